From an optimization exercise on the open Yosys and OpenROAD flow, aimed at small area and a short achievable clock period; shortcuts taken in it are not production practice.
In this exercise RTL edits were held to simulation tests only and were not proved equivalent to the original.
Runs are listed by start time; runs that overlapped did not see each other's results, and the first one shown may already differ from the original design.
The series may have gaps, and a smaller design here may also do less where the tests do not look.
Power and IR drop assume default switching activity.

==> flow/design.v <==
`timescale 1ns/1ps
`default_nettype none
module sync_fifo #(
  parameter int WIDTH = 32,
  parameter int DEPTH = 16
) (
  input  wire logic     bus_clk,
  input  wire logic     reset,
  input  wire logic     wr_en,
  input  wire logic [WIDTH-1:0] din,
  input  wire logic     rd_en,
  output logic [WIDTH-1:0] dout,
  output logic          full,
  output logic          empty
);
  localparam int AW = $clog2(DEPTH);
  logic [WIDTH-1:0] mem [DEPTH];
  logic [AW-1:0] wr_ptr;
  logic [AW-1:0] rd_ptr;
  logic [AW:0]   count;
  logic          do_wr;
  logic          do_rd;
  function automatic logic [AW-1:0] next_ptr(input logic [AW-1:0] ptr);
    if (ptr == AW'(DEPTH - 1)) begin
      next_ptr = '0;
    end else begin
      next_ptr = ptr + 1'b1;
    end
  endfunction
  assign do_wr = wr_en && !full;
  assign do_rd = rd_en && !empty;
  assign full  = (count == (AW+1)'(DEPTH));
  assign empty = (count == '0);
  assign dout = mem[rd_ptr];
  always_ff @(posedge bus_clk) begin
    if (do_wr) begin
      mem[wr_ptr] <= din;
    end
  end
  always_ff @(posedge bus_clk) begin
    if (reset) begin
      wr_ptr <= '0;
      rd_ptr <= '0;
      count  <= '0;
    end else begin
      if (do_wr) begin
        wr_ptr <= next_ptr(wr_ptr);
      end
      if (do_rd) begin
        rd_ptr <= next_ptr(rd_ptr);
      end
      case ({do_wr, do_rd})
        2'b10:   count <= count + 1'b1;
        2'b01:   count <= count - 1'b1;
        default: count <= count;
      endcase
    end
  end
endmodule
`default_nettype wire
`timescale 1ns/1ps
`default_nettype none
module xike_regs (
  input  wire logic                        bus_clk,
  input  wire logic                        reset,
  input  wire logic                        reg_wren,
  input  wire logic                        reg_rden,
  input  wire logic [5-1:0] reg_addr,
  input  wire logic [15:0]                 reg_wdata,
  input  wire logic                        in_drop,
  output logic      [15:0]                 reg_rdata,
  output logic                             mua_en
);
  logic [15:0] ctrl_reg;
  logic [15:0] ovf_cnt;
  assign mua_en = ctrl_reg[0];
  always_ff @(posedge bus_clk) begin
    if (reset) begin
      ctrl_reg <= '0;
    end else if (reg_wren && (reg_addr == 5'd0)) begin
      ctrl_reg <= reg_wdata;
    end
  end
  always_ff @(posedge bus_clk) begin
    if (reset) begin
      ovf_cnt <= '0;
    end else if (in_drop && (ovf_cnt != '1)) begin
      ovf_cnt <= ovf_cnt + 1'b1;
    end
  end
  always_ff @(posedge bus_clk) begin
    if (reset) begin
      reg_rdata <= '0;
    end else if (reg_rden) begin
      case (reg_addr)
        5'd0: reg_rdata <= ctrl_reg;
        5'd1:  reg_rdata <= ovf_cnt;
        default:        reg_rdata <= '0;
      endcase
    end
  end
endmodule
`default_nettype wire
`timescale 1ns/1ps
`default_nettype none
module raw_comb (
  input  wire logic                                          bus_clk,
  input  wire logic                                          reset,
  input  wire logic [(3 + 12 + 16)-1:0]                     in_sample,
  input  wire logic                                          in_empty,
  input  wire logic                                          comb_ready,
  output logic                                               in_rden,
  output logic                                               comb_valid,
  output logic [5*(12 + 16)-1:0]          comb_frame
);
  localparam int N  = 5;
  localparam int LW = (12 + 16);
  logic [N-1:0]               lane_wr;
  logic                       frame_done;
  logic [3-1:0]  in_stream;
  assign in_stream = in_sample[(3 + 12 + 16)-1 -: 3];
  assign in_rden = !in_empty && !comb_valid;
  always_comb begin
    for (int i = 0; i < N; i++) begin
      lane_wr[i] = in_rden && (in_stream == 3'(i));
    end
  end
  assign frame_done = lane_wr[N-1];
  always_ff @(posedge bus_clk) begin
    for (int i = 0; i < N; i++) begin
      if (lane_wr[i]) begin
        comb_frame[i*LW +: LW] <= in_sample[LW-1:0];
      end
    end
  end
  always_ff @(posedge bus_clk) begin
    if (reset) begin
      comb_valid <= 1'b0;
    end else if (frame_done) begin
      comb_valid <= 1'b1;
    end else if (comb_valid && comb_ready) begin
      comb_valid <= 1'b0;
    end
  end
endmodule
`default_nettype wire
`timescale 1ns/1ps
`default_nettype none
module mua_filter (
  input  wire logic                                          bus_clk,
  input  wire logic                                          reset,
  input  wire logic                                          comb_valid,
  input  wire logic [5*(12 + 16)-1:0]     comb_frame,
  input  wire logic                                          mua_ready,
  output logic                                               comb_ready,
  output logic                                               mua_valid,
  output logic [5*(12 + 20)-1:0]          mua_frame
);
  localparam int N  = 5;
  localparam int DW = 20;
  localparam int LW = (12 + 16);
  localparam int WW = (12 + 20);
  localparam int IW = $clog2(32);
  logic [16-1:0]        hist [N][32];
  logic [N-1:0][32-1:0] hist_seen;
  logic [N-1:0][IW-1:0]           idx;
  logic                           advance;
  logic                           accept;
  logic                           s1_valid;
  logic [N*LW-1:0]                s1_frame;
  logic [N-1:0][16-1:0] s1_prev;
  function automatic logic [DW-1:0] first_diff(input logic [16-1:0] cur,
                                               input logic [16-1:0] prev);
    logic [DW-1:0] cur_ext;
    logic [DW-1:0] prev_ext;
    cur_ext    = {{(DW - 16){1'b0}}, cur};
    prev_ext   = {{(DW - 16){1'b0}}, prev};
    first_diff = cur_ext - prev_ext;
  endfunction
  assign advance    = !(mua_valid && !mua_ready);
  assign comb_ready = advance;
  assign accept     = comb_valid && comb_ready;
  always_comb begin
    for (int l = 0; l < N; l++) begin
      idx[l] = comb_frame[l*LW + 16 +: IW];
    end
  end
  always_ff @(posedge bus_clk) begin
    if (accept) begin
      for (int l = 0; l < N; l++) begin
        hist[l][idx[l]] <= comb_frame[l*LW +: 16];
      end
    end
  end
  always_ff @(posedge bus_clk) begin
    if (reset) begin
      hist_seen <= '0;
    end else if (accept) begin
      for (int l = 0; l < N; l++) begin
        hist_seen[l][idx[l]] <= 1'b1;
      end
    end
  end
  always_ff @(posedge bus_clk) begin
    if (advance) begin
      s1_frame <= comb_frame;
      for (int l = 0; l < N; l++) begin
        s1_prev[l] <= hist_seen[l][idx[l]] ? hist[l][idx[l]] : '0;
      end
    end
  end
  always_ff @(posedge bus_clk) begin
    if (advance) begin
      for (int l = 0; l < N; l++) begin
        mua_frame[l*WW + DW +: 12] <= s1_frame[l*LW + 16 +: 12];
        mua_frame[l*WW +: DW] <= first_diff(s1_frame[l*LW +: 16], s1_prev[l]);
      end
    end
  end
  always_ff @(posedge bus_clk) begin
    if (reset) begin
      s1_valid  <= 1'b0;
      mua_valid <= 1'b0;
    end else if (advance) begin
      s1_valid  <= comb_valid;
      mua_valid <= s1_valid;
    end
  end
endmodule
`default_nettype wire
`timescale 1ns/1ps
`default_nettype none
module mua_serializer (
  input  wire logic                                          bus_clk,
  input  wire logic                                          reset,
  input  wire logic                                          mua_valid,
  input  wire logic [5*(12 + 20)-1:0]     mua_frame,
  input  wire logic                                          host_full,
  output logic                                               mua_ready,
  output logic                                               word_valid,
  output logic [(12 + 20)-1:0]                            word
);
  localparam int N  = 5;
  localparam int CW = $clog2(N);
  logic                                 busy;
  logic [CW-1:0]                        lane_cnt;
  logic [N-1:0][(12 + 20)-1:0]       frame_q;
  assign mua_ready  = !busy;
  assign word_valid = busy && !host_full;
  assign word       = frame_q[lane_cnt];
  always_ff @(posedge bus_clk) begin
    if (mua_valid && mua_ready) begin
      frame_q <= mua_frame;
    end
  end
  always_ff @(posedge bus_clk) begin
    if (reset) begin
      busy     <= 1'b0;
      lane_cnt <= '0;
    end else if (mua_valid && mua_ready) begin
      busy     <= 1'b1;
      lane_cnt <= '0;
    end else if (word_valid) begin
      if (lane_cnt == CW'(N - 1)) begin
        busy <= 1'b0;
      end else begin
        lane_cnt <= lane_cnt + 1'b1;
      end
    end
  end
endmodule
`default_nettype wire
`timescale 1ns/1ps
`default_nettype none
module xike_top (
  input  wire logic                        bus_clk,
  input  wire logic                        reset,
  input  wire logic                        sample_valid,
  input  wire logic [30:0]                 sample,
  input  wire logic                        reg_wren,
  input  wire logic                        reg_rden,
  input  wire logic [5-1:0] reg_addr,
  input  wire logic [15:0]                 reg_wdata,
  input  wire logic                        host_rden,
  output logic      [15:0]                 reg_rdata,
  output logic      [31:0]                 host_data,
  output logic                             host_empty
);
  logic                                      mua_en;
  logic                                      in_wren;
  logic                                      in_drop;
  logic                                      in_full;
  logic                                      in_empty;
  logic                                      in_rden;
  logic [(3 + 12 + 16)-1:0]                 in_sample;
  logic                                      comb_valid;
  logic                                      comb_ready;
  logic [5*(12 + 16)-1:0] comb_frame;
  logic                                      mua_valid;
  logic                                      mua_ready;
  logic [5*(12 + 20)-1:0] mua_frame;
  logic                                      word_valid;
  logic [(12 + 20)-1:0]                   word;
  logic                                      host_full;
  assign in_wren = sample_valid && mua_en && !in_full;
  assign in_drop = sample_valid && mua_en && in_full;
  xike_regs i_xike_regs (
    .bus_clk  (bus_clk  ),
    .reset    (reset    ),
    .reg_wren (reg_wren ),
    .reg_rden (reg_rden ),
    .reg_addr (reg_addr ),
    .reg_wdata(reg_wdata),
    .in_drop  (in_drop  ),
    .reg_rdata(reg_rdata),
    .mua_en   (mua_en   )
  );
  sync_fifo #(.WIDTH((3 + 12 + 16)), .DEPTH(16)) i_in_fifo (
    .bus_clk(bus_clk  ),
    .reset  (reset    ),
    .wr_en  (in_wren  ),
    .din    (sample   ),
    .rd_en  (in_rden  ),
    .dout   (in_sample),
    .full   (in_full  ),
    .empty  (in_empty )
  );
  raw_comb i_raw_comb (
    .bus_clk   (bus_clk   ),
    .reset     (reset     ),
    .in_sample (in_sample ),
    .in_empty  (in_empty  ),
    .comb_ready(comb_ready),
    .in_rden   (in_rden   ),
    .comb_valid(comb_valid),
    .comb_frame(comb_frame)
  );
  mua_filter i_mua_filter (
    .bus_clk   (bus_clk   ),
    .reset     (reset     ),
    .comb_valid(comb_valid),
    .comb_frame(comb_frame),
    .mua_ready (mua_ready ),
    .comb_ready(comb_ready),
    .mua_valid (mua_valid ),
    .mua_frame (mua_frame )
  );
  mua_serializer i_mua_serializer (
    .bus_clk   (bus_clk   ),
    .reset     (reset     ),
    .mua_valid (mua_valid ),
    .mua_frame (mua_frame ),
    .host_full (host_full ),
    .mua_ready (mua_ready ),
    .word_valid(word_valid),
    .word      (word      )
  );
  sync_fifo #(.WIDTH((12 + 20)), .DEPTH(64)) i_host_fifo (
    .bus_clk(bus_clk   ),
    .reset  (reset     ),
    .wr_en  (word_valid),
    .din    (word      ),
    .rd_en  (host_rden ),
    .dout   (host_data ),
    .full   (host_full ),
    .empty  (host_empty)
  );
endmodule
`default_nettype wire
==> flow/run.sh <==
#!/bin/bash
# synth_recipe.tcl (not shown) runs the flow's synth.tcl, then flattens the netlist and writes it again
# the make line also repeats each setting of config.mk as NAME=value (left out here)
make -C /OpenROAD-flow-scripts/flow DESIGN_CONFIG=/design/flow/config.mk WORK_HOME=/design/flow/orfs CLKGATE_MAP_FILE= SYNTH_SCRIPT=/design/flow/synth_recipe.tcl finish
==> flow/config.mk <==
export PLATFORM = sky130hd
export DESIGN_NAME = xike_top
export DESIGN_NICKNAME = xike_top
export VERILOG_FILES = /design/flow/design.v
export SDC_FILE = /design/flow/constraint.sdc
export NUM_CORES = 4
export LEC_CHECK = 0
export CAP_MARGIN = 20
export CORE_MARGIN = 2
export CORE_UTILIZATION = 45
export SLEW_MARGIN = 20
==> flow/constraint.sdc <==
create_clock -name core_clock -period 10.0 [get_ports {bus_clk}]
set_input_delay 2.0000 -clock core_clock [delete_from_list [all_inputs] [get_ports {bus_clk}]]
set_output_delay 2.0000 -clock core_clock [all_outputs]
set_load 0.01 [all_outputs]
==> results of run 1 <==
==> power by group through the flow <==
stage / Combinational, uW / Sequential (uW) / Clock [uW]
global route: 7270 / 29100 / 22800
floorplan: 4430 / 29200 / 0
finish: 6860 / 29000 / 21500
detailed placement: 6540 / 29800 / 0
global placement: 6420 / 29700 / 0
CTS: 6560 / 29300 / 21900
==> cells in the final DEF, fill, tap and decap left out, types with 39 or more instances in the layout <==
cell type                            n
sky130_fd_sc_hd__a211oi_1           65
sky130_fd_sc_hd__a21oi_1           402
sky130_fd_sc_hd__buf_4             357
sky130_fd_sc_hd__buf_8              43
sky130_fd_sc_hd__bufinv_16          40
sky130_fd_sc_hd__clkbuf_1          158
sky130_fd_sc_hd__clkbuf_16         609
sky130_fd_sc_hd__clkdlybuf4s50_1   105
sky130_fd_sc_hd__clkinv_1          103
sky130_fd_sc_hd__clkinv_2           86
sky130_fd_sc_hd__dfxtp_1           244
sky130_fd_sc_hd__edfxtp_1         5562
sky130_fd_sc_hd__ha_1              120
sky130_fd_sc_hd__inv_1             143
sky130_fd_sc_hd__mux2i_1           125
sky130_fd_sc_hd__mux4_2           1526
sky130_fd_sc_hd__nand2_1           300
sky130_fd_sc_hd__nand2b_1           39
sky130_fd_sc_hd__nand3_1            65
sky130_fd_sc_hd__nor2_1            474
sky130_fd_sc_hd__nor2_4             72
sky130_fd_sc_hd__nor2b_1            96
sky130_fd_sc_hd__nor3_1             61
sky130_fd_sc_hd__o22ai_1            50
sky130_fd_sc_hd__xnor2_1            49
==> cells by family after synthesis <==
kind of cell               Yosys count  synth area share, %
buffers and inverters              672                1.330
muxes                             1676                16.08
xor gates and xnor gates            84               0.3291
DFF                               5819                77.02
adders and majority gates          127               0.7344
and+or+nand+nor                   1277                2.585
AOI/OAI and AO/OA                  725                1.919
==> metrics by stage <==
step	hold slack [ns]	power, uW	setup slack [ns]
final	0.3980	57350	2.589
after global routing	0.4106	59170	2.188
after CTS	0.3929	57740	2.391
after detailed placement	0.4045	36310	3.546
after global placement	0.4001	36090	3.489
after floorplan	0.4003	33600	2.239
==> Yosys cell counts (32+ instances only) <==
| master | instances | area, sq um |
|---|---|---|
| sky130_fd_sc_hd__a31oi_1 | 32 | 200.2 |
| sky130_fd_sc_hd__nand2b_1 | 40 | 250.2 |
| sky130_fd_sc_hd__buf_1 | 62 | 232.7 |
| sky130_fd_sc_hd__mux4_2 | 1526 | 34370 |
| sky130_fd_sc_hd__o22ai_1 | 79 | 494.2 |
| sky130_fd_sc_hd__clkbuf_1 | 246 | 923.4 |
| sky130_fd_sc_hd__a21oi_1 | 402 | 2012 |
| sky130_fd_sc_hd__edfxtp_1 | 5562 | 167000 |
| sky130_fd_sc_hd__inv_1 | 143 | 536.8 |
| sky130_fd_sc_hd__mux2i_1 | 125 | 1251 |
| sky130_fd_sc_hd__nand2_1 | 301 | 1130 |
| sky130_fd_sc_hd__nor2_1 | 562 | 2110 |
| sky130_fd_sc_hd__xor2_1 | 35 | 306.5 |
| sky130_fd_sc_hd__xnor2_1 | 49 | 429.2 |
| sky130_fd_sc_hd__nand3_1 | 65 | 325.3 |
| sky130_fd_sc_hd__dfxtp_1 | 257 | 5145 |
| sky130_fd_sc_hd__nor3_1 | 69 | 345.3 |
| sky130_fd_sc_hd__ha_1 | 120 | 1501 |
| sky130_fd_sc_hd__nor2b_1 | 97 | 606.8 |
| sky130_fd_sc_hd__buf_2 | 175 | 875.8 |
| sky130_fd_sc_hd__a211oi_1 | 65 | 488.0 |
==> final timing paths <==
kind	startpoint	end	slack [ns]	cells after the start
min reg2reg	i_mua_filter.mua_frame[139]	i_mua_serializer.frame_q[139]	0.40	0
max reg2reg	i_mua_serializer.busy	i_host_fifo.mem[18][20]	5.54	8
max	flip-flop	host_data[8]	2.59	9
min	i_mua_filter.mua_frame[139]	i_mua_serializer.frame_q[139]	0.40	0
==> layout make-up <==
class | instances | area (sq um) | share of cell area [%]
Sequential cell | 5819 | 172200 | 67.69
Multi-Input combinational cell | 3889 | 49490 | 19.45
Clock buffer | 780 | 16010 | 6.292
Tap cell | 6630 | 8295 | 3.261
Timing Repair Buffer | 536 | 4995 | 1.963
Clock inverter | 289 | 2836 | 1.115
Inverter | 145 | 544.3 | 0.2139
Antenna cell | 13 | 32.53 | 0.01279
==> metal layers <==
layer	share of wire (%)	vias up	routed length, um	track usage, %
met3	6.8	879	37520	2.904
met5	0.0060	-	33	0
li1	-	44270	-	-
met4	3.1	4	17050	6.313
met1	40	57250	220200	29.64
met2	50	4244	273700	36.31
==> metrics.log, run 1 <==
INFO  metric die_w = 708.8 um
INFO  metric dpl-instance-area = about 0.23 sq mm
INFO  metric hold_viol_final = 0
INFO  metric pin_count = 107
INFO  metric fillerInstances = 38180
INFO  metric synth_area_per_cell = 21.54 sq um
INFO  metric rsz0062_at_grt = no
INFO  metric largest_register_ffs = 2560
INFO  metric worstPathMaxFanout = 37
INFO  metric cts_htree_levels = 6
INFO  metric p_int = 43410 uW
INFO  metric timing.critical_path.arrival = 5.41 ns
INFO  metric numCtsBuffers = 598
INFO  metric sequential_share_of_power = 50.5%
INFO  metric leakagePower = 0.07880 uW
INFO  metric switching_share = between 20% and 30%
INFO  metric synth_enable_flop_cells = 5562
INFO  metric critical_path.max_stage_delay = approximately 0.92 ns
INFO  metric cts_hold_repair.buffers = 0
INFO  metric max_slew_margin = 20.09%
INFO  metric unique_masters_post_synth = 75
INFO  metric maxClockFrequency = 0.1349 GHz
INFO  metric areaGrowthSynthToFinish = 13.81%
INFO  metric worst_setup_path_end_kind = primary output
INFO  metric rows = 258
INFO  metric report.final.slew_viol_count = 0
INFO  metric share_clk_of_total_power = 37.6%
INFO  metric overflow = 0
INFO  metric share_of_synthesized_flip_flops_with_an_asynchronous_set_or_reset = 0%
INFO  metric drv_cap = 0
INFO  metric wire_length_of_the_first_global_routing_pass = approximately 780000 um
INFO  metric vdd.ir_drop.worst = 0.1864 mV
INFO  metric totalWireLength = 548500 um
INFO  metric timing.final.crit_period = 7.411 ns
INFO  metric cp_num_buf_inv = 3
INFO  metric syn-instance-count = 10380
INFO  metric power.density = 225.4 mW/mm^2
INFO  metric finish.instance_area = ~0.25 sq mm
INFO  metric seq_area_frac_synth = 77.02%
INFO  metric critical_path.cell_chain = buf_4, buf_4, mux4_2, nor2b_1, a211oi_1, a21oi_1, o22ai_1, nor2_1, clkdlybuf4s50_1
INFO  metric timing.setup.critical_path_class = reg2out
INFO  metric dp_hpwl = 308500 um
INFO  metric antenna_found_initial = 40
INFO  metric layout.cells.non_filler = between 15000 and 20000
INFO  metric routedWlPerCell = just over 30 um
INFO  metric post_cts_resized = 0
INFO  metric routed-via-count = between 100k and 150k
INFO  metric via_count_of_the_first_global_routing_pass = between 100k and 150k
INFO  metric power.combinational.fraction = 12.0%
INFO  metric tightest_slew = 1.191 ns
INFO  metric clkSlewWorstSetupHoldPaths = 0.06 ns
INFO  metric report.final.setup_viol = 0
INFO  metric core_area = around 0.49 sq mm
INFO  metric numClockSinks = 5819
INFO  metric routed_via_density = 5.892
INFO  metric detail_route.first_pass.iterations = 5
INFO  metric fp.dieH = between 700 and 800 um
INFO  metric synth_nets = 10570
INFO  metric synthesis.area = 0.2235 sq mm
INFO  metric clk-insertion-delay-late = 1.09 ns
INFO  metric detail_route.iter0.violations = 11860
INFO  metric placed_cells = 16970
INFO  metric ys_warn_count = 6
INFO  metric synth_flop_type = sky130_fd_sc_hd__edfxtp_1
INFO  metric crit_path_frequent_cell = sky130_fd_sc_hd__buf_4
INFO  metric tritoncts_clock_tree = done
INFO  metric switching_power = roughly 14000 uW
INFO  metric category_of_the_worst_setup_path_launch_point = flip-flop
INFO  metric worstPathRequired = 8.00 ns
INFO  metric ant_nets = 0
INFO  metric status = timing/DRC/antenna clean
INFO  metric io_buffers = 106
INFO  metric postCtsSetupBuffers = 0
INFO  metric totalNegativeSetupSlack = 0 ns
INFO  metric gpl.final_weighted_congestion = 0.8065
INFO  metric initial_core_util = 45.23%
INFO  metric number_of_buffers_on_the_longest_clock_path = 4
INFO  metric post_route_cells_drive_above_1_share = 25.93%
INFO  metric cts.root.buffer_cell = sky130_fd_sc_hd__clkbuf_16
INFO  metric layout_worst_path_cycle_share = 74.11%
INFO  metric crit_slowest_cell = sky130_fd_sc_hd__dfxtp_4
INFO  metric ys_seq_elements = a little under 6000
INFO  metric timing.hold.worst.class = reg2reg
INFO  metric grt_use_total = 21.58%
INFO  metric die_area = ~0.5 sq mm
INFO  metric grt_max_degree = 182
INFO  metric detail_route.drc_violations = 0
INFO  metric final_util = 51.47%
INFO  metric num-nets-final = 11170
INFO  metric critical-path-top-delay-family = buffers and inverters
INFO  metric finalClockSkew = roughly 0.065 ns
==> inputs of run 2 (changes only) <==
--- a/flow/design.v
+++ b/flow/design.v
@@ -4,34 +4,27 @@
   parameter int WIDTH = 32,
   parameter int DEPTH = 16
 ) (
-  input  wire logic     bus_clk,
-  input  wire logic     reset,
-  input  wire logic     wr_en,
+  input  wire logic             bus_clk,
+  input  wire logic             reset,
+  input  wire logic             wr_en,
   input  wire logic [WIDTH-1:0] din,
-  input  wire logic     rd_en,
-  output logic [WIDTH-1:0] dout,
-  output logic          full,
-  output logic          empty
+  input  wire logic             rd_en,
+  output logic      [WIDTH-1:0] dout,
+  output logic                  full,
+  output logic                  empty
 );
   localparam int AW = $clog2(DEPTH);
   logic [WIDTH-1:0] mem [DEPTH];
-  logic [AW-1:0] wr_ptr;
-  logic [AW-1:0] rd_ptr;
-  logic [AW:0]   count;
-  logic          do_wr;
-  logic          do_rd;
-  function automatic logic [AW-1:0] next_ptr(input logic [AW-1:0] ptr);
-    if (ptr == AW'(DEPTH - 1)) begin
-      next_ptr = '0;
-    end else begin
-      next_ptr = ptr + 1'b1;
-    end
-  endfunction
+  logic [AW-1:0]    wr_ptr;
+  logic [AW-1:0]    rd_ptr;
+  logic [AW:0]      count;
+  logic             do_wr;
+  logic             do_rd;
   assign do_wr = wr_en && !full;
   assign do_rd = rd_en && !empty;
-  assign full  = (count == (AW+1)'(DEPTH));
+  assign full  = count[AW];
   assign empty = (count == '0);
-  assign dout = mem[rd_ptr];
+  assign dout  = mem[rd_ptr];
   always_ff @(posedge bus_clk) begin
     if (do_wr) begin
       mem[wr_ptr] <= din;
@@ -44,10 +37,10 @@
       count  <= '0;
     end else begin
       if (do_wr) begin
-        wr_ptr <= next_ptr(wr_ptr);
+        wr_ptr <= wr_ptr + 1'b1;
       end
       if (do_rd) begin
-        rd_ptr <= next_ptr(rd_ptr);
+        rd_ptr <= rd_ptr + 1'b1;
       end
       case ({do_wr, do_rd})
         2'b10:   count <= count + 1'b1;
@@ -57,6 +50,84 @@
     end
   end
 endmodule
+module host_fifo #(
+  parameter int WIDTH = 29,
+  parameter int DEPTH = 64
+) (
+  input  wire logic             bus_clk,
+  input  wire logic             reset,
+  input  wire logic             wr_en,
+  input  wire logic [WIDTH-1:0] din,
+  input  wire logic             rd_en,
+  output logic      [WIDTH-1:0] dout,
+  output logic                  full,
+  output logic                  empty
+);
+  localparam int BD = DEPTH - 1;
+  localparam int AW = $clog2(BD);
+  logic [WIDTH-1:0] mem [BD];
+  logic [AW-1:0]    wr_ptr;
+  logic [AW-1:0]    rd_ptr;
+  logic [AW-1:0]    bcnt;
+  logic             hv;
+  logic             push;
+  logic             pop;
+  logic             body_nz;
+  logic             to_body;
+  logic             from_body;
+  function automatic logic [AW-1:0] next_ptr(input logic [AW-1:0] ptr);
+    if (ptr == AW'(BD - 1)) begin
+      next_ptr = '0;
+    end else begin
+      next_ptr = ptr + 1'b1;
+    end
+  endfunction
+  assign empty     = !hv;
+  assign push      = wr_en && !full;
+  assign pop       = rd_en && hv;
+  assign body_nz   = (bcnt != '0);
+  assign to_body   = push && hv && !(pop && !body_nz);
+  assign from_body = pop && body_nz;
+  always_ff @(posedge bus_clk) begin
+    if (push) begin
+      mem[wr_ptr] <= din;
+    end
+  end
+  always_ff @(posedge bus_clk) begin
+    if (pop) begin
+      if (body_nz) begin
+        dout <= mem[rd_ptr];
+      end else begin
+        dout <= din;
+      end
+    end else if (!hv) begin
+      dout <= din;
+    end
+  end
+  always_ff @(posedge bus_clk) begin
+    if (reset) begin
+      hv     <= 1'b0;
+      full   <= 1'b0;
+      wr_ptr <= '0;
+      rd_ptr <= '0;
+      bcnt   <= '0;
+    end else begin
+      hv   <= body_nz || push || (hv && !pop);
+      full <= (full && !pop) || (push && !pop && hv && (bcnt == AW'(BD - 1)));
+      if (to_body) begin
+        wr_ptr <= next_ptr(wr_ptr);
+      end
+      if (from_body) begin
+        rd_ptr <= next_ptr(rd_ptr);
+      end
+      case ({to_body, from_body})
+        2'b10:   bcnt <= bcnt + 1'b1;
+        2'b01:   bcnt <= bcnt - 1'b1;
+        default: bcnt <= bcnt;
+      endcase
+    end
+  end
+endmodule
 `default_nettype wire
 `timescale 1ns/1ps
 `default_nettype none
@@ -147,48 +218,40 @@
 `timescale 1ns/1ps
 `default_nettype none
 module mua_filter (
-  input  wire logic                                          bus_clk,
-  input  wire logic                                          reset,
-  input  wire logic                                          comb_valid,
-  input  wire logic [5*(12 + 16)-1:0]     comb_frame,
-  input  wire logic                                          mua_ready,
-  output logic                                               comb_ready,
-  output logic                                               mua_valid,
-  output logic [5*(12 + 20)-1:0]          mua_frame
+  input  wire logic                                   bus_clk,
+  input  wire logic                                   reset,
+  input  wire logic                                   comb_valid,
+  input  wire logic [5*(12 + 16)-1:0] comb_frame,
+  input  wire logic                                   mua_ready,
+  output logic                                        comb_ready,
+  output logic                                        mua_valid,
+  output logic [5*(12 + 17)-1:0]       mua_frame
 );
   localparam int N  = 5;
-  localparam int DW = 20;
+  localparam int QW = (12 + 17);
   localparam int LW = (12 + 16);
-  localparam int WW = (12 + 20);
+  localparam int DAW = 16;
   localparam int IW = $clog2(32);
-  logic [16-1:0]        hist [N][32];
+  logic [DAW-1:0]                 hist [N][32];
   logic [N-1:0][32-1:0] hist_seen;
   logic [N-1:0][IW-1:0]           idx;
   logic                           advance;
   logic                           accept;
   logic                           s1_valid;
   logic [N*LW-1:0]                s1_frame;
-  logic [N-1:0][16-1:0] s1_prev;
-  function automatic logic [DW-1:0] first_diff(input logic [16-1:0] cur,
-                                               input logic [16-1:0] prev);
-    logic [DW-1:0] cur_ext;
-    logic [DW-1:0] prev_ext;
-    cur_ext    = {{(DW - 16){1'b0}}, cur};
-    prev_ext   = {{(DW - 16){1'b0}}, prev};
-    first_diff = cur_ext - prev_ext;
-  endfunction
+  logic [N-1:0][DAW-1:0]          s1_prev;
   assign advance    = !(mua_valid && !mua_ready);
   assign comb_ready = advance;
-  assign accept     = comb_valid && comb_ready;
+  assign accept     = comb_valid && advance;
   always_comb begin
     for (int l = 0; l < N; l++) begin
-      idx[l] = comb_frame[l*LW + 16 +: IW];
+      idx[l] = comb_frame[l*LW + DAW +: IW];
     end
   end
   always_ff @(posedge bus_clk) begin
     if (accept) begin
       for (int l = 0; l < N; l++) begin
-        hist[l][idx[l]] <= comb_frame[l*LW +: 16];
+        hist[l][idx[l]] <= comb_frame[l*LW +: DAW];
       end
     end
   end
@@ -212,8 +275,8 @@
   always_ff @(posedge bus_clk) begin
     if (advance) begin
       for (int l = 0; l < N; l++) begin
-        mua_frame[l*WW + DW +: 12] <= s1_frame[l*LW + 16 +: 12];
-        mua_frame[l*WW +: DW] <= first_diff(s1_frame[l*LW +: 16], s1_prev[l]);
+        mua_frame[l*QW + 17 +: 12] <= s1_frame[l*LW + DAW +: 12];
+        mua_frame[l*QW +: 17] <= {1'b0, s1_frame[l*LW +: DAW]} - {1'b0, s1_prev[l]};
       end
     end
   end
@@ -231,20 +294,20 @@
 `timescale 1ns/1ps
 `default_nettype none
 module mua_serializer (
-  input  wire logic                                          bus_clk,
-  input  wire logic                                          reset,
-  input  wire logic                                          mua_valid,
-  input  wire logic [5*(12 + 20)-1:0]     mua_frame,
-  input  wire logic                                          host_full,
-  output logic                                               mua_ready,
-  output logic                                               word_valid,
-  output logic [(12 + 20)-1:0]                            word
+  input  wire logic                               bus_clk,
+  input  wire logic                               reset,
+  input  wire logic                               mua_valid,
+  input  wire logic [5*(12 + 17)-1:0] mua_frame,
+  input  wire logic                               host_full,
+  output logic                                    mua_ready,
+  output logic                                    word_valid,
+  output logic [(12 + 17)-1:0]                     word
 );
   localparam int N  = 5;
   localparam int CW = $clog2(N);
-  logic                                 busy;
-  logic [CW-1:0]                        lane_cnt;
-  logic [N-1:0][(12 + 20)-1:0]       frame_q;
+  logic                      busy;
+  logic [CW-1:0]             lane_cnt;
+  logic [N-1:0][(12 + 17)-1:0] frame_q;
   assign mua_ready  = !busy;
   assign word_valid = busy && !host_full;
   assign word       = frame_q[lane_cnt];
@@ -298,9 +361,10 @@
   logic [5*(12 + 16)-1:0] comb_frame;
   logic                                      mua_valid;
   logic                                      mua_ready;
-  logic [5*(12 + 20)-1:0] mua_frame;
+  logic [5*(12 + 17)-1:0]     mua_frame;
   logic                                      word_valid;
-  logic [(12 + 20)-1:0]                   word;
+  logic [(12 + 17)-1:0]                       word;
+  logic [(12 + 17)-1:0]                       host_q;
   logic                                      host_full;
   assign in_wren = sample_valid && mua_en && !in_full;
   assign in_drop = sample_valid && mua_en && in_full;
@@ -355,15 +419,16 @@
     .word_valid(word_valid),
     .word      (word      )
   );
-  sync_fifo #(.WIDTH((12 + 20)), .DEPTH(64)) i_host_fifo (
+  host_fifo #(.WIDTH((12 + 17)), .DEPTH(64)) i_host_fifo (
     .bus_clk(bus_clk   ),
     .reset  (reset     ),
     .wr_en  (word_valid),
     .din    (word      ),
     .rd_en  (host_rden ),
-    .dout   (host_data ),
+    .dout   (host_q    ),
     .full   (host_full ),
     .empty  (host_empty)
   );
+  assign host_data = {host_q[(12 + 17)-1:17], {(20-17){host_q[16]}}, host_q[16:0]};
 endmodule
 `default_nettype wire
==> run 2 against run 1 <==
Still clean. Via count increased by 0.54%. Final cell count is 0.10% higher. Sequential power about the same. Critical path depth down 3. Setup slack better by 2.7 ns. Cell area is essentially flat. First-iteration DRC count rose by 2.6%. Combinational power shrank 12%. Non-clock buffer count is 9 lower. Die area is essentially flat. Critical path type is now reg2reg. Largest power group unchanged.
==> metrics.log, run 2 <==
INFO  metric share_clk_of_total_power = 38.1% (was 37.6%)
INFO  metric final_cell_mix = sky130_fd_sc_hd__edfxtp_1, sky130_fd_sc_hd__mux4_2, sky130_fd_sc_hd__clkbuf_16, sky130_fd_sc_hd__nor2_1, sky130_fd_sc_hd__nand2_1 (was sky130_fd_sc_hd__edfxtp_1, sky130_fd_sc_hd__mux4_2, sky130_fd_sc_hd__clkbuf_16, sky130_fd_sc_hd__nor2_1, sky130_fd_sc_hd__a21oi_1)
INFO  metric vdd.ir_drop.worst = 0.1859 mV (was 0.1864 mV)
INFO  metric detail_route.drc_violations = 0 (unchanged)
INFO  metric wire_length_of_the_first_global_routing_pass = 775600 um (was 783900 um)
INFO  metric numCtsBuffers = 596 (was 598)
INFO  metric drv_cap = 0 (unchanged)
INFO  metric share_of_synthesized_flip_flops_with_an_asynchronous_set_or_reset = 0% (unchanged)
INFO  metric fin_total_pwr = 56170 uW (was 57350 uW)
INFO  metric routedWlPerCell = 29.81 um (was 30.30 um)
INFO  metric layout_worst_path_cycle_share = 47.57% (was 74.11%)
INFO  metric clk-insertion-delay-late = 1.06 ns (was 1.09 ns)
INFO  metric cell_type_with_the_largest_total_area_after_synthesis = sky130_fd_sc_hd__edfxtp_1 (unchanged)
INFO  metric critical_path.cell_chain = buf_4, buf_4, mux4_2, mux4_2, a2111oi_0, nor3_1 (was buf_4, buf_4, mux4_2, nor2b_1, a211oi_1, a21oi_1, o22ai_1, nor2_1, clkdlybuf4s50_1)
INFO  metric io_buffers = 106 (unchanged)
INFO  metric synth_most_common_cell = sky130_fd_sc_hd__edfxtp_1 (unchanged)
INFO  metric rsz0062_at_grt = no (unchanged)
INFO  metric grt_use_total = 21.27% (was 21.58%)
INFO  metric detail_route.iter0.violations = 12170 (was 11860)
INFO  metric dp_hpwl = 307700 um (was 308500 um)
INFO  metric critPathCapture = i_host_fifo.dout[8] (was host_data[8])
INFO  metric totalWireLength = 540100 um (was 548500 um)
INFO  metric maxClockFrequency = 0.2102 GHz (was 0.1349 GHz)
INFO  metric reg2reg_slack = 5.24 ns (was 5.54 ns)
INFO  metric netlist.area_leader.share = 74.78% (was 74.72%)
INFO  metric synth_enable_flop_cells = 5562 (unchanged)
INFO  metric timing.final.crit_period = 4.757 ns (was 7.411 ns)
INFO  metric core_area = 0.4939 sq mm (was 0.4942 sq mm)
INFO  metric switching_share = 23.82% (was 24.30%)
INFO  metric areaGrowthSynthToFinish = 13.79% (was 13.81%)
INFO  metric largest_register_ffs = 2560 (unchanged)
INFO  metric die_area = 0.5020 sq mm (was 0.5024 sq mm)
INFO  metric die_w = 708.5 um (was 708.8 um)
INFO  metric switching_power = 13380 uW (was 13940 uW)
INFO  metric fillerInstances = 38230 (was 38180)
INFO  metric synth.area.top_cells = sky130_fd_sc_hd__edfxtp_1, sky130_fd_sc_hd__mux4_2, sky130_fd_sc_hd__dfxtp_1, sky130_fd_sc_hd__nor2_1, sky130_fd_sc_hd__a21oi_1 (unchanged)
INFO  metric cts_hold_repair.buffers = 0 (unchanged)
INFO  metric numClockSinks = 5820 (was 5819)
INFO  metric cts.root.buffer_cell = sky130_fd_sc_hd__clkbuf_16 (unchanged)
INFO  metric report.final.setup_viol = 0 (unchanged)
INFO  metric timing.setup.critical_path_class = reg2reg (was reg2out)
INFO  metric synth_area_per_cell = 21.21 sq um (was 21.54 sq um)
INFO  metric multi_input_comb_area = 0.04931 sq mm (was 0.04949 sq mm)
INFO  metric grt_max_degree = 177 (was 182)
INFO  metric power.combinational.fraction = 10.8% (was 12.0%)
INFO  metric initial_core_util = 45.22% (was 45.23%)
INFO  metric synthesis.area = 0.2234 sq mm (was 0.2235 sq mm)
INFO  metric synth_nets = 10720 (was 10570)
INFO  metric final_util = 51.46% (was 51.47%)
INFO  metric worst_setup_path_end_kind = flip-flop (was primary output)
INFO  metric unique_masters_post_synth = 75 (unchanged)
INFO  metric crit-reg2reg-capture = i_host_fifo.dout[8] (was i_host_fifo.mem[18][20])
INFO  metric p_int = 42790 uW (was 43410 uW)
INFO  metric timing.critical_path.arrival = 5.54 ns (was 5.41 ns)
INFO  metric overflow = 0 (unchanged)
INFO  metric worstPathMaxFanout = 46 (was 37)
INFO  metric number_of_buffers_on_the_longest_clock_path = 4 (unchanged)
INFO  metric hold_viol_final = 0 (unchanged)
INFO  metric rows = 258 (unchanged)
INFO  metric tightest_slew = 1.397 ns (was 1.191 ns)
INFO  metric fp.dieH = 708.5 um (was 708.8 um)
INFO  metric antenna_found_initial = 43 (was 40)
INFO  metric routed-via-count = 107200 (was 106700)
INFO  metric sequential_share_of_power = 51.1% (was 50.5%)
INFO  metric gpl.final_weighted_congestion = 0.8411 (was 0.8065)
INFO  metric final-seq-area = 0.1722 sq mm (about the same)
INFO  metric post_cts_resized = 0 (unchanged)
INFO  metric pin_count = 107 (unchanged)
INFO  metric crit_slowest_cell = sky130_fd_sc_hd__dfxtp_4 (unchanged)
INFO  metric timing.hold.worst.class = reg2reg (unchanged)
INFO  metric tritoncts_clock_tree = done (unchanged)
INFO  metric post_route_cells_drive_above_1_share = 24.86% (was 25.93%)
INFO  metric ys_warn_count = 6 (unchanged)
INFO  metric cts_htree_levels = 6 (unchanged)
INFO  metric status = timing/DRC/antenna clean (unchanged)
INFO  metric critical_path.max_stage_delay = 0.99 ns (was 0.92 ns)
INFO  metric report.final.slew_viol_count = 0 (unchanged)
INFO  metric postCtsSetupBuffers = 0 (unchanged)
INFO  metric routed_via_density = 5.918 (was 5.892)
INFO  metric yosys-top-cells-count = sky130_fd_sc_hd__edfxtp_1, sky130_fd_sc_hd__mux4_2, sky130_fd_sc_hd__nor2_1 (unchanged)
INFO  metric synth_flop_type = sky130_fd_sc_hd__edfxtp_1 (unchanged)
INFO  metric detail_route.first_pass.iterations = 6 (was 5)
INFO  metric leakagePower = 0.07905 uW (was 0.07880 uW)
INFO  metric max_slew_margin = 6.840% (was 20.09%)
INFO  metric ant_nets = 0 (unchanged)
INFO  metric via_count_of_the_first_global_routing_pass = 108900 (was 108700)
INFO  metric seq_area_frac_synth = 77.09% (was 77.02%)
INFO  metric worst-r2r-cell-count = 6 (was 8)
INFO  metric totalNegativeSetupSlack = 0 ns (unchanged)
INFO  metric finalClockSkew = 0.06382 ns (was 0.06485 ns)
INFO  metric layout_setup_ws = 5.243 ns (was 2.589 ns)
INFO  metric worstPathRequired = 10.79 ns (was 8.00 ns)
INFO  metric syn-instance-count = 10530 (was 10380)
INFO  metric clkSlewWorstSetupHoldPaths = 0.06 ns (about the same)
INFO  metric num-nets-final = 11310 (was 11170)
INFO  metric category_of_the_worst_setup_path_launch_point = flip-flop (unchanged)
INFO  metric ys_seq_elements = 5820 (was 5819)
INFO  metric pre_cts_slack = 4.583 ns (was 3.546 ns)
INFO  metric power.density = 221.0 mW/mm^2 (was 225.4 mW/mm^2)
INFO  metric leading_cell_type_in_the_layout_fill_and_taps_excluded = sky130_fd_sc_hd__edfxtp_1 (unchanged)
## run 2: kinds of logic after synthesis
group | count (synthesis) | synth area share [%]
flip-flops | 5820 | 77.09
XOR/XNOR | 92 | 0.3607
AO/OA/AOI/OAI | 774 | 2.129
buffers and inverters | 678 | 1.329
multiplexers | 1651 | 15.66
AND/OR/NAND/NOR | 1387 | 2.697
adder cells (fa/ha/maj) | 128 | 0.7405
## run 2: final cells by class
cell class | instances | area share, %
flip-flops and latches | 5820 | 67.76
multi-input cells | 4032 | 19.40
clock inverters | 315 | 1.104
inverters | 148 | 0.2186
clock buffers | 762 | 6.290
repair buffers | 527 | 2.014
diodes | 16 | 0.01575
well taps | 6500 | 3.200
## run 2: per-layer routing
metal / track usage, % / vias up / share of wire (%)
met5: 0 / - / 0.0048
met4: 5.869 / 4 / 2.7
met3: 2.950 / 817 / 6.8
met2: 35.66 / 4085 / 50
met1: 29.41 / 57640 / 40
li1: - / 44680 / -
## run 2: worst min-delay path by stage
stage	slack [ns]	cells after the start	from	end
after floorplan	0.40	0	i_mua_filter.s1_frame[100]	i_mua_filter.mua_frame[104]
after global placement	0.40	0	i_mua_filter.s1_frame[136]	i_mua_filter.mua_frame[141]
after detailed placement	0.40	0	i_mua_filter.s1_frame[110]	i_mua_filter.mua_frame[114]
after CTS	0.40	0	i_mua_filter.s1_frame[74]	i_mua_filter.mua_frame[77]
after global routing	0.41	0	i_mua_filter.s1_frame[74]	i_mua_filter.mua_frame[77]
final	0.41	0	i_mua_filter.mua_frame[17]	i_mua_serializer.frame_q[17]
## run 2: per-stage QoR
stage	instance area [sq um]	hold WS, ns	std cells
floorplan	223400	0.4003	10530
global placement	234100	0.4006	16960
detailed placement	234200	0.4045	16960
CTS	253000	0.3981	18040
global route	254100	0.4093	18110
finish	254200	0.4098	18120
## run 2: critical path, delay by kind of cell (launching register included)
| family | cells | cell delay, ns |
|---|---|---|
| mux | 2 | 1.16 |
| buf+inv | 2 | 1.38 |
| simple gates | 1 | 0.09 |
| compound gates | 1 | 0.80 |
| flops | 1 | 0.99 |
## run 2: power groups by stage
stage,combinational (uW),sequential [uW],clock [uW]
6_report,6070,28700,21400
4_1_cts,5740,29000,21800
3_3_place_gp,5620,29500,0
5_1_grt,6470,28800,22800
2_1_floorplan,3870,29000,0
3_5_place_dp,5720,29500,0
==> inputs of run 3 (changes only) <==
--- a/flow/design.v
+++ b/flow/design.v
@@ -52,29 +52,36 @@
 endmodule
 module host_fifo #(
   parameter int WIDTH = 29,
+  parameter int OWIDTH = 32,
+  parameter int SBIT = 16,
   parameter int DEPTH = 64
 ) (
-  input  wire logic             bus_clk,
-  input  wire logic             reset,
-  input  wire logic             wr_en,
-  input  wire logic [WIDTH-1:0] din,
-  input  wire logic             rd_en,
-  output logic      [WIDTH-1:0] dout,
-  output logic                  full,
-  output logic                  empty
+  input  wire logic              bus_clk,
+  input  wire logic              reset,
+  input  wire logic              wr_en,
+  input  wire logic [WIDTH-1:0]  din,
+  input  wire logic              rd_en,
+  output logic      [OWIDTH-1:0] dout,
+  output logic                   full,
+  output logic                   empty
 );
   localparam int BD = DEPTH - 1;
   localparam int AW = $clog2(BD);
-  logic [WIDTH-1:0] mem [BD];
-  logic [AW-1:0]    wr_ptr;
-  logic [AW-1:0]    rd_ptr;
-  logic [AW-1:0]    bcnt;
-  logic             hv;
-  logic             push;
-  logic             pop;
-  logic             body_nz;
-  logic             to_body;
-  logic             from_body;
+  localparam int EXT = OWIDTH - WIDTH;
+  logic [WIDTH-1:0]  mem [BD];
+  logic [OWIDTH-1:0] head;
+  logic [WIDTH-1:0]  head_new;
+  logic [OWIDTH-1:0] head_wide;
+  logic [AW-1:0]     wr_ptr;
+  logic [AW-1:0]     rd_ptr;
+  logic [AW-1:0]     bcnt;
+  logic              hv;
+  logic              push;
+  logic              pop;
+  logic              body_nz;
+  logic              to_body;
+  logic              from_body;
+  logic              head_ld;
   function automatic logic [AW-1:0] next_ptr(input logic [AW-1:0] ptr);
     if (ptr == AW'(BD - 1)) begin
       next_ptr = '0;
@@ -82,38 +89,37 @@
       next_ptr = ptr + 1'b1;
     end
   endfunction
-  assign empty     = !hv;
   assign push      = wr_en && !full;
   assign pop       = rd_en && hv;
   assign body_nz   = (bcnt != '0);
   assign to_body   = push && hv && !(pop && !body_nz);
   assign from_body = pop && body_nz;
+  assign head_ld   = pop || !hv;
+  assign head_new  = from_body ? mem[rd_ptr] : din;
+  assign head_wide = {head_new[WIDTH-1:SBIT+1], {EXT{head_new[SBIT]}}, head_new[SBIT:0]};
   always_ff @(posedge bus_clk) begin
     if (push) begin
       mem[wr_ptr] <= din;
     end
   end
   always_ff @(posedge bus_clk) begin
-    if (pop) begin
-      if (body_nz) begin
-        dout <= mem[rd_ptr];
-      end else begin
-        dout <= din;
-      end
-    end else if (!hv) begin
-      dout <= din;
-    end
+    head <= head_ld ? head_wide : dout;
+  end
+  always_ff @(posedge bus_clk) begin
+    dout <= head_ld ? head_wide : head;
   end
   always_ff @(posedge bus_clk) begin
     if (reset) begin
       hv     <= 1'b0;
+      empty  <= 1'b1;
       full   <= 1'b0;
       wr_ptr <= '0;
       rd_ptr <= '0;
       bcnt   <= '0;
     end else begin
-      hv   <= body_nz || push || (hv && !pop);
-      full <= (full && !pop) || (push && !pop && hv && (bcnt == AW'(BD - 1)));
+      hv    <= body_nz || push || (hv && !rd_en);
+      empty <= !(body_nz || push || (!empty && !rd_en));
+      full  <= (full && !pop) || (push && !pop && hv && (bcnt == AW'(BD - 1)));
       if (to_body) begin
         wr_ptr <= next_ptr(wr_ptr);
       end
@@ -144,6 +150,15 @@
 );
   logic [15:0] ctrl_reg;
   logic [15:0] ovf_cnt;
+  logic [15:0] rd_sel;
+  logic [15:0] rd_hold;
+  always_comb begin
+    case (reg_addr)
+      5'd0: rd_sel = ctrl_reg;
+      5'd1:  rd_sel = ovf_cnt;
+      default:        rd_sel = '0;
+    endcase
+  end
   assign mua_en = ctrl_reg[0];
   always_ff @(posedge bus_clk) begin
     if (reset) begin
@@ -161,13 +176,16 @@
   end
   always_ff @(posedge bus_clk) begin
     if (reset) begin
+      rd_hold <= '0;
+    end else begin
+      rd_hold <= reg_rden ? rd_sel : reg_rdata;
+    end
+  end
+  always_ff @(posedge bus_clk) begin
+    if (reset) begin
       reg_rdata <= '0;
-    end else if (reg_rden) begin
-      case (reg_addr)
-        5'd0: reg_rdata <= ctrl_reg;
-        5'd1:  reg_rdata <= ovf_cnt;
-        default:        reg_rdata <= '0;
-      endcase
+    end else begin
+      reg_rdata <= reg_rden ? rd_sel : rd_hold;
     end
   end
 endmodule
@@ -364,8 +382,7 @@
   logic [5*(12 + 17)-1:0]     mua_frame;
   logic                                      word_valid;
   logic [(12 + 17)-1:0]                       word;
-  logic [(12 + 17)-1:0]                       host_q;
-  logic                                      host_full;
+    logic                                      host_full;
   assign in_wren = sample_valid && mua_en && !in_full;
   assign in_drop = sample_valid && mua_en && in_full;
   xike_regs i_xike_regs (
@@ -419,16 +436,15 @@
     .word_valid(word_valid),
     .word      (word      )
   );
-  host_fifo #(.WIDTH((12 + 17)), .DEPTH(64)) i_host_fifo (
+  host_fifo #(.WIDTH((12 + 17)), .OWIDTH((12 + 20)), .SBIT(16), .DEPTH(64)) i_host_fifo (
     .bus_clk(bus_clk   ),
     .reset  (reset     ),
     .wr_en  (word_valid),
     .din    (word      ),
     .rd_en  (host_rden ),
-    .dout   (host_q    ),
+    .dout   (host_data ),
     .full   (host_full ),
     .empty  (host_empty)
   );
-  assign host_data = {host_q[(12 + 17)-1:17], {(20-17){host_q[16]}}, host_q[16:0]};
 endmodule
 `default_nettype wire
==> flow/flow/run.sh (new file) <==
#!/bin/bash
set -euo pipefail
bash standard.sh SETUP_SLACK_MARGIN=6.6 finish > standard_flow.log 2>&1
==> flow/standard.sh (new file) <==
#!/bin/bash
# synth_recipe.tcl (not shown) runs the flow's synth.tcl, then flattens the netlist and writes it again
# the make line also repeats each setting of config.mk as NAME=value (left out here)
make -C /OpenROAD-flow-scripts/flow DESIGN_CONFIG=/design/flow/config.mk WORK_HOME=/design/flow/orfs CLKGATE_MAP_FILE= SYNTH_SCRIPT=/design/flow/synth_recipe.tcl "${@:-finish}"
--- a/flow/config.mk
+++ b/flow/config.mk
@@ -7,5 +7,8 @@
 export LEC_CHECK = 0
 export CAP_MARGIN = 20
 export CORE_MARGIN = 2
-export CORE_UTILIZATION = 45
+export CORE_UTILIZATION = 60
+export CTS_CLUSTER_DIAMETER = 120
+export CTS_CLUSTER_SIZE = 20
+export PLACE_DENSITY = 0.7
 export SLEW_MARGIN = 20
removed: flow/run.sh
==> run 3 against run 2 <==
Total power decreased by 13%. Critical path type is now reg2out. Setup slack improved by 1.1 ns. Sequential share of layout area grew 2.7 points.
==> metrics.log, run 3 <==
INFO  metric cts_htree_levels = 5 (was 6)
INFO  metric hold_path_startpoint = i_mua_filter.mua_frame[26] (was i_mua_filter.mua_frame[17])
INFO  metric numCtsBuffers = 331 (was 596)
INFO  metric die_w = 616.7 um (was 708.5 um)
INFO  metric overflow = 0 (unchanged)
INFO  metric report.final.setup_viol = 0 (unchanged)
INFO  metric hold_path_end = i_mua_serializer.frame_q[26] (was i_mua_serializer.frame_q[17])
INFO  metric worstPathMaxFanout = 2 (was 46)
INFO  metric routed_via_density = 6.697 (was 5.918)
INFO  metric initial_core_util = 60.38% (was 45.22%)
INFO  metric synth.area.top_cells = sky130_fd_sc_hd__edfxtp_1, sky130_fd_sc_hd__mux4_2, sky130_fd_sc_hd__dfxtp_1, sky130_fd_sc_hd__mux2i_1, sky130_fd_sc_hd__nor2_1 (was sky130_fd_sc_hd__edfxtp_1, sky130_fd_sc_hd__mux4_2, sky130_fd_sc_hd__dfxtp_1, sky130_fd_sc_hd__nor2_1, sky130_fd_sc_hd__a21oi_1)
INFO  metric clkSlewWorstSetupHoldPaths = 0.08 ns (was 0.06 ns)
INFO  metric totalNegativeSetupSlack = 0 ns (unchanged)
INFO  metric detail_route.iter0.violations = 14030 (was 12170)
INFO  metric timing.setup.critical_path_class = reg2out (was reg2reg)
INFO  metric rsz0062_at_grt = yes (was no)
INFO  metric antenna_found_initial = 43 (unchanged)
INFO  metric vdd.ir_drop.worst = 0.1619 mV (was 0.1859 mV)
INFO  metric leading_cell_type_in_the_layout_fill_and_taps_excluded = sky130_fd_sc_hd__edfxtp_1 (unchanged)
INFO  metric unique_masters_post_synth = 75 (unchanged)
INFO  metric wire_length_of_the_first_global_routing_pass = 765600 um (was 775600 um)
INFO  metric cts.root.buffer_cell = sky130_fd_sc_hd__clkbuf_16 (unchanged)
INFO  metric reg2reg_slack = 6.61 ns (was 5.24 ns)
INFO  metric rows = 224 (was 258)
INFO  metric core_area = 0.3730 sq mm (was 0.4939 sq mm)
INFO  metric routedWlPerCell = 32.99 um (was 29.81 um)
INFO  metric detail_route.first_pass.iterations = 8 (was 6)
INFO  metric leakagePower = 0.07579 uW (was 0.07905 uW)
INFO  metric gpl.final_weighted_congestion = 0.8737 (was 0.8411)
INFO  metric timing.hold.worst.class = reg2reg (unchanged)
INFO  metric critical_path.cell_chain = buf_6 (was buf_4, buf_4, mux4_2, mux4_2, a2111oi_0, nor3_1)
INFO  metric yosys-top-cells-count = sky130_fd_sc_hd__edfxtp_1, sky130_fd_sc_hd__mux4_2, sky130_fd_sc_hd__nor2_1 (unchanged)
INFO  metric power.density = 198.5 mW/mm^2 (was 221.0 mW/mm^2)
INFO  metric synth_enable_flop_cells = 5533 (was 5562)
INFO  metric fp.dieH = 616.7 um (was 708.5 um)
INFO  metric critical_path.max_stage_delay = 0.53 ns (was 0.99 ns)
INFO  metric seq_area_frac_synth = 76.78% (was 77.09%)
INFO  metric synth_nets = 10860 (was 10720)
INFO  metric worstPathRequired = 8.00 ns (was 10.79 ns)
INFO  metric ant_nets = 0 (unchanged)
INFO  metric share_of_synthesized_flip_flops_with_an_asynchronous_set_or_reset = 0% (unchanged)
INFO  metric num-nets-final = 11260 (was 11310)
INFO  metric critical-path-top-delay-family = flip-flops (was buffers and inverters)
INFO  metric placed_cells = 15580 (was 16960)
INFO  metric maxClockFrequency = 0.2739 GHz (was 0.2102 GHz)
INFO  metric number_of_buffers_on_the_longest_clock_path = 4 (unchanged)
INFO  metric crit_slowest_cell = sky130_fd_sc_hd__dfxtp_4 (unchanged)
INFO  metric max_slew_margin = 24.72% (was 6.840%)
INFO  metric netlist.area_leader.share = 73.77% (was 74.78%)
INFO  metric category_of_the_worst_setup_path_launch_point = flip-flop (unchanged)
INFO  metric grt_use_total = 28.05% (was 21.27%)
INFO  metric hold_depth = 0 (unchanged)
INFO  metric io_buffers = 106 (unchanged)
INFO  metric post_route_cells_drive_above_1_share = 24.12% (was 24.86%)
INFO  metric numClockSinks = 5872 (was 5820)
INFO  metric tritoncts_clock_tree = done (unchanged)
INFO  metric synth_flop_type = sky130_fd_sc_hd__edfxtp_1 (unchanged)
INFO  metric via_count_of_the_first_global_routing_pass = 108400 (was 108900)
INFO  metric synth_most_common_cell = sky130_fd_sc_hd__edfxtp_1 (unchanged)
INFO  metric finalClockSkew = 0.05725 ns (was 0.06382 ns)
INFO  metric tightest_slew = 1.121 ns (was 1.397 ns)
INFO  metric synthesis.area = 0.2252 sq mm (was 0.2234 sq mm)
INFO  metric pin_count = 107 (unchanged)
INFO  metric hold_viol_final = 0 (unchanged)
INFO  metric status = timing/DRC/antenna clean (unchanged)
INFO  metric layout_worst_path_cycle_share = 36.51% (was 47.57%)
INFO  metric routed-via-count = 108700 (was 107200)
INFO  metric crit-reg2reg-capture = i_host_fifo.head[8] (was i_host_fifo.dout[8])
INFO  metric totalWireLength = 535300 um (was 540100 um)
INFO  metric clk-insertion-delay-late = 0.98 ns (was 1.06 ns)
INFO  metric timing.final.crit_period = 3.651 ns (was 4.757 ns)
INFO  metric largest_register_ffs = 2560 (unchanged)
INFO  metric layout.cells.non_filler = 16230 (was 18120)
INFO  metric grt_max_degree = 180 (was 177)
INFO  metric detail_route.drc_violations = 0 (unchanged)
INFO  metric ys_seq_elements = 5872 (was 5820)
INFO  metric worst_setup_path_end_kind = primary output (was flip-flop)
INFO  metric synth_area_per_cell = 21.10 sq um (was 21.21 sq um)
INFO  metric die_area = 0.3803 sq mm (was 0.5020 sq mm)
INFO  metric areaGrowthSynthToFinish = 9.057% (was 13.79%)
INFO  metric worst-r2r-cell-count = 9 (was 6)
INFO  metric drv_cap = 0 (unchanged)
INFO  metric cp_num_buf_inv = 1 (was 2)
INFO  metric syn-instance-count = 10670 (was 10530)
INFO  metric final_cell_mix = sky130_fd_sc_hd__edfxtp_1, sky130_fd_sc_hd__mux4_2, sky130_fd_sc_hd__nor2_1, sky130_fd_sc_hd__a21oi_1, sky130_fd_sc_hd__buf_4 (was sky130_fd_sc_hd__edfxtp_1, sky130_fd_sc_hd__mux4_2, sky130_fd_sc_hd__clkbuf_16, sky130_fd_sc_hd__nor2_1, sky130_fd_sc_hd__nand2_1)
INFO  metric ys_warn_count = 6 (unchanged)
INFO  metric report.final.slew_viol_count = 0 (unchanged)
INFO  metric cell_type_with_the_largest_total_area_after_synthesis = sky130_fd_sc_hd__edfxtp_1 (unchanged)
INFO  metric timing.critical_path.arrival = 1.65 ns (was 5.54 ns)
INFO  metric dp_hpwl = 298600 um (was 307700 um)
==> run 3: cell count changes after synthesis, sizes merged, moves of 33 or more <==
| cell | before | now |
|---|---|---|
| mux2 | 16 | 51 |
| mux2i | 167 | 216 |
| a22oi | 112 | 28 |
| nor2 | 638 | 561 |
| nand2 | 389 | 350 |
| a21o | 28 | 71 |
| a21oi | 343 | 376 |
| dfxtp | 258 | 339 |
==> run 3: worst reg2reg max path, stage by stage (launching register included) <==
cell and delay (ns):
sky130_fd_sc_hd__dfxtp_4 0.35, sky130_fd_sc_hd__buf_6 0.53, sky130_fd_sc_hd__buf_4 0.65, sky130_fd_sc_hd__nand2b_1 0.39, sky130_fd_sc_hd__buf_4 0.35, sky130_fd_sc_hd__o22ai_1 0.13
sky130_fd_sc_hd__o211ai_1 0.42, sky130_fd_sc_hd__nand2_1 0.12, sky130_fd_sc_hd__a22oi_1 0.26, sky130_fd_sc_hd__nand2_1 0.09
==> run 3: power by group <==
| group | internal [uW] | switching, uW | leakage [uW] |
|---|---|---|---|
| Combinational | 2610 | 3640 | 0.0182 |
| Clock | 6200 | 7430 | 0.00438 |
| Sequential | 28200 | 648 | 0.0532 |
==> run 3: worst max-delay path by stage <==
stage / startpoint / to / slack [ns] / cells after the start
6_report: i_xike_regs.reg_rdata[1] / reg_rdata[1] / 6.35 / 1
5_1_grt: i_xike_regs.reg_rdata[1] / reg_rdata[1] / 6.32 / 1
4_1_cts: i_xike_regs.reg_rdata[1] / reg_rdata[1] / 6.23 / 1
3_5_place_dp: host_rden / i_host_fifo.bcnt[5] / 4.86 / 14
3_3_place_gp: host_rden / i_host_fifo.bcnt[5] / 4.83 / 14
2_1_floorplan: host_rden / i_host_fifo.bcnt[5] / 6.11 / 13
==> run 3: timing repair <==
| item | in CTS | in global routing |
|---|---|---|
| hold buffers | 0 | 0 |
| setup buffers | 43 | 15 |
| cloned | 17 | 4 |
| endpoints found under the setup margin | 2859 | 328 |
| resized for setup | 424 | 40 |
| pin swaps | 11 | 4 |
==> run 3: per-stage QoR <==
step,setup WS (ns),area (sq um),utilization (%),hold slack (ns),total power (uW)
6_report,6.349,245600,65.85,0.4167,48760
5_1_grt,6.323,245600,65.83,0.4227,50210
4_1_cts,6.226,244300,65.50,0.4130,48840
3_5_place_dp,4.856,234000,62.72,0.4045,35430
3_3_place_gp,4.828,233900,62.70,0.4013,35210
2_1_floorplan,6.113,225400,-,0.3990,33130
==> run 3: cell type report <==
cell class              count  area, sq um
flip-flops and latches   5872       173100
fillers                 23710       127400
multi-input cells        4133        50540
clock buffers             435         8822
well taps                4972         6221
repair buffers            587         6027
inverters                 143        553.0
clock inverters            19        215.2
diodes                     64        160.2
repair inverters            1        5.005
==> run 3: logic make-up (layout without fill, tap and decap cells) <==
family | count (synthesis) | after routing | share of synthesized area (%)
flops | 5872 | 5872 | 76.78
mux | 1734 | 1734 | 15.89
buf+inv | 675 | 1185 | 1.312
simple gates | 1317 | 1324 | 2.613
other cells | 0 | 64 | 0
compound gates | 856 | 856 | 2.318
fa+ha+maj | 128 | 128 | 0.7344
xor+xnor | 91 | 91 | 0.3539
==> run 3: routing by layer <==
layer / part of all wire, % / GRT usage (%) / wire length, um
met5: 0.019 / 0 / 102
met4: 4.0 / 10.04 / 21270
met3: 9.0 / 4.087 / 48390
met2: 49 / 45.60 / 264000
met1: 38 / 39.55 / 201600
==> inputs of run 4 (changes only) <==
==> flow/flow/run.sh (replaced) <==
#!/bin/bash
set -euo pipefail
here=$(pwd)
bash standard.sh \
  SETUP_SLACK_MARGIN=6.6 \
  IO_CONSTRAINTS="$here/flow/io.tcl" \
  CTS_ARGS="-sink_clustering_enable -repair_clock_nets -sink_clustering_size 25 -sink_clustering_max_diameter 100 -distance_between_buffers 400 -dont_use_dummy_load" \
  finish > standard_flow.log 2>&1
==> flow/flow/io.tcl (new file) <==
set_io_pin_constraint -pin_names {reg_rdata[*] reg_rden reg_wren reg_addr[*] reg_wdata[*] reset} -region top:*
set_io_pin_constraint -pin_names {host_data[*] host_empty host_rden} -region right:*
set_io_pin_constraint -pin_names {sample[*] sample_valid bus_clk} -region left:*
--- a/flow/config.mk
+++ b/flow/config.mk
@@ -7,8 +7,6 @@
 export LEC_CHECK = 0
 export CAP_MARGIN = 20
 export CORE_MARGIN = 2
-export CORE_UTILIZATION = 60
-export CTS_CLUSTER_DIAMETER = 120
-export CTS_CLUSTER_SIZE = 20
-export PLACE_DENSITY = 0.7
+export CORE_UTILIZATION = 68
+export PLACE_DENSITY = 0.76
 export SLEW_MARGIN = 20
==> run 4 against run 3 <==
Non-clock buffer count is 21 lower. Sequential power hardly changed. Critical path depth rose by 6. Highest routed layer unchanged.
==> metrics.log, run 4 <==
INFO  metric io_buffers = 106 (unchanged)
INFO  metric worstPathMaxFanout = 54 (was 2)
INFO  metric routedWlPerCell = 34.02 um (was 32.99 um)
INFO  metric via_count_of_the_first_global_routing_pass = 107200 (was 108400)
INFO  metric routed-via-count = 107800 (was 108700)
INFO  metric ys_warn_count = 6 (unchanged)
INFO  metric critical_path.cell_chain = nand2_8, and2_2, buf_4, buf_4, nand3_1, nor2_2, buf_4 (was buf_6)
INFO  metric ant_nets = 0 (unchanged)
INFO  metric status = timing/DRC/antenna clean (unchanged)
INFO  metric syn-instance-count = 10670 (unchanged)
INFO  metric yosys-top-cells-count = sky130_fd_sc_hd__edfxtp_1, sky130_fd_sc_hd__mux4_2, sky130_fd_sc_hd__nor2_1 (unchanged)
INFO  metric grt_use_total = 31.51% (was 28.05%)
INFO  metric drv_cap = 0 (unchanged)
INFO  metric grt_max_degree = 151 (was 180)
INFO  metric synth.area.top_cells = sky130_fd_sc_hd__edfxtp_1, sky130_fd_sc_hd__mux4_2, sky130_fd_sc_hd__dfxtp_1, sky130_fd_sc_hd__mux2i_1, sky130_fd_sc_hd__nor2_1 (unchanged)
INFO  metric grt_use_met2 = 51.43% (was 45.60%)
INFO  metric die_area = 0.3358 sq mm (was 0.3803 sq mm)
INFO  metric report.final.slew_viol_count = 0 (unchanged)
INFO  metric timing.hold.worst.class = reg2reg (unchanged)
INFO  metric multi_input_comb_area = 0.05066 sq mm (was 0.05054 sq mm)
INFO  metric ys_seq_elements = 5872 (unchanged)
INFO  metric leading_cell_type_in_the_layout_fill_and_taps_excluded = sky130_fd_sc_hd__edfxtp_1 (unchanged)
INFO  metric areaGrowthSynthToFinish = 7.821% (was 9.057%)
INFO  metric worst_setup_path_end_kind = flip-flop (was primary output)
INFO  metric numClockSinks = 5872 (unchanged)
INFO  metric synth_enable_flop_cells = 5533 (unchanged)
INFO  metric largest_register_ffs = 2560 (unchanged)
INFO  metric final_cell_mix = sky130_fd_sc_hd__edfxtp_1, sky130_fd_sc_hd__mux4_2, sky130_fd_sc_hd__nor2_1, sky130_fd_sc_hd__a21oi_1, sky130_fd_sc_hd__nand2_1 (was sky130_fd_sc_hd__edfxtp_1, sky130_fd_sc_hd__mux4_2, sky130_fd_sc_hd__nor2_1, sky130_fd_sc_hd__a21oi_1, sky130_fd_sc_hd__buf_4)
INFO  metric fp.dieH = 579.5 um (was 616.7 um)
INFO  metric report.final.setup_viol = 0 (unchanged)
INFO  metric crit_path_frequent_cell = sky130_fd_sc_hd__buf_4
INFO  metric antenna_found_initial = 25 (was 43)
INFO  metric dp_hpwl = 297500 um (was 298600 um)
INFO  metric totalNegativeSetupSlack = 0 ns (unchanged)
INFO  metric unique_masters_post_synth = 75 (unchanged)
INFO  metric clk-insertion-delay-late = 1.03 ns (was 0.98 ns)
INFO  metric critical_path.max_stage_delay = 0.59 ns (was 0.53 ns)
INFO  metric vdd.ir_drop.worst = 0.2247 mV (was 0.1619 mV)
INFO  metric seq_area_frac_synth = 76.78% (unchanged)
INFO  metric timing.final.crit_period = 3.550 ns (was 3.651 ns)
INFO  metric num-nets-final = 11190 (was 11260)
INFO  metric overflow = 0 (unchanged)
INFO  metric number_of_buffers_on_the_longest_clock_path = 4 (unchanged)
INFO  metric netlist.area_leader.share = 73.77% (unchanged)
INFO  metric rows = 211 (was 224)
INFO  metric cp_num_buf_inv = 3 (was 1)
INFO  metric met1_usage = 44.13% (was 39.55%)
INFO  metric detail_route.drc_violations = 0 (unchanged)
INFO  metric detail_route.first_pass.iterations = 8 (unchanged)
INFO  metric maxClockFrequency = 0.2817 GHz (was 0.2739 GHz)
INFO  metric synth_area_per_cell = 21.10 sq um (unchanged)
INFO  metric pin_count = 107 (unchanged)
INFO  metric leakagePower = 0.07482 uW (was 0.07579 uW)
INFO  metric share_of_synthesized_flip_flops_with_an_asynchronous_set_or_reset = 0% (unchanged)
INFO  metric timing.critical_path.arrival = 4.22 ns (was 1.65 ns)
INFO  metric synthesis.area = 0.2252 sq mm (unchanged)
INFO  metric rsz0062_at_grt = yes (unchanged)
INFO  metric max_slew_margin = 14.12% (was 24.72%)
INFO  metric numCtsBuffers = 285 (was 331)
INFO  metric gpl.final_weighted_congestion = 0.8966 (was 0.8737)
INFO  metric cts.root.buffer_cell = sky130_fd_sc_hd__clkbuf_16 (unchanged)
INFO  metric category_of_the_worst_setup_path_launch_point = flip-flop (unchanged)
INFO  metric detail_route.iter0.violations = 15340 (was 14030)
INFO  metric wire_length_of_the_first_global_routing_pass = 749800 um (was 765600 um)
INFO  metric synth_flop_type = sky130_fd_sc_hd__edfxtp_1 (unchanged)
INFO  metric synth_most_common_cell = sky130_fd_sc_hd__edfxtp_1 (unchanged)
INFO  metric clkSlewWorstSetupHoldPaths = 0.10 ns (was 0.08 ns)
INFO  metric final-seq-area = 0.1731 sq mm (about the same)
INFO  metric tritoncts_clock_tree = done (unchanged)
INFO  metric die_w = 579.5 um (was 616.7 um)
INFO  metric timing.setup.critical_path_class = reg2reg (was reg2out)
INFO  metric post_route_cells_drive_above_1_share = 23.89% (was 24.12%)
INFO  metric tightest_slew = 1.282 ns (was 1.121 ns)
INFO  metric synth_nets = 10860 (unchanged)
INFO  metric finalClockSkew = 0.06344 ns (was 0.05725 ns)
INFO  metric fillerInstances = 17980 (was 23710)
INFO  metric hold_viol_final = 0 (unchanged)
INFO  metric initial_core_util = 68.25% (was 60.38%)
INFO  metric cts_htree_levels = 5 (unchanged)
INFO  metric totalWireLength = 523700 um (was 535300 um)
INFO  metric core_area = 0.3300 sq mm (was 0.3730 sq mm)
INFO  metric critical-path-top-delay-family = simple AND/OR/NAND/NOR gates (was flip-flops)
INFO  metric grt.busiest_layer = met2 (unchanged)
INFO  metric cell_type_with_the_largest_total_area_after_synthesis = sky130_fd_sc_hd__edfxtp_1 (unchanged)
INFO  metric dpl-instance-area = 0.2331 sq mm (was 0.2340 sq mm)
INFO  metric worstPathRequired = 10.68 ns (was 8.00 ns)
INFO  metric routed_via_density = 7.005 (was 6.697)
INFO  metric layout_worst_path_cycle_share = 35.50% (was 36.51%)
INFO  metric use_met3 = 4.821% (was 4.087%)
INFO  metric power.density = 194.4 mW/mm^2 (was 198.5 mW/mm^2)
INFO  metric finish.instance_area = 0.2429 sq mm (was 0.2456 sq mm)
INFO  metric crit_slowest_cell = sky130_fd_sc_hd__nor2_2 (was sky130_fd_sc_hd__dfxtp_4)
## run 4: cell counts after synthesis
Identical to the previous run, type by type.
## run 4: metrics by stage
stage / cells / power (uW) / setup WS, ns / hold slack [ns] / utilization, %
3_3_place_gp: 14950 / 35150 / 4.842 / 0.4008 / 70.61
4_1_cts: 15300 / 47220 / 6.439 / 0.3980 / 73.21
5_1_grt: 15370 / 48570 / 6.439 / 0.4148 / 73.57
3_5_place_dp: 14960 / 35380 / 4.963 / 0.4045 / 70.65
2_1_floorplan: 10670 / 33130 / 6.113 / 0.3990 / -
6_report: 15390 / 47200 / 6.450 / 0.3947 / 73.59
## run 4: final timing paths
kind                              start                      endpoint  slack [ns]  cells past startpoint
max               i_mua_serializer.busy      i_mua_filter.hist[58][0]        6.45                      7
min          i_mua_filter.mua_frame[59]  i_mua_serializer.frame_q[59]        0.39                      0
max reg2reg       i_mua_serializer.busy      i_mua_filter.hist[58][0]        6.45                      7
min reg2reg  i_mua_filter.mua_frame[59]  i_mua_serializer.frame_q[59]        0.39                      0
## run 4: repair_timing
item	CTS	global route
gates resized for setup	428	64
endpoints found under the hold margin	0	0
pin swaps	11	7
setup buffers	44	11
setup endpoints to repair	4076	797
gates cloned	11	4
hold buffers	0	0
## run 4: cells by family after synthesis
| logic type | count (synthesis) | share of synthesized area (%) |
|---|---|---|
| AO/OA/AOI/OAI | 856 | 2.318 |
| XOR/XNOR | 91 | 0.3539 |
| adder cells (fa/ha/maj) | 128 | 0.7344 |
| buffers and inverters | 675 | 1.312 |
| flip-flops | 5872 | 76.78 |
| multiplexers | 1734 | 15.89 |
| AND/OR/NAND/NOR | 1317 | 2.613 |
## run 4: layout make-up
type / instances / share of cell area, %
Antenna cell: 26 / 0.02679
Clock buffer: 285 / 2.937
Inverter: 143 / 0.2267
Multi-Input combinational cell: 4133 / 20.86
Sequential cell: 5872 / 71.26
Tap cell: 4366 / 2.249
Timing Repair Buffer: 566 / 2.438
Timing Repair inverter: 1 / 0.002061
## run 4: power by group
part	internal (uW)	switching (uW)
Combinational	2590	3580
Sequential	28200	679
Clock	5120	6990
Total	36000	11200
## run 4: layer usage
layer  routed length, um  part of all wire (%)
met5                 102                 0.019
met2              261500                    50
met4               22370                   4.3
met3               49290                   9.4
met1              190400                    36
==> inputs of run 5 (changes only) <==
==> flow/flow/run.sh (replaced) <==
#!/bin/bash
set -euo pipefail
here=$(pwd)
bash standard.sh \
  SETUP_SLACK_MARGIN=6.45 \
  IO_CONSTRAINTS="$here/flow/io.tcl" \
  CTS_ARGS="-sink_clustering_enable -repair_clock_nets -sink_clustering_size 25 -sink_clustering_max_diameter 100 -distance_between_buffers 400 -dont_use_dummy_load" \
  finish > standard_flow.log 2>&1
==> run 5 against run 4 <==
Clock skew down 0.0019 ns. Still clean on timing, DRC and antenna. Highest routed layer unchanged. Global-route usage up 0.14 points. Largest power group unchanged. Combinational power up 0.6%. Register-to-register slack about the same.
==> metrics.log, run 5 <==
INFO  metric ys_seq_elements = 5872 (unchanged)
INFO  metric clkSlewWorstSetupHoldPaths = 0.10 ns (about the same)
INFO  metric gpl.final_weighted_congestion = 0.8713 (was 0.8966)
INFO  metric layout_setup_ws = 6.464 ns (was 6.450 ns)
INFO  metric share_of_synthesized_flip_flops_with_an_asynchronous_set_or_reset = 0% (unchanged)
INFO  metric switching_power = 11220 uW (was 11250 uW)
INFO  metric worstPathRequired = 10.69 ns (was 10.68 ns)
INFO  metric areaGrowthSynthToFinish = 7.648% (was 7.821%)
INFO  metric worst_setup_path_end_kind = flip-flop (unchanged)
INFO  metric status = timing/DRC/antenna clean (unchanged)
INFO  metric power.combinational.fraction = 13.2% (was 13.1%)
INFO  metric routed-via-count = 108300 (was 107800)
INFO  metric syn-instance-count = 10670 (unchanged)
INFO  metric via_count_of_the_first_global_routing_pass = 108200 (was 107200)
INFO  metric rsz0062_at_grt = yes (unchanged)
INFO  metric leakagePower = 0.07475 uW (was 0.07482 uW)
INFO  metric p_int = 35970 uW (was 35950 uW)
INFO  metric multi_input_comb_area = 0.05045 sq mm (was 0.05066 sq mm)
INFO  metric routed_via_density = 7.040 (was 7.005)
INFO  metric power.density = 194.6 mW/mm^2 (was 194.4 mW/mm^2)
INFO  metric final_cell_mix = sky130_fd_sc_hd__edfxtp_1, sky130_fd_sc_hd__mux4_2, sky130_fd_sc_hd__nor2_1, sky130_fd_sc_hd__a21oi_1, sky130_fd_sc_hd__nand2_1 (unchanged)
INFO  metric numClockSinks = 5872 (unchanged)
INFO  metric hold_viol_final = 0 (unchanged)
INFO  metric numCtsBuffers = 285 (unchanged)
INFO  metric post_route_cells_drive_above_1_share = 23.50% (was 23.89%)
INFO  metric finalClockSkew = 0.06153 ns (was 0.06344 ns)
INFO  metric synth_flop_type = sky130_fd_sc_hd__edfxtp_1 (unchanged)
INFO  metric cp_num_buf_inv = 2 (was 3)
INFO  metric core_area = 0.3300 sq mm (unchanged)
INFO  metric totalWireLength = 523800 um (was 523700 um)
INFO  metric cell_type_with_the_largest_total_area_after_synthesis = sky130_fd_sc_hd__edfxtp_1 (unchanged)
INFO  metric ant_nets = 0 (unchanged)
INFO  metric grt_use_total = 31.65% (was 31.51%)
INFO  metric pre_cts_slack = 4.923 ns (was 4.963 ns)
INFO  metric synth_most_common_cell = sky130_fd_sc_hd__edfxtp_1 (unchanged)
INFO  metric timing.hold.worst.class = reg2reg (unchanged)
INFO  metric pin_count = 107 (unchanged)
INFO  metric cts_hold_repair.buffers = 0 (unchanged)
INFO  metric fp.dieH = 579.5 um (unchanged)
INFO  metric report.final.setup_viol = 0 (unchanged)
INFO  metric timing.final.crit_period = 3.536 ns (was 3.550 ns)
INFO  metric switching_share = 23.78% (was 23.83%)
INFO  metric unique_masters_post_synth = 75 (unchanged)
INFO  metric num-nets-final = 11180 (was 11190)
INFO  metric vdd.ir_drop.worst = 0.2428 mV (was 0.2247 mV)
INFO  metric clk-insertion-delay-late = 1.01 ns (was 1.03 ns)
INFO  metric worstPathMaxFanout = 77 (was 54)
INFO  metric critical-path-top-delay-family = buffers and inverters (was simple AND/OR/NAND/NOR gates)
INFO  metric dp_hpwl = 296500 um (was 297500 um)
INFO  metric timing.setup.critical_path_class = reg2reg (unchanged)
INFO  metric largest_register_ffs = 2560 (unchanged)
INFO  metric synth.area.top_cells = sky130_fd_sc_hd__edfxtp_1, sky130_fd_sc_hd__mux4_2, sky130_fd_sc_hd__dfxtp_1, sky130_fd_sc_hd__mux2i_1, sky130_fd_sc_hd__nor2_1 (unchanged)
INFO  metric overflow = 0 (unchanged)
INFO  metric tritoncts_clock_tree = done (unchanged)
INFO  metric die_area = 0.3358 sq mm (unchanged)
INFO  metric rows = 211 (unchanged)
INFO  metric detail_route.iter0.violations = 15200 (was 15340)
INFO  metric netlist.area_leader.share = 73.77% (unchanged)
INFO  metric synth_enable_flop_cells = 5533 (unchanged)
INFO  metric crit_slowest_cell = sky130_fd_sc_hd__buf_6 (was sky130_fd_sc_hd__nor2_2)
INFO  metric drv_cap = 0 (unchanged)
INFO  metric maxClockFrequency = 0.2828 GHz (was 0.2817 GHz)
INFO  metric io_buffers = 106 (unchanged)
INFO  metric report.final.slew_viol_count = 0 (unchanged)
INFO  metric routedWlPerCell = 34.04 um (was 34.02 um)
INFO  metric totalNegativeSetupSlack = 0 ns (unchanged)
INFO  metric final_util = 73.47% (was 73.59%)
INFO  metric initial_core_util = 68.25% (unchanged)
INFO  metric critical_path.max_stage_delay = 0.65 ns (was 0.59 ns)
INFO  metric tightest_slew = 1.261 ns (was 1.282 ns)
INFO  metric die_w = 579.5 um (unchanged)
INFO  metric final-seq-area = 0.1731 sq mm (about the same)
INFO  metric cts_htree_levels = 5 (unchanged)
INFO  metric cts.root.buffer_cell = sky130_fd_sc_hd__clkbuf_16 (unchanged)
INFO  metric synth_nets = 10860 (unchanged)
INFO  metric share_clk_of_total_power = 25.6% (was 25.7%)
INFO  metric number_of_buffers_on_the_longest_clock_path = 4 (unchanged)
INFO  metric synth_area_per_cell = 21.10 sq um (unchanged)
INFO  metric synthesis.area = 0.2252 sq mm (unchanged)
INFO  metric finish.instance_area = 0.2425 sq mm (was 0.2429 sq mm)
INFO  metric layout_worst_path_cycle_share = 35.36% (was 35.50%)
INFO  metric antenna_found_initial = 31 (was 25)
INFO  metric yosys-top-cells-count = sky130_fd_sc_hd__edfxtp_1, sky130_fd_sc_hd__mux4_2, sky130_fd_sc_hd__nor2_1 (unchanged)
INFO  metric ys_warn_count = 6 (unchanged)
INFO  metric seq_area_frac_synth = 76.78% (unchanged)
INFO  metric category_of_the_worst_setup_path_launch_point = flip-flop (unchanged)
INFO  metric grt_max_degree = 157 (was 151)
INFO  metric leading_cell_type_in_the_layout_fill_and_taps_excluded = sky130_fd_sc_hd__edfxtp_1 (unchanged)
INFO  metric critical_path.cell_chain = buf_6, buf_6, mux4_2, mux4_2, nand2_1, a21oi_1 (was nand2_8, and2_2, buf_4, buf_4, nand3_1, nor2_2, buf_4)
INFO  metric timing.critical_path.arrival = 4.23 ns (was 4.22 ns)
INFO  metric max_slew_margin = 15.54% (was 14.12%)
INFO  metric detail_route.drc_violations = 0 (unchanged)
INFO  metric detail_route.first_pass.iterations = 6 (was 8)
INFO  metric dpl-instance-area = 0.2331 sq mm (about the same)
INFO  metric fillerInstances = 17920 (was 17980)
INFO  metric sequential_share_of_power = 61.2% (was 61.3%)
INFO  metric wire_length_of_the_first_global_routing_pass = 754300 um (was 749800 um)
## run 5: power groups by stage
stage               registers (uW)  logic, uW  clock network, uW
finish                       28900       6210              12100
global route                 29000       6550              13000
CTS                          29200       5710              12200
detailed placement           29800       5540                  0
global placement             29700       5420                  0
floorplan                    29300       3870                  0
## run 5: cell type report
class                   count  area share [%]
repair buffers            564           2.375
well taps                4366           2.253
diodes                     25         0.02580
inverters                 143          0.2245
multi-input cells        4132           20.81
flip-flops and latches   5872           71.37
clock buffers             285           2.941
## run 5: logic make-up after synthesis
group	after synthesis	synth area share, %
AO/OA/AOI/OAI	856	2.318
XOR/XNOR	91	0.3539
adder cells (fa/ha/maj)	128	0.7344
buffers and inverters	675	1.312
flip-flops	5872	76.78
multiplexers	1734	15.89
AND/OR/NAND/NOR	1317	2.613
## run 5: worst reg2reg max path: stages, from the launching register on
cell,delay [ns]
sky130_fd_sc_hd__edfxtp_1,0.57
sky130_fd_sc_hd__buf_6,0.65
sky130_fd_sc_hd__buf_6,0.67
sky130_fd_sc_hd__mux4_2,0.53
sky130_fd_sc_hd__mux4_2,0.55
sky130_fd_sc_hd__nand2_1,0.11
sky130_fd_sc_hd__a21oi_1,0.16
## run 5: routing by layer
metal  routed length, um  global-route usage [%]  up-vias
li1                    -                       -    44080
met2              259000                   50.98     6412
met4               22530                   12.29       12
met1              190500                   44.73    56860
met3               51720                   4.999      966
met5                  80                       0        -
## run 5: through the flow
stage / total power, uW / std cells / hold slack [ns]
finish: 47190 / 15390 / 0.3965
global route: 48540 / 15370 / 0.4216
CTS: 47130 / 15280 / 0.4063
detailed placement: 35310 / 14960 / 0.4045
global placement: 35090 / 14950 / 0.4005
floorplan: 33120 / 10670 / 0.3990
## run 5: path summary, 6_finish.rpt
path / to / slack [ns] / cells past startpoint / start
hold reg to reg: i_mua_serializer.frame_q[125] / 0.40 / 0 / i_mua_filter.mua_frame[125]
setup reg to reg: i_mua_filter.s1_prev[58] / 6.46 / 6 / i_raw_comb.comb_frame[101]
setup / recovery: i_mua_filter.s1_prev[58] / 6.46 / 6 / i_raw_comb.comb_frame[101]
hold / removal: i_mua_serializer.frame_q[125] / 0.40 / 0 / i_mua_filter.mua_frame[125]
## run 5: what timing repair did
item | in CTS | in global routing
setup endpoints to repair | 2776 | 584
gates cloned | 10 | 4
endpoints found under the hold margin | 0 | 0
setup buffers | 25 | 26
gates resized for setup | 364 | 41
pin swaps | 5 | 6
==> inputs of run 6 (changes only) <==
==> flow/flow/run.sh (replaced) <==
#!/bin/bash
set -euo pipefail
here=$(pwd)
bash standard.sh \
  SETUP_SLACK_MARGIN=6.6 \
  IO_CONSTRAINTS="$here/flow/io.tcl" \
  CTS_ARGS="-sink_clustering_enable -repair_clock_nets -sink_clustering_size 25 -sink_clustering_max_diameter 100 -distance_between_buffers 400 -dont_use_dummy_load" \
  finish > standard_flow.log 2>&1
--- a/flow/config.mk
+++ b/flow/config.mk
@@ -7,6 +7,8 @@
 export LEC_CHECK = 0
 export CAP_MARGIN = 20
 export CORE_MARGIN = 2
-export CORE_UTILIZATION = 68
-export PLACE_DENSITY = 0.76
+export CORE_UTILIZATION = 60
+export CTS_CLUSTER_DIAMETER = 120
+export CTS_CLUSTER_SIZE = 20
+export PLACE_DENSITY = 0.7
 export SLEW_MARGIN = 20
==> run 6 against run 5 <==
Core utilization down 8.1 points. Clock power is essentially flat. Highest routed layer unchanged. Sequential power barely moved. Combinational power rose by 1%. Clock-buffer cell count did not move. Cell area rose by 0.56%. Flip-flop and latch count unchanged. Still clean. Global-route usage shrank 4.0 points. First-iteration DRC count down 6.3%. Die area increased by 13%.
==> metrics.log, run 6 <==
INFO  metric share_of_synthesized_flip_flops_with_an_asynchronous_set_or_reset = 0% (unchanged)
INFO  metric cp_num_buf_inv = 1 (was 2)
INFO  metric seq_area_frac_synth = 76.78% (unchanged)
INFO  metric synthesis.area = 0.2252 sq mm (unchanged)
INFO  metric wire_length_of_the_first_global_routing_pass = 754600 um (was 754300 um)
INFO  metric pre_cts_slack = 4.938 ns (was 4.923 ns)
INFO  metric antenna_found_initial = 42 (was 31)
INFO  metric fin_total_pwr = 47360 uW (was 47190 uW)
INFO  metric worstPathMaxFanout = 2 (was 77)
INFO  metric fp.dieH = 616.7 um (was 579.5 um)
INFO  metric synth.area.top_cells = sky130_fd_sc_hd__edfxtp_1, sky130_fd_sc_hd__mux4_2, sky130_fd_sc_hd__dfxtp_1, sky130_fd_sc_hd__mux2i_1, sky130_fd_sc_hd__nor2_1 (unchanged)
INFO  metric ant_nets = 0 (unchanged)
INFO  metric die_area = 0.3803 sq mm (was 0.3358 sq mm)
INFO  metric worst_setup_path_end_kind = primary output (was flip-flop)
INFO  metric dp_hpwl = 298000 um (was 296500 um)
INFO  metric category_of_the_worst_setup_path_launch_point = flip-flop (unchanged)
INFO  metric timing.final.crit_period = 3.550 ns (was 3.536 ns)
INFO  metric leading_cell_type_in_the_layout_fill_and_taps_excluded = sky130_fd_sc_hd__edfxtp_1 (unchanged)
INFO  metric numClockSinks = 5872 (unchanged)
INFO  metric status = timing/DRC/antenna clean (unchanged)
INFO  metric ys_warn_count = 6 (unchanged)
INFO  metric unique_masters_post_synth = 75 (unchanged)
INFO  metric detail_route.first_pass.iterations = 6 (unchanged)
INFO  metric crit-reg2reg-capture = i_host_fifo.dout[25] (was i_mua_filter.s1_prev[58])
INFO  metric multi_input_comb_area = 0.05061 sq mm (was 0.05045 sq mm)
INFO  metric vdd.ir_drop.worst = 0.2072 mV (was 0.2428 mV)
INFO  metric hold_path_end = i_mua_filter.mua_frame[144] (was i_mua_serializer.frame_q[125])
INFO  metric max_slew_margin = 25.70% (was 15.54%)
INFO  metric cts_hold_repair.buffers = 0 (unchanged)
INFO  metric finalClockSkew = 0.07051 ns (was 0.06153 ns)
INFO  metric hold_depth = 0 (unchanged)
INFO  metric cts_htree_levels = 5 (unchanged)
INFO  metric worstPathRequired = 8.00 ns (was 10.69 ns)
INFO  metric largest_register_ffs = 2560 (unchanged)
INFO  metric pin_count = 107 (unchanged)
INFO  metric detail_route.drc_violations = 0 (unchanged)
INFO  metric rows = 224 (was 211)
INFO  metric synth_nets = 10860 (unchanged)
INFO  metric layout_worst_path_cycle_share = 35.50% (was 35.36%)
INFO  metric num-nets-final = 11210 (was 11180)
INFO  metric final_util = 65.36% (was 73.47%)
INFO  metric gpl.final_weighted_congestion = 0.8729 (was 0.8713)
INFO  metric timing.hold.worst.class = reg2reg (unchanged)
INFO  metric via_count_of_the_first_global_routing_pass = 107100 (was 108200)
INFO  metric timing.critical_path.arrival = 1.55 ns (was 4.23 ns)
INFO  metric hold_ws = 0.4013 ns (was 0.3965 ns)
INFO  metric rsz0062_at_grt = yes (unchanged)
INFO  metric reg2reg_slack = 6.64 ns (was 6.46 ns)
INFO  metric synth_enable_flop_cells = 5533 (unchanged)
INFO  metric number_of_buffers_on_the_longest_clock_path = 4 (unchanged)
INFO  metric leakagePower = 0.07501 uW (was 0.07475 uW)
INFO  metric synth_most_common_cell = sky130_fd_sc_hd__edfxtp_1 (unchanged)
INFO  metric routedWlPerCell = 32.74 um (was 34.04 um)
INFO  metric tritoncts_clock_tree = done (unchanged)
INFO  metric maxClockFrequency = 0.2817 GHz (was 0.2828 GHz)
INFO  metric final_cell_mix = sky130_fd_sc_hd__edfxtp_1, sky130_fd_sc_hd__mux4_2, sky130_fd_sc_hd__nor2_1, sky130_fd_sc_hd__a21oi_1, sky130_fd_sc_hd__buf_4 (was sky130_fd_sc_hd__edfxtp_1, sky130_fd_sc_hd__mux4_2, sky130_fd_sc_hd__nor2_1, sky130_fd_sc_hd__a21oi_1, sky130_fd_sc_hd__nand2_1)
INFO  metric areaGrowthSynthToFinish = 8.248% (was 7.648%)
INFO  metric critical_path.cell_chain = buf_6 (was buf_6, buf_6, mux4_2, mux4_2, nand2_1, a21oi_1)
INFO  metric report.final.slew_viol_count = 0 (unchanged)
INFO  metric totalNegativeSetupSlack = 0 ns (unchanged)
INFO  metric hold_viol_final = 0 (unchanged)
INFO  metric crit_slowest_cell = sky130_fd_sc_hd__dfxtp_4 (was sky130_fd_sc_hd__buf_6)
INFO  metric critical-path-top-delay-family = flip-flops (was buffers and inverters)
INFO  metric netlist.area_leader.share = 73.77% (unchanged)
INFO  metric power.density = 194.3 mW/mm^2 (was 194.6 mW/mm^2)
INFO  metric syn-instance-count = 10670 (unchanged)
INFO  metric synth_flop_type = sky130_fd_sc_hd__edfxtp_1 (unchanged)
INFO  metric worst_setup_path_startpoint = i_host_fifo.dout[11] (was i_raw_comb.comb_frame[101])
INFO  metric initial_core_util = 60.38% (was 68.25%)
INFO  metric layout_setup_ws = 6.450 ns (was 6.464 ns)
INFO  metric totalWireLength = 524300 um (was 523800 um)
INFO  metric report.final.setup_viol = 0 (unchanged)
INFO  metric fillerInstances = 23820 (was 17920)
INFO  metric cell_type_with_the_largest_total_area_after_synthesis = sky130_fd_sc_hd__edfxtp_1 (unchanged)
INFO  metric clkSlewWorstSetupHoldPaths = 0.11 ns (was 0.10 ns)
INFO  metric overflow = 0 (unchanged)
INFO  metric die_w = 616.7 um (was 579.5 um)
INFO  metric io_buffers = 106 (unchanged)
INFO  metric final-seq-area = 0.1731 sq mm (about the same)
INFO  metric ys_seq_elements = 5872 (unchanged)
INFO  metric post_route_cells_drive_above_1_share = 23.96% (was 23.50%)
INFO  metric cts.root.buffer_cell = sky130_fd_sc_hd__clkbuf_16 (unchanged)
INFO  metric routed_via_density = 6.718 (was 7.040)
INFO  metric critical_path.max_stage_delay = 0.40 ns (was 0.65 ns)
INFO  metric grt_max_degree = 144 (was 157)
INFO  metric detail_route.iter0.violations = 14240 (was 15200)
INFO  metric tightest_slew = 1.100 ns (was 1.261 ns)
INFO  metric numCtsBuffers = 285 (unchanged)
INFO  metric hold_path_startpoint = i_mua_filter.s1_frame[139] (was i_mua_filter.mua_frame[125])
INFO  metric routed-via-count = 107600 (was 108300)
INFO  metric synth_area_per_cell = 21.10 sq um (unchanged)
INFO  metric drv_cap = 0 (unchanged)
INFO  metric grt_use_total = 27.65% (was 31.65%)
INFO  metric clk-insertion-delay-late = 1.02 ns (was 1.01 ns)
INFO  metric timing.setup.critical_path_class = reg2out (was reg2reg)
INFO  metric core_area = 0.3730 sq mm (was 0.3300 sq mm)
INFO  metric yosys-top-cells-count = sky130_fd_sc_hd__edfxtp_1, sky130_fd_sc_hd__mux4_2, sky130_fd_sc_hd__nor2_1 (unchanged)
INFO  metric worst-r2r-cell-count = 9 (was 6)
run 6: cell counts after synthesis:
No cell type changed its count.
run 6: worst register-to-register path: stages, from the launching register on:
cell and delay [ns]:
sky130_fd_sc_hd__dfxtp_4 0.58, sky130_fd_sc_hd__buf_4 0.29, sky130_fd_sc_hd__buf_16 0.32, sky130_fd_sc_hd__mux4_2 0.64, sky130_fd_sc_hd__mux2_2 0.29, sky130_fd_sc_hd__o22ai_1 0.38
sky130_fd_sc_hd__a221oi_1 0.23, sky130_fd_sc_hd__o221ai_1 0.26, sky130_fd_sc_hd__a21oi_1 0.11, sky130_fd_sc_hd__a21o_1 0.21
run 6: worst max-delay path by stage:
stage | to | slack (ns) | depth (start not counted)
final | host_data[11] | 6.45 | 1
after global routing | host_data[23] | 6.40 | 1
after CTS | host_data[14] | 6.40 | 1
after detailed placement | i_host_fifo.bcnt[5] | 4.94 | 14
after global placement | i_host_fifo.bcnt[5] | 4.84 | 14
after floorplan | i_host_fifo.bcnt[5] | 6.11 | 13
run 6: logic make-up (layout without fill, tap and decap cells):
group / Yosys count / in the layout / share of synthesized area [%]
flops: 5872 / 5872 / 76.78
mux: 1734 / 1734 / 15.89
simple gates: 1317 / 1324 / 2.613
compound gates: 856 / 856 / 2.318
buf+inv: 675 / 1014 / 1.312
fa+ha+maj: 128 / 128 / 0.7344
xor+xnor: 91 / 91 / 0.3539
other cells: 0 / 25 / 0
run 6: what timing repair did:
action	in CTS	in global routing
endpoints found under the setup margin	2186	823
setup buffers	34	15
pin swaps	9	7
resized for setup	427	54
cloned	17	4
run 6: metrics by stage:
step | cells | cell area [sq um]
after global placement | 15580 | 233900
final | 16020 | 243800
after CTS | 15910 | 242400
after global routing | 16000 | 243800
after detailed placement | 15580 | 233900
after floorplan | 10670 | 225400
run 6: routing by layer:
metal | up-vias | track usage [%] | share of wire, %
met3 | 900 | 3.956 | 8.8
met2 | 5523 | 45.22 | 50
met1 | 57020 | 39.24 | 38
met4 | 20 | 8.829 | 3.7
met5 | - | 0 | 0.024
li1 | 44130 | - | -
run 6: final cells by class:
type,count,share of cell area (%)
multi-input combinational,4133,20.76
timing repair buffer,586,2.532
antenna,25,0.02566
clock buffer,285,2.925
sequential,5872,70.98
tap,4972,2.552
inverter,143,0.2232
run 6: report_power, final:
| part | switching, uW | internal [uW] | total, uW |
|---|---|---|---|
| clock | 7020 | 5130 | 12100 |
| sequential | 696 | 28200 | 28900 |
| combinational | 3660 | 2610 | 6270 |
| total | 11400 | 36000 | 47400 |
==> inputs of run 7 (changes only) <==
==> flow/config.mk (replaced) <==
export PLATFORM = sky130hd
export DESIGN_NAME = xike_top
export DESIGN_NICKNAME = xike_top
export VERILOG_FILES = /design/flow/design.v
export SDC_FILE = /design/flow/constraint.sdc
export NUM_CORES = 4
export LEC_CHECK = 0
export CAP_MARGIN = 10
export CORE_MARGIN = 2
export CORE_UTILIZATION = 68
export PLACE_DENSITY = 0.76
export SLEW_MARGIN = 10
==> run 7 against run 6 <==
Sequential power about the same. Final cell count fell by 4.1%. Register-to-register slack lost 0.11 ns. Cell area fell by 0.69%. Synthesized cell count unchanged. Non-clock buffer count is 61 lower. Clock skew down 0.015 ns. Core utilization is 8.0 points higher. Total power is 0.45% lower. Maximum frequency rose by 1.3%. Critical endpoint is now host_data[31].
==> metrics.log, run 7 <==
INFO  metric clk-insertion-delay-late = 1.02 ns (about the same)
INFO  metric layout.cells.non_filler = 15360 (was 16020)
INFO  metric worst_setup_path_end_kind = primary output (unchanged)
INFO  metric critical_path.cell_chain = buf_6 (unchanged)
INFO  metric seq_area_frac_synth = 76.78% (unchanged)
INFO  metric fillerInstances = 18080 (was 23820)
INFO  metric yosys-top-cells-count = sky130_fd_sc_hd__edfxtp_1, sky130_fd_sc_hd__mux4_2, sky130_fd_sc_hd__nor2_1 (unchanged)
INFO  metric use_met3 = 4.880% (was 3.956%)
INFO  metric synth_area_per_cell = 21.10 sq um (unchanged)
INFO  metric final_util = 73.37% (was 65.36%)
INFO  metric pre_cts_slack = 4.782 ns (was 4.938 ns)
INFO  metric cts.root.buffer_cell = sky130_fd_sc_hd__clkbuf_16 (unchanged)
INFO  metric hold_viol_final = 0 (unchanged)
INFO  metric pin_count = 107 (unchanged)
INFO  metric rows = 211 (was 224)
INFO  metric antenna_found_initial = 21 (was 42)
INFO  metric detail_route.first_pass.iterations = 8 (was 6)
INFO  metric vdd.ir_drop.worst = 0.2464 mV (was 0.2072 mV)
INFO  metric leading_cell_type_in_the_layout_fill_and_taps_excluded = sky130_fd_sc_hd__edfxtp_1 (unchanged)
INFO  metric syn-instance-count = 10670 (unchanged)
INFO  metric synthesis.area = 0.2252 sq mm (unchanged)
INFO  metric grt_use_total = 31.61% (was 27.65%)
INFO  metric timing.setup.critical_path_class = reg2out (unchanged)
INFO  metric fp.dieH = 579.5 um (was 616.7 um)
INFO  metric status = timing/DRC/antenna clean (unchanged)
INFO  metric ant_nets = 0 (unchanged)
INFO  metric grt.busiest_layer = met2 (unchanged)
INFO  metric crit_slowest_cell = sky130_fd_sc_hd__dfxtp_4 (unchanged)
INFO  metric routed-via-count = 108000 (was 107600)
INFO  metric numClockSinks = 5872 (unchanged)
INFO  metric unique_masters_post_synth = 75 (unchanged)
INFO  metric clkSlewWorstSetupHoldPaths = 0.10 ns (was 0.11 ns)
INFO  metric totalWireLength = 525600 um (was 524300 um)
INFO  metric tritoncts_clock_tree = done (unchanged)
INFO  metric synth_most_common_cell = sky130_fd_sc_hd__edfxtp_1 (unchanged)
INFO  metric core_area = 0.3300 sq mm (was 0.3730 sq mm)
INFO  metric detail_route.iter0.violations = 15250 (was 14240)
INFO  metric grt_max_degree = 151 (was 144)
INFO  metric timing.final.crit_period = 3.505 ns (was 3.550 ns)
INFO  metric number_of_buffers_on_the_longest_clock_path = 4 (unchanged)
INFO  metric ys_warn_count = 6 (unchanged)
INFO  metric dp_hpwl = 297300 um (was 298000 um)
INFO  metric report.final.slew_viol_count = 0 (unchanged)
INFO  metric num-nets-final = 11150 (was 11210)
INFO  metric final-seq-area = 0.1731 sq mm (about the same)
INFO  metric category_of_the_worst_setup_path_launch_point = flip-flop (unchanged)
INFO  metric largest_register_ffs = 2560 (unchanged)
INFO  metric overflow = 0 (unchanged)
INFO  metric tightest_slew = 1.266 ns (was 1.100 ns)
INFO  metric synth_enable_flop_cells = 5533 (unchanged)
INFO  metric worstPathRequired = 8.00 ns (about the same)
INFO  metric critical-path-top-delay-family = flip-flops (unchanged)
INFO  metric power.density = 194.7 mW/mm^2 (was 194.3 mW/mm^2)
INFO  metric layout_setup_ws = 6.495 ns (was 6.450 ns)
INFO  metric synth.area.top_cells = sky130_fd_sc_hd__edfxtp_1, sky130_fd_sc_hd__mux4_2, sky130_fd_sc_hd__dfxtp_1, sky130_fd_sc_hd__mux2i_1, sky130_fd_sc_hd__nor2_1 (unchanged)
INFO  metric routedWlPerCell = 34.22 um (was 32.74 um)
INFO  metric report.final.setup_viol = 0 (unchanged)
INFO  metric cp_num_buf_inv = 1 (unchanged)
INFO  metric wire_length_of_the_first_global_routing_pass = 751900 um (was 754600 um)
INFO  metric met1_usage = 44.44% (was 39.24%)
INFO  metric timing.hold.worst.class = reg2reg (unchanged)
INFO  metric io_buffers = 106 (unchanged)
INFO  metric cts_htree_levels = 5 (unchanged)
INFO  metric worstPathMaxFanout = 2 (unchanged)
INFO  metric cell_type_with_the_largest_total_area_after_synthesis = sky130_fd_sc_hd__edfxtp_1 (unchanged)
INFO  metric rsz0062_at_grt = yes (unchanged)
INFO  metric ys_seq_elements = 5872 (unchanged)
INFO  metric max_slew_margin = 15.19% (was 25.70%)
INFO  metric timing.critical_path.arrival = 1.51 ns (was 1.55 ns)
INFO  metric detail_route.drc_violations = 0 (unchanged)
INFO  metric placed_cells = 14950 (was 15580)
INFO  metric final_cell_mix = sky130_fd_sc_hd__edfxtp_1, sky130_fd_sc_hd__mux4_2, sky130_fd_sc_hd__nor2_1, sky130_fd_sc_hd__a21oi_1, sky130_fd_sc_hd__nand2_1 (was sky130_fd_sc_hd__edfxtp_1, sky130_fd_sc_hd__mux4_2, sky130_fd_sc_hd__nor2_1, sky130_fd_sc_hd__a21oi_1, sky130_fd_sc_hd__buf_4)
INFO  metric gpl.final_weighted_congestion = 0.8966 (was 0.8729)
INFO  metric routed_via_density = 7.030 (was 6.718)
INFO  metric finalClockSkew = 0.05557 ns (was 0.07051 ns)
INFO  metric finish.instance_area = 0.2421 sq mm (was 0.2438 sq mm)
INFO  metric totalNegativeSetupSlack = 0 ns (unchanged)
INFO  metric die_area = 0.3358 sq mm (was 0.3803 sq mm)
INFO  metric die_w = 579.5 um (was 616.7 um)
INFO  metric critical_path.max_stage_delay = 0.38 ns (was 0.40 ns)
INFO  metric grt_use_met2 = 51.03% (was 45.22%)
INFO  metric areaGrowthSynthToFinish = 7.503% (was 8.248%)
INFO  metric synth_flop_type = sky130_fd_sc_hd__edfxtp_1 (unchanged)
INFO  metric maxClockFrequency = 0.2853 GHz (was 0.2817 GHz)
INFO  metric drv_cap = 0 (unchanged)
INFO  metric netlist.area_leader.share = 73.77% (unchanged)
INFO  metric numCtsBuffers = 285 (unchanged)
INFO  metric synth_nets = 10860 (unchanged)
INFO  metric worst_setup_path_startpoint = i_host_fifo.dout[31] (was i_host_fifo.dout[11])
INFO  metric initial_core_util = 68.25% (was 60.38%)
INFO  metric post_route_cells_drive_above_1_share = 23.60% (was 23.96%)
INFO  metric hold_path_startpoint = i_host_fifo.head[31] (was i_mua_filter.s1_frame[139])
INFO  metric layout_worst_path_cycle_share = 35.05% (was 35.50%)
INFO  metric leakagePower = 0.07447 uW (was 0.07501 uW)
INFO  metric share_of_synthesized_flip_flops_with_an_asynchronous_set_or_reset = 0% (unchanged)
INFO  metric multi_input_comb_area = 0.05067 sq mm (was 0.05061 sq mm)
INFO  metric via_count_of_the_first_global_routing_pass = 107300 (was 107100)
INFO  metric dpl-instance-area = 0.2330 sq mm (was 0.2339 sq mm)
==> run 7: cell counts after synthesis <==
Identical to the previous run, type by type.
==> run 7: worst reg2reg max path, stage by stage (launching register included) <==
cell and delay [ns]:
sky130_fd_sc_hd__dfxtp_4 0.67, sky130_fd_sc_hd__buf_6 0.53, sky130_fd_sc_hd__mux4_2 0.45, sky130_fd_sc_hd__mux2_2 0.21
sky130_fd_sc_hd__o22ai_1 0.09, sky130_fd_sc_hd__a221oi_1 0.83, sky130_fd_sc_hd__o221ai_1 0.26, sky130_fd_sc_hd__a21oi_1 0.25
sky130_fd_sc_hd__a21o_1 0.11
==> run 7: layer usage <==
layer	vias to the layer above	share of wire, %
met4	6	4.6
li1	43990	-
met2	6129	49
met1	56830	36
met5	-	0.0068
met3	992	9.5
==> run 7: area by class of cell <==
| class | instances | share of cell area, % |
|---|---|---|
| antenna | 30 | 0.03100 |
| clock buffer | 285 | 2.945 |
| inverter | 143 | 0.2263 |
| multi-input combinational | 4135 | 20.93 |
| sequential | 5872 | 71.47 |
| tap | 4366 | 2.256 |
| timing repair buffer | 525 | 2.142 |
==> run 7: cell families after synthesis <==
| group | share of synthesized area, % |
|---|---|
| compound gates | 2.318 |
| xor+xnor | 0.3539 |
| fa+ha+maj | 0.7344 |
| buf+inv | 1.312 |
| flops | 76.78 |
| mux | 15.89 |
| simple gates | 2.613 |
==> run 7: final timing paths <==
kind,to,cells after the start,slack (ns)
hold / removal,i_host_fifo.dout[31],1,0.39
setup / recovery,host_data[31],1,6.49
hold reg to reg,i_host_fifo.dout[31],1,0.39
setup reg to reg,i_host_fifo.dout[3],8,6.53
==> run 7: where the power goes <==
part	internal [uW]	switching [uW]	total (uW)	leakage, uW
registers	28300	896	29200	0.0532
clock network	5120	7030	12200	0.00351
logic	2480	3350	5830	0.0177
total	35900	11300	47100	0.0745
==> run 7: metrics by stage <==
step	hold slack, ns	total power, uW
floorplan	0.3990	33130
global placement	0.4008	35150
detailed placement	0.4045	35380
CTS	0.3919	47250
global route	0.4088	48470
finish	0.3899	47150
==> run 7: repair_timing <==
| item | CTS | global route |
|---|---|---|
| hold buffers | 0 | 0 |
| setup buffers | 49 | 17 |
| setup endpoints to repair | 4168 | 872 |
| gates resized for setup | 434 | 69 |
| pin swaps | 14 | 7 |
| cloned | 11 | 5 |

==> port drivers added, routing unchanged <==
How much do the figures lean on ideal ports? The routed layouts below were timed once more, with nothing changed but the port constraints.
Step 1: set_driving_cell puts a clkbuf_16 on bus_clk and a buf_2 on each other input, an assumption about the parent block.
Step 2 adds t to the input delays and takes it off the output delays; t is the mean of the earliest and latest rising clock arrival at the registers after step 1. Input paths then give back, and output paths get back, about the clock's delay inside the block.
a / b / c = no drivers / after step 1 / after step 2; a / b = the first two.
| run | shift t [ns] | setup slack, ns | worst setup path at the end | worst data-port slew with drivers (ns) | pins driven straight from the clock port |
|---|---|---|---|---|---|
| run 1 | 1.183 | 2.589 / 2.458 / 3.641 | register to output | 0.28 | 1 |
| run 2 | 1.147 | 5.243 / 5.197 / 4.050 | input to register | 0.48 | 1 |
| run 3 | 1.062 | 6.349 / 6.235 / 5.630 | input to register | 0.57 | 1 |
| run 4 | 1.107 | 6.450 / 6.374 / 5.587 | input to register | 0.22 | 1 |
| run 5 | 1.097 | 6.464 / 6.381 / 5.546 | input to register | 0.20 | 1 |
| run 6 | 1.103 | 6.450 / 6.342 / 5.622 | input to register | 0.14 | 1 |
| run 7 | 1.126 | 6.495 / 6.373 / 5.651 | input to register | 0.21 | 1 |
After both steps setup and hold are still met in every run listed. For run 2, which loses most, drivers alone change the setup slack by -0.046 ns; drivers and shift together by -1.193 ns.
